This is an optimization exercise on Yosys and OpenROAD, whose aim is a short achievable clock period and few clock cycles, not a production implementation.
The RTL was checked by simulation tests, not by an equivalence proof against the original design.
Runs are listed by start time; runs that overlapped did not see each other's results, and the first one shown may already differ from the original design.
The series may have gaps, and a smaller design here may also do less where the tests do not look.

`design.v`:
```
`default_nettype none
package cache_pkg;
    localparam int addr_bits   = 32;
    localparam int word_bits   = 32;
    localparam int byte_lanes  = 4;
    localparam int index_bits  = 4;
    localparam int offset_bits = 2;
    localparam int tag_bits    = addr_bits - index_bits - offset_bits;
    localparam int num_lines   = 1 << index_bits;
    typedef enum logic [6:0] {
        op_load  = 7'h03,
        op_store = 7'h23
    } opcode_e;
    typedef enum logic [2:0] {
        acc_byte   = 3'd0,
        acc_half   = 3'd1,
        acc_word   = 3'd2,
        acc_byte_u = 3'd4,
        acc_half_u = 3'd5
    } access_e;
    typedef enum logic [2:0] {
        st_idle,
        st_lookup,
        st_writeback,
        st_refill,
        st_respond
    } cache_state_e;
    typedef struct packed {
        logic                    is_store;
        logic [2:0]              kind;      
        logic [tag_bits-1:0]     tag;
        logic [index_bits-1:0]   index;
        logic [offset_bits-1:0]  offset;
        logic [word_bits-1:0]    wdata;
        logic [byte_lanes-1:0]   be;
    } cache_access_t;
    typedef struct packed {
        logic                    start;
        logic                    we;
        logic [addr_bits-1:0]    addr;
        logic [word_bits-1:0]    wdata;
    } mem_req_t;
    typedef struct packed {
        logic                    en;
        logic [index_bits-1:0]   index;
        logic [byte_lanes-1:0]   be;
        logic [word_bits-1:0]    data;
        logic                    set_valid;
        logic                    set_dirty;
        logic [tag_bits-1:0]     tag;
    } line_wr_t;
endpackage
`default_nettype wire
`timescale 1ns/1ps
`default_nettype none
import cache_pkg::*;
module cache_req_decoder (
    input  logic                 clk,
    input  logic                 rst_b,
    input  logic                 req_valid,
    input  logic [6:0]           req_opcode,
    input  logic [2:0]           req_funct3,
    input  logic [addr_bits-1:0] req_addr,
    input  logic [word_bits-1:0] req_wdata,
    input  logic                 busy,
    output logic                 ready,
    output logic                 acc_valid,
    output cache_pkg::cache_access_t        acc
);
    logic                   accept;
    logic                   is_store;
    logic                   is_mem;
    logic [offset_bits-1:0] offset;
    logic [2*word_bits-1:0] doubled;
    logic [word_bits-1:0]   lane_data;
    logic [byte_lanes-1:0]  lane_be;
    cache_pkg::cache_access_t          acc_nx;
    assign ready    = !busy && !acc_valid;
    assign accept   = req_valid && ready;
    assign offset   = req_addr[offset_bits-1:0];
    assign is_store = (req_opcode == op_store);
    assign is_mem   = is_store || (req_opcode == op_load);
    assign doubled = {req_wdata, req_wdata} << {offset, 3'b000};
    always_comb begin
        lane_data = req_wdata;
        lane_be   = '0;
        if (is_store) begin
            case (req_funct3)
                acc_byte: begin
                    lane_data = doubled[2*word_bits-1:word_bits];
                    lane_be   = 4'b0001 << offset;
                end
                acc_half: begin
                    lane_data = doubled[2*word_bits-1:word_bits];
                    case (offset)
                        2'd0:    lane_be = 4'b0011;
                        2'd1:    lane_be = 4'b0110;
                        2'd2:    lane_be = 4'b1100;
                        default: lane_be = 4'b1001;
                    endcase
                end
                acc_word: lane_be = '1;
                default:  lane_be = '0;
            endcase
        end
    end
    always_comb begin
        acc_nx.is_store = is_store;
        acc_nx.kind     = req_funct3;
        acc_nx.tag      = req_addr[addr_bits-1 -: tag_bits];
        acc_nx.index    = req_addr[offset_bits +: index_bits];
        acc_nx.offset   = offset;
        acc_nx.wdata    = lane_data;
        acc_nx.be       = lane_be;
    end
    always_ff @(posedge clk or negedge rst_b) begin
        if (!rst_b) begin
            acc_valid <= 1'b0;
        end else begin
            acc_valid <= accept && is_mem;
        end
    end
    always_ff @(posedge clk) begin
        if (accept) begin
            acc <= acc_nx;
        end
    end
endmodule
`default_nettype wire
`timescale 1ns/1ps
`default_nettype none
import cache_pkg::*;
module cache_line_store (
    input  logic                  clk,
    input  logic                  rst_b,
    input  logic [index_bits-1:0] rd_index,
    output logic                  rd_valid,
    output logic                  rd_dirty,
    output logic [tag_bits-1:0]   rd_tag,
    output logic [word_bits-1:0]  rd_data,
    input  cache_pkg::line_wr_t              wr
);
    logic                 valid_q [num_lines];
    logic                 dirty_q [num_lines];
    logic [tag_bits-1:0]  tag_q   [num_lines];
    logic [word_bits-1:0] data_q  [num_lines];
    assign rd_valid = valid_q[rd_index];
    assign rd_dirty = dirty_q[rd_index];
    assign rd_tag   = tag_q[rd_index];
    assign rd_data  = data_q[rd_index];
    always_ff @(posedge clk or negedge rst_b) begin
        if (!rst_b) begin
            for (int i = 0; i < num_lines; i++) begin
                valid_q[i] <= 1'b0;
                dirty_q[i] <= 1'b0;
            end
        end else if (wr.en) begin
            valid_q[wr.index] <= wr.set_valid;
            dirty_q[wr.index] <= wr.set_dirty;
        end
    end
    always_ff @(posedge clk) begin
        if (wr.en) begin
            tag_q[wr.index] <= wr.tag;
            for (int b = 0; b < byte_lanes; b++) begin
                if (wr.be[b]) begin
                    data_q[wr.index][8*b +: 8] <= wr.data[8*b +: 8];
                end
            end
        end
    end
endmodule
`default_nettype wire
`timescale 1ns/1ps
`default_nettype none
import cache_pkg::*;
module cache_load_format (
    input  logic [word_bits-1:0]   word,
    input  logic [2:0]                kind,
    input  logic [offset_bits-1:0] offset,
    output logic [word_bits-1:0]   result
);
    logic [2*word_bits-1:0] doubled;
    logic [7:0]             byte_sel;
    logic [15:0]            half_sel;
    assign doubled  = {word, word} >> {offset, 3'b000};
    assign byte_sel = doubled[7:0];
    assign half_sel = doubled[15:0];
    always_comb begin
        case (kind)
            acc_byte:   result = {{(word_bits-8){byte_sel[7]}}, byte_sel};
            acc_half:   result = {{(word_bits-16){half_sel[15]}}, half_sel};
            acc_word:   result = word;
            acc_byte_u: result = {{(word_bits-8){1'b0}}, byte_sel};
            acc_half_u: result = {{(word_bits-16){1'b0}}, half_sel};
            default:    result = '0;
        endcase
    end
endmodule
`default_nettype wire
`timescale 1ns/1ps
`default_nettype none
import cache_pkg::*;
module cache_ctrl (
    input  logic                  clk,
    input  logic                  rst_b,
    input  logic                  acc_valid,
    input  cache_pkg::cache_access_t         acc,
    output logic                  busy,
    output logic [index_bits-1:0] index,
    input  logic                  line_valid,
    input  logic                  line_dirty,
    input  logic [tag_bits-1:0]   line_tag,
    input  logic [word_bits-1:0]  line_data,
    output cache_pkg::line_wr_t              line_wr,
    output cache_pkg::mem_req_t              mem_req,
    input  logic                  mem_done,
    input  logic [word_bits-1:0]  mem_rdata,
    output logic                  resp_valid,
    output logic [word_bits-1:0]  resp_rdata
);
    cache_pkg::cache_state_e         state;
    cache_pkg::mem_req_t             mem_q;
    logic                 hit;
    logic                 refill_done;
    logic [word_bits-1:0] load_word;
    assign index       = acc.index;
    assign hit         = line_valid && (line_tag == acc.tag);
    assign busy        = (state != st_idle);
    assign mem_req     = mem_q;
    assign refill_done = (state == st_refill) && mem_q.start && mem_done;
    assign resp_valid  = (state == st_respond);
    assign resp_rdata  = (resp_valid && !acc.is_store) ? load_word : '0;
    cache_load_format u_load_format (
        .word   (line_data),
        .kind   (acc.kind),
        .offset (acc.offset),
        .result (load_word)
    );
    always_ff @(posedge clk or negedge rst_b) begin
        if (!rst_b) begin
            state <= st_idle;
            mem_q <= '0;
        end else begin
            case (state)
                st_idle: begin
                    if (acc_valid) begin
                        state <= hit ? st_respond : st_lookup;
                    end
                end
                st_lookup: begin
                    if (line_valid && line_dirty) begin
                        mem_q.start <= 1'b1;
                        mem_q.we    <= 1'b1;
                        mem_q.addr  <= {line_tag, acc.index, {offset_bits{1'b0}}};
                        mem_q.wdata <= line_data;
                        state       <= st_writeback;
                    end else begin
                        state <= st_refill;
                    end
                end
                st_writeback: begin
                    if (mem_done) begin
                        mem_q.start <= 1'b0;
                        mem_q.we    <= 1'b0;
                        state       <= st_refill;
                    end
                end
                st_refill: begin
                    if (!mem_q.start) begin
                        mem_q.start <= 1'b1;
                        mem_q.we    <= 1'b0;
                        mem_q.addr  <= {acc.tag, acc.index, {offset_bits{1'b0}}};
                    end else if (mem_done) begin
                        mem_q.start <= 1'b0;
                        state       <= st_respond;
                    end
                end
                st_respond: state <= st_idle;
                default:    state <= st_idle;
            endcase
        end
    end
    always_comb begin
        line_wr           = '0;
        line_wr.index     = acc.index;
        line_wr.tag       = acc.tag;
        line_wr.set_valid = 1'b1;
        if (refill_done) begin
            line_wr.en        = 1'b1;
            line_wr.be        = '1;
            line_wr.data      = mem_rdata;
            line_wr.set_dirty = 1'b0;
        end else if (resp_valid && acc.is_store && (acc.be != '0)) begin
            line_wr.en        = 1'b1;
            line_wr.be        = acc.be;
            line_wr.data      = acc.wdata;
            line_wr.set_dirty = 1'b1;
        end
    end
endmodule
`default_nettype wire
`timescale 1ns/1ps
`default_nettype none
import cache_pkg::*;
module cache_top (
    input  logic                 clk,
    input  logic                 rst_b,
    input  logic                 req_valid,
    input  logic [6:0]           req_opcode,
    input  logic [2:0]           req_funct3,
    input  logic [addr_bits-1:0] req_addr,
    input  logic [word_bits-1:0] req_wdata,
    output logic                 ready,
    output logic                 resp_valid,
    output logic [word_bits-1:0] resp_rdata,
    output logic                 mem_start,
    output logic                 mem_we,
    output logic [addr_bits-1:0] mem_addr,
    output logic [word_bits-1:0] mem_wdata,
    input  logic                 mem_done,
    input  logic [word_bits-1:0] mem_rdata
);
    logic                  acc_valid;
    cache_pkg::cache_access_t         acc;
    logic                  busy;
    logic [index_bits-1:0] line_index;
    logic                  line_valid;
    logic                  line_dirty;
    logic [tag_bits-1:0]   line_tag;
    logic [word_bits-1:0]  line_data;
    cache_pkg::line_wr_t              line_wr;
    cache_pkg::mem_req_t              mem_req;
    assign mem_start = mem_req.start;
    assign mem_we    = mem_req.we;
    assign mem_addr  = mem_req.addr;
    assign mem_wdata = mem_req.wdata;
    cache_req_decoder u_decoder (
        .clk        (clk),
        .rst_b      (rst_b),
        .req_valid  (req_valid),
        .req_opcode (req_opcode),
        .req_funct3 (req_funct3),
        .req_addr   (req_addr),
        .req_wdata  (req_wdata),
        .busy       (busy),
        .ready      (ready),
        .acc_valid  (acc_valid),
        .acc        (acc)
    );
    cache_line_store u_line_store (
        .clk      (clk),
        .rst_b    (rst_b),
        .rd_index (line_index),
        .rd_valid (line_valid),
        .rd_dirty (line_dirty),
        .rd_tag   (line_tag),
        .rd_data  (line_data),
        .wr       (line_wr)
    );
    cache_ctrl u_ctrl (
        .clk        (clk),
        .rst_b      (rst_b),
        .acc_valid  (acc_valid),
        .acc        (acc),
        .busy       (busy),
        .index      (line_index),
        .line_valid (line_valid),
        .line_dirty (line_dirty),
        .line_tag   (line_tag),
        .line_data  (line_data),
        .line_wr    (line_wr),
        .mem_req    (mem_req),
        .mem_done   (mem_done),
        .mem_rdata  (mem_rdata),
        .resp_valid (resp_valid),
        .resp_rdata (resp_rdata)
    );
endmodule
`default_nettype wire
```
`run.sh`:
```
#!/bin/bash
# synth_recipe.tcl (not shown) runs the flow's synth.tcl, then flattens the netlist and writes it again
# the make line also repeats each setting of config.mk as NAME=value (left out here)
make -C /OpenROAD-flow-scripts/flow DESIGN_CONFIG=/design/flow/config.mk WORK_HOME=/design/flow/orfs CLKGATE_MAP_FILE= SYNTH_SCRIPT=/design/flow/synth_recipe.tcl finish
```
`config.mk`:
```
export PLATFORM = sky130hd
export DESIGN_NAME = cache_top
export DESIGN_NICKNAME = cache_top
export VERILOG_FILES = /design/flow/design.v
export SDC_FILE = /design/flow/constraint.sdc
export NUM_CORES = 4
export LEC_CHECK = 0
export CAP_MARGIN = 20
export CORE_MARGIN = 2
export CORE_UTILIZATION = 40
export SLEW_MARGIN = 20
```
`constraint.sdc`:
```
create_clock -name core_clock -period 10.0 [get_ports {clk}]
set_input_delay 2.0000 -clock core_clock [delete_from_list [all_inputs] [get_ports {clk}]]
set_output_delay 2.0000 -clock core_clock [all_outputs]
set_load 0.01 [all_outputs]
```
==> qor.txt, run 1 <==
status - finished clean
CTS Buf Count - 111
Syn Inst Count - 2,462
I/O pins - 210
die width - 342 um
Max-slew headroom - 20.6%
post-synth top area share - 65.7%
I/O Buffers - 207
Max Cap Viol - 0
post-DP HPWL - 79,400 um
Setup violations, final - 0
remaining antenna violation count after routing - 0
pin count of the biggest net entering global routing - 130
DRC errors left - 0
Critical Path RT - 8000 ps
antenna cells - 0
Final Wtd Congestion - 0.850
initial core utilization - 40.1%
Clock Latency Late Sink - 710 ps
Synth area leader - edfxtp_1
Startpoint Class - flop
Seq cells post-synth - 1,104
multi-input combinational cell area - 12,300 um^2
Max Clk Rate - 124 MHz
vias in the first global route - 24,915
global-route wire length before repair - 180,000 um
Mapped Area - 45,700 um^2
Max Transition Viols Final - 0
clk_skew - 34.9 ps
fin crit period - 8050 ps
Post-synth top flop - edfxtp_1
Crit. End Element - primary output
Syn Area/Cell - 18.6 um^2
post-cts sizing count - 0
hold crit path type - reg2reg
NumNets Final - 2,797
Least-Margin Pin Slew - 1190 ps
Post-Place Worst Slack - 2540 ps
share of layout cells above drive strength 1 - 23.3%
CTS tree - done
die area - 117,000 um^2
Synthesis Warnings - 6
DR WL/cell - 29.5 um
top-count cell post-synth - edfxtp_1
initial drt markers - 2,740
Crit Path Max Fanout - 39
CTS Root Cell - clkbuf_16
DRT Pass-1 Iters - 5
Vias/cell - 5.86
final wirelength - 127,000 um
RSZ-0062 raised after global routing - false
CTS clock-pin slew for the worst setup and hold paths - 60 ps
Area growth syn-to-layout - 16.5%
number of distinct library cells after synthesis - 76
GRT Total Usage - 21.5%
Setup Crit Path Kind - reg2out
clock sink total - 1,104
H-tree depth - 3
number of synthesized flops with an enable pin - 1,000
setup repair bufs after CTS - 0
fraction of registers with async set/reset - 9.06%
gr ovfl total - 0
Worst Slack Setup Final - 1950 ps
initial antenna violation count - 6
Setup TNS - 0 ps
CTS Buffer Depth - 3
FF+latch area - 32,600 um^2
Tcrit/Tclk final - 80.5%
DIE HEIGHT - 342 um
fillers - 9,534
Rows - 124
top cells by area, synth - edfxtp_1 66%, mux4_2 14%, dfrtp_1 5.5%
register area share after synthesis - 71.4%
final hold vios - 0
Hold Buf Count CTS - 0
vias - 25,140
Critical Path AT - 6050 ps
Synth top cells by count - 1,000 x edfxtp_1, 284 x mux4_2, 153 x nand2_1
Core ar. - 114,000 um^2
[flip-flops by register name, summed over array words and instances (netlist names), named ones only]
signal	cells
u_line_store.data_q	512
u_decoder.acc	72
u_line_store.dirty_q	16
u_ctrl.mem_q	64
u_decoder.acc_valid	1
u_line_store.valid_q	16
u_ctrl.state	3
u_line_store.tag_q	416
[path summary, 6_finish.rpt]
path / slack, ps / start / to / cells after the start
min in group asynchronous: 1350 / rst_b / u_ctrl.mem_q[19] / 1
min: 460 / u_line_store.valid_q[4] / u_line_store.valid_q[4] / 2
max: 1950 / flop / resp_rdata[21] / 10
max reg2reg: 4620 / flop / u_ctrl.state[2] / 10
min reg2reg: 460 / u_line_store.valid_q[4] / u_line_store.valid_q[4] / 2
max in group asynchronous: 7170 / rst_b / u_ctrl.mem_q[4] / 2
[cells by family (layout without fill, tap and decap cells)]
logic type | Yosys count | in the layout | share of synthesized area, %
buf+inv | 188 | 505 | 1.88
xor+xnor | 22 | 22 | 0.422
flops | 1104 | 1104 | 71.4
simple gates | 408 | 408 | 4.05
other cells | 1 | 2 | 0.00821
compound gates | 281 | 281 | 4.18
fa+ha+maj | 5 | 5 | 0.137
mux | 453 | 453 | 18.0
[layout by cell type (no fill, tap or decap), types with 33 or more instances in the layout]
cell type / instances
edfxtp_1: 1000
mux4_2: 284
clkdlybuf4s50_1: 204
nand2_1: 153
clkbuf_16: 113
nor2_1: 104
dfrtp_1: 100
mux2_2: 96
o21ai_0: 79
mux2i_1: 73
a21oi_1: 47
buf_4: 47
a22o_1: 33
inv_1: 33
[per-layer routing]
| metal | wire length [um] | GRT usage [%] | vias to the layer above |
|---|---|---|---|
| met5 | 13 | 0 | - |
| met4 | 2540 | 5.08 | 2 |
| met3 | 10100 | 4.03 | 163 |
| met2 | 58000 | 32.7 | 1214 |
| met1 | 56100 | 32.2 | 13371 |
| li1 | - | - | 10390 |
[worst max-delay path, cell delays in order, from the launching register on]
cell and delay [ps]:
dfxtp_4 840, buf_4 730, mux4_2 590, mux4_2 550, mux4_2 500, nand2_1 90, or3_1 360, o21ai_1 140
nand2b_1 790, nand2_1 140, clkdlybuf4s50_1 530
[metrics by stage]
step	utilization [%]	area [um^2]	hold WS, ps	std cells
floorplan	-	45700	414	2463
global placement	43.3	49300	429	4076
detailed placement	43.3	49400	443	4077
CTS	46.7	53200	458	4288
global route	46.8	53300	481	4292
finish	46.8	53300	461	4292
[area by class of cell]
type                            count  share of cell area (%)
Timing Repair Buffer              256                    4.62
Clock inverter                     66                    1.49
Tap cell                         1512                    3.55
Clock buffer                      145                    5.70
Sequential cell                  1104                    61.3
Multi-Input combinational cell   1171                    23.1
Inverter                           38                   0.277
Testbench counts, summed over its fixed seeds: cycles 215,989.
Power of run 1 is not shown: the default activity estimate is doubtful for this run.
==> inputs of run 2 (changes only) <==
==> design.v (replaced) <==
`default_nettype none
package cache_pkg;
    localparam int addr_bits   = 32;
    localparam int word_bits   = 32;
    localparam int byte_lanes  = 4;
    localparam int index_bits  = 4;
    localparam int offset_bits = 2;
    localparam int tag_bits    = addr_bits - index_bits - offset_bits;
    localparam int num_lines   = 1 << index_bits;
    typedef enum logic [6:0] {
        op_load  = 7'h03,
        op_store = 7'h23
    } opcode_e;
    typedef enum logic [2:0] {
        acc_byte   = 3'd0,
        acc_half   = 3'd1,
        acc_word   = 3'd2,
        acc_byte_u = 3'd4,
        acc_half_u = 3'd5
    } access_e;
    typedef enum logic [2:0] {
        st_idle,
        st_lookup,
        st_writeback,
        st_refill,
        st_respond
    } cache_state_e;
    typedef struct packed {
        logic                    is_store;
        logic [2:0]              kind;      
        logic [tag_bits-1:0]     tag;
        logic [index_bits-1:0]   index;
        logic [offset_bits-1:0]  offset;
        logic [word_bits-1:0]    wdata;
        logic [byte_lanes-1:0]   be;
    } cache_access_t;
    typedef struct packed {
        logic                    start;
        logic                    we;
        logic [addr_bits-1:0]    addr;
        logic [word_bits-1:0]    wdata;
    } mem_req_t;
    typedef struct packed {
        logic                    en;
        logic [index_bits-1:0]   index;
        logic [byte_lanes-1:0]   be;
        logic [word_bits-1:0]    data;
        logic                    set_valid;
        logic                    set_dirty;
        logic [tag_bits-1:0]     tag;
    } line_wr_t;
endpackage
`default_nettype wire
`timescale 1ns/1ps
`default_nettype none
module cache_top (
    input  logic        clk,
    input  logic        rst_b,
    input  logic        req_valid,
    input  logic [6:0]  req_opcode,
    input  logic [2:0]  req_funct3,
    input  logic [31:0] req_addr,
    input  logic [31:0] req_wdata,
    output logic        ready,
    output logic        resp_valid,
    output logic [31:0] resp_rdata,
    output logic        mem_start,
    output logic        mem_we,
    output logic [31:0] mem_addr,
    output logic [31:0] mem_wdata,
    input  logic        mem_done,
    input  logic [31:0] mem_rdata
);
    localparam int RQN = 8;
    localparam int MQN = 4;
    logic        a_v, s_v;
    logic        a_st, s_st;
    logic [2:0]  a_f3, s_f3;
    logic [31:0] a_addr, s_addr;
    logic [31:0] a_wd, s_wd;
    logic in_mem;
    logic go;
    logic a_free;
    assign in_mem = (req_opcode == 7'h03) || (req_opcode == 7'h23);
    assign ready  = !s_v;
    assign a_free = !a_v || go;
    always_ff @(posedge clk or negedge rst_b) begin
        if (!rst_b) begin
            a_v <= 1'b0;
            s_v <= 1'b0;
        end else begin
            if (a_free) begin
                a_v <= s_v || (req_valid && in_mem);
                s_v <= 1'b0;
            end else if (!s_v) begin
                s_v <= req_valid && in_mem;
            end
        end
    end
    always_ff @(posedge clk) begin
        if (a_free) begin
            if (s_v) begin
                a_st   <= s_st;
                a_f3   <= s_f3;
                a_addr <= s_addr;
                a_wd   <= s_wd;
            end else begin
                a_st   <= req_opcode[5];
                a_f3   <= req_funct3;
                a_addr <= req_addr;
                a_wd   <= req_wdata;
            end
        end else if (!s_v) begin
            s_st   <= req_opcode[5];
            s_f3   <= req_funct3;
            s_addr <= req_addr;
            s_wd   <= req_wdata;
        end
    end
    logic        valid_q [16];
    logic        dirty_q [16];
    logic        pend_q  [16];
    logic [25:0] tag_q   [16];
    logic [31:0] data_q  [16];
    logic [3:0]  idx;
    logic [25:0] tag;
    logic [1:0]  off;
    logic        l_valid, l_dirty, l_pend;
    logic [25:0] l_tag;
    logic [31:0] l_data;
    logic        hit;
    logic        st_ok;
    logic [3:0]  be;
    logic [31:0] lane;
    logic [63:0] dbl;
    assign idx     = a_addr[5:2];
    assign tag     = a_addr[31:6];
    assign off     = a_addr[1:0];
    assign l_valid = valid_q[idx];
    assign l_dirty = dirty_q[idx];
    assign l_pend  = pend_q[idx];
    assign l_tag   = tag_q[idx];
    assign l_data  = data_q[idx];
    assign hit     = l_valid && (l_tag == tag);
    assign st_ok   = a_st && (a_f3 == 3'd0 || a_f3 == 3'd1 || a_f3 == 3'd2);
    assign dbl = {a_wd, a_wd} << {off, 3'b000};
    always_comb begin
        lane = dbl[63:32];
        be   = 4'b0000;
        if (a_st) begin
            case (a_f3)
                3'd0: be = 4'b0001 << off;
                3'd1: begin
                    case (off)
                        2'd0:    be = 4'b0011;
                        2'd1:    be = 4'b0110;
                        2'd2:    be = 4'b1100;
                        default: be = 4'b1001;
                    endcase
                end
                3'd2: begin
                    be   = 4'b1111;
                    lane = a_wd;
                end
                default: be = 4'b0000;
            endcase
        end
    end
    logic [3:0]  rq_cnt;
    logic [2:0]  rq_hd, rq_tl;
    logic        rq_rdy  [RQN];
    logic [31:0] rq_data [RQN];
    logic [2:0]  rq_fmt  [RQN];
    logic [1:0]  rq_off  [RQN];
    logic        rq_full;
    logic        rq_pop;
    assign rq_full = (rq_cnt == 4'(RQN));
    assign rq_pop  = (rq_cnt != 4'd0) && rq_rdy[rq_hd];
    logic [2:0]  mq_cnt;
    logic [1:0]  mq_hd, mq_tl;
    logic        mq_wb    [MQN];
    logic [25:0] mq_wtag  [MQN];
    logic [31:0] mq_wdat  [MQN];
    logic [25:0] mq_rtag  [MQN];
    logic [3:0]  mq_idx   [MQN];
    logic [3:0]  mq_be    [MQN];
    logic [31:0] mq_sd    [MQN];
    logic [2:0]  mq_slot  [MQN];
    logic        mq_full;
    logic        mq_empty;
    assign mq_full  = (mq_cnt == 3'(MQN));
    assign mq_empty = (mq_cnt == 3'd0);
    logic stall;
    logic miss_go;
    assign stall   = l_pend || rq_full || (!hit && mq_full);
    assign go      = a_v && !stall;
    assign miss_go = go && !hit;
    logic        ms_q, mwe_q;
    logic [29:0] maddr_q;
    logic [31:0] mwd_q;
    logic [25:0] c_rtag;
    logic [3:0]  c_idx;
    logic [3:0]  c_be;
    logic [31:0] c_sd;
    logic [2:0]  c_slot;
    logic        fill;
    logic        take;
    logic        take_q;       
    logic        take_f;       
    assign mem_start = ms_q;
    assign mem_we    = mwe_q;
    assign mem_addr  = {maddr_q, 2'b00};
    assign mem_wdata = mwd_q;
    assign fill   = ms_q && mem_done && !mwe_q;
    assign take   = !ms_q || fill;
    assign take_q = take && !mq_empty;
    assign take_f = take && mq_empty && miss_go;
    always_ff @(posedge clk or negedge rst_b) begin
        if (!rst_b) begin
            ms_q <= 1'b0;
        end else if (ms_q && mem_done && mwe_q) begin
            ms_q <= 1'b1;
        end else if (take) begin
            ms_q <= take_q || take_f;
        end
    end
    always_ff @(posedge clk) begin
        if (ms_q && mem_done && mwe_q) begin
            mwe_q   <= 1'b0;
            maddr_q <= {c_rtag, c_idx};
        end else if (take_q) begin
            mwe_q   <= mq_wb[mq_hd];
            maddr_q <= mq_wb[mq_hd] ? {mq_wtag[mq_hd], mq_idx[mq_hd]}
                                    : {mq_rtag[mq_hd], mq_idx[mq_hd]};
            mwd_q   <= mq_wdat[mq_hd];
            c_rtag  <= mq_rtag[mq_hd];
            c_idx   <= mq_idx[mq_hd];
            c_be    <= mq_be[mq_hd];
            c_sd    <= mq_sd[mq_hd];
            c_slot  <= mq_slot[mq_hd];
        end else if (take_f) begin
            mwe_q   <= l_valid && l_dirty;
            maddr_q <= (l_valid && l_dirty) ? {l_tag, idx} : {tag, idx};
            mwd_q   <= l_data;
            c_rtag  <= tag;
            c_idx   <= idx;
            c_be    <= be;
            c_sd    <= lane;
            c_slot  <= rq_tl;
        end
    end
    logic mq_push;
    assign mq_push = miss_go && !take_f;
    always_ff @(posedge clk or negedge rst_b) begin
        if (!rst_b) begin
            mq_cnt <= '0;
            mq_hd  <= '0;
            mq_tl  <= '0;
        end else begin
            if (mq_push) mq_tl <= mq_tl + 2'd1;
            if (take_q)  mq_hd <= mq_hd + 2'd1;
            mq_cnt <= mq_cnt + {2'b00, mq_push} - {2'b00, take_q};
        end
    end
    always_ff @(posedge clk) begin
        if (mq_push) begin
            mq_wb[mq_tl]   <= l_valid && l_dirty;
            mq_wtag[mq_tl] <= l_tag;
            mq_wdat[mq_tl] <= l_data;
            mq_rtag[mq_tl] <= tag;
            mq_idx[mq_tl]  <= idx;
            mq_be[mq_tl]   <= be;
            mq_sd[mq_tl]   <= lane;
            mq_slot[mq_tl] <= rq_tl;
        end
    end
    always_ff @(posedge clk or negedge rst_b) begin
        if (!rst_b) begin
            for (int i = 0; i < 16; i++) begin
                valid_q[i] <= 1'b0;
                dirty_q[i] <= 1'b0;
                pend_q[i]  <= 1'b0;
            end
        end else begin
            for (int i = 0; i < 16; i++) begin
                if (go && idx == 4'(i)) begin
                    valid_q[i] <= 1'b1;
                    dirty_q[i] <= (hit && l_dirty) || st_ok;
                    pend_q[i]  <= !hit;
                end else if (fill && c_idx == 4'(i)) begin
                    pend_q[i]  <= 1'b0;
                end
            end
        end
    end
    always_ff @(posedge clk) begin
        for (int i = 0; i < 16; i++) begin
            if (go && idx == 4'(i)) begin
                tag_q[i] <= tag;
                for (int b = 0; b < 4; b++) begin
                    if (hit && be[b]) data_q[i][8*b +: 8] <= lane[8*b +: 8];
                end
            end else if (fill && c_idx == 4'(i)) begin
                for (int b = 0; b < 4; b++) begin
                    data_q[i][8*b +: 8] <= c_be[b] ? c_sd[8*b +: 8] : mem_rdata[8*b +: 8];
                end
            end
        end
    end
    always_ff @(posedge clk or negedge rst_b) begin
        if (!rst_b) begin
            rq_cnt <= '0;
            rq_hd  <= '0;
            rq_tl  <= '0;
        end else begin
            if (go)     rq_tl <= rq_tl + 3'd1;
            if (rq_pop) rq_hd <= rq_hd + 3'd1;
            rq_cnt <= rq_cnt + {3'b000, go} - {3'b000, rq_pop};
        end
    end
    always_ff @(posedge clk) begin
        for (int j = 0; j < RQN; j++) begin
            if (go && rq_tl == 3'(j)) begin
                rq_rdy[j]  <= hit;
                rq_data[j] <= l_data;
                rq_fmt[j]  <= a_st ? 3'd3 : a_f3;
                rq_off[j]  <= off;
            end else if (fill && c_slot == 3'(j)) begin
                rq_rdy[j]  <= 1'b1;
                rq_data[j] <= mem_rdata;
            end
        end
    end
    logic        rv_q;
    logic [31:0] rd_q;
    logic [31:0] h_data;
    logic [2:0]  h_fmt;
    logic [63:0] h_dbl;
    logic [7:0]  h_b;
    logic [15:0] h_h;
    logic [31:0] h_res;
    assign h_data = rq_data[rq_hd];
    assign h_fmt  = rq_fmt[rq_hd];
    assign h_dbl  = {h_data, h_data} >> {rq_off[rq_hd], 3'b000};
    assign h_b    = h_dbl[7:0];
    assign h_h    = h_dbl[15:0];
    always_comb begin
        case (h_fmt)
            3'd0:    h_res = {{24{h_b[7]}}, h_b};
            3'd1:    h_res = {{16{h_h[15]}}, h_h};
            3'd2:    h_res = h_data;
            3'd4:    h_res = {24'b0, h_b};
            3'd5:    h_res = {16'b0, h_h};
            default: h_res = 32'b0;
        endcase
    end
    always_ff @(posedge clk or negedge rst_b) begin
        if (!rst_b) begin
            rv_q <= 1'b0;
        end else begin
            rv_q <= rq_pop;
        end
    end
    always_ff @(posedge clk) begin
        if (rq_pop) rd_q <= h_res;
    end
    assign resp_valid = rv_q;
    assign resp_rdata = rd_q;
endmodule
`default_nettype wire
==> qor.txt, run 2 <==
clock sink total - 2,113 (+91%)
top cells by area, synth - edfxtp_1 66%, mux2i_1 6.4%, mux2_2 5.5%
gr ovfl total - 0 (unchanged)
Critical Path AT - 7900 ps (+1850 ps)
RSZ-0062 raised after global routing - false
Crit Path Max Fanout - 36 (-7.7%)
I/O Buffers - 207 (unchanged)
Least-Margin Pin Slew - 1260 ps (+76.3 ps)
number of distinct library cells after synthesis - 90 (+18%)
H-tree depth - 4 (+1)
Setup violations, final - 0 (unchanged)
number of synthesized flops with an enable pin - 2,043 (+100%)
CTS Buffer Depth - 3 (unchanged)
Critical Path RT - 10,480 ps (+2480 ps)
final wirelength - 305,000 um (+140%)
final hold vios - 0 (unchanged)
Hold Buf Count CTS - 0 (unchanged)
Tcrit/Tclk final - 74.2% (-6.3 points)
most common cell after layout, fill and taps aside - edfxtp_1
NumNets Final - 6,355 (+130%)
register area share after synthesis - 67.6% (-3.7 points)
global-route wire length before repair - 430,000 um (+140%)
Max Clk Rate - 135 MHz (+8.4%)
CTS Root Cell - clkbuf_16
Syn Inst Count - 6,039 (+150%)
initial antenna violation count - 19 (+13)
initial drt markers - 9,320 (+240%)
Crit. End Element - flop
critical path buffer and inverter count - 2 (unchanged)
pin count of the biggest net entering global routing - 92 (-29%)
CTS clock-pin slew for the worst setup and hold paths - 60 ps (about the same)
Max Transition Viols Final - 0 (unchanged)
vias - 59,252 (+140%)
Clock Latency Late Sink - 910 ps (+200 ps)
Setup TNS - 0 ps (unchanged)
CP peak stage delay - 1040 ps (+200 ps)
slowest CP cell - o41ai_2
CTS tree - done
Startpoint Class - flop
cell family with most CP delay - simple AND/OR/NAND/NOR gates
GRT Total Usage - 25.1% (+3.7 points)
post-cts sizing count - 0 (unchanged)
remaining antenna violation count after routing - 0 (unchanged)
share of layout cells above drive strength 1 - 21.6% (-1.7 points)
max FFs per register - 512 (unchanged)
crit-path cells - buf_4 -> nor2b_2 -> a32o_1 -> nor4_1 -> a31oi_1 -> xor2_1 -> a2111oi_0 -> and4b_1 -> nand2_4 -> buf_4 -> o41ai_2
CTS Buf Count - 220 (+98%)
DRC errors left - 0 (unchanged)
biggest regs - data_q: 512 flops, tag_q: 416 flops, rq_data: 256 flops
Synth top cells by count - 2,043 x edfxtp_1, 597 x mux2i_1, 456 x mux2_2
status - finished clean
Seq cells post-synth - 2,113 (+91%)
top-count cell post-synth - edfxtp_1
vias in the first global route - 56,777 (+130%)
Syn Area/Cell - 15.5 um^2 (-17%)
DIE HEIGHT - 487 um (+42%)
fraction of registers with async set/reset - 3.27% (-5.8 points)
most frequent cells in the layout - 2,043 x edfxtp_1, 575 x mux2i_1, 456 x mux2_2
Max-slew headroom - 15.2% (-5.4 points)
clk_skew - 72.8 ps (+37.9 ps)
initial core utilization - 40.2% (+0.041 points)
die area - 237,000 um^2 (+100%)
Max Cap Viol - 0 (unchanged)
Final Wtd Congestion - 0.936 (+10%)
Synth area leader - edfxtp_1
Core ar. - 232,000 um^2 (+100%)
Rows - 177 (+43%)
Mapped Area - 93,300 um^2 (+100%)
Area growth syn-to-layout - 15.8%
largest reg by FF count - data_q
Post-synth top flop - edfxtp_1
DRT Pass-1 Iters - 8 (+3)
post-DP HPWL - 192,000 um (+140%)
I/O pins - 210 (unchanged)
fin crit period - 7420 ps (-626 ps)
Synthesis Warnings - 10 (+4)
setup repair bufs after CTS - 0 (unchanged)
Setup Crit Path Kind - reg2reg
CP dominant cell by count - buf_4
hold crit path type - reg2reg
die width - 487 um (+42%)
post-synth top area share - 65.7% (about the same)
Vias/cell - 6.26 (+6.9%)
DR WL/cell - 32.2 um (+9.0%)
## run 2: metrics by stage
stage | instance area, um^2 | util (%) | setup WS [ps] | hold WS (ps) | cells
after floorplan | 93300 | - | 211 | 431 | 6040
after global placement | 100000 | 43.2 | 2710 | 446 | 9030
after detailed placement | 100000 | 43.2 | 2750 | 448 | 9033
after CTS | 108000 | 46.5 | 2670 | 464 | 9448
after global routing | 108000 | 46.5 | 2320 | 475 | 9451
final | 108000 | 46.5 | 2580 | 461 | 9459
## run 2: final timing paths
check                      slack (ps)  depth (start not counted)        start           end
max reg2reg                      2580                         11    a_addr[2]  data_q[5][8]
min                               460                          1  valid_q[11]   valid_q[11]
min in group asynchronous        1000                          1        rst_b      rq_hd[1]
min reg2reg                       460                          1  valid_q[11]   valid_q[11]
max in group asynchronous        7650                          2        rst_b           s_v
max                              2580                         11    a_addr[2]  data_q[5][8]
## run 2: logic make-up (layout without fill, tap and decap cells)
kind of cell             count (synthesis)  in the layout  synth area share (%)
AO/OA/AOI/OAI                         1041           1041                  8.10
other                                    1             11               0.00402
multiplexers                          1207           1207                  15.5
buffers and inverters                  583            950                  2.69
adder cells (fa/ha/maj)                 31             31                 0.432
XOR/XNOR                                14             14                 0.131
flip-flops                            2113           2113                  67.6
AND/OR/NAND/NOR                       1049           1049                  5.57
## run 2: layout make-up
type                            instances  area (um^2)
Timing Repair Buffer                  444         4100
Fill cell                           19918       124000
Inverter                               91          343
Clock inverter                        144         1750
Antenna cell                            9         22.5
Sequential cell                      2113        63100
Clock buffer                          271         5740
Tap cell                             3043         3810
Multi-Input combinational cell       3344        29200
## run 2: routing by layer
layer,up-vias,global-route usage (%),routed length [um]
li1,24437,-,-
met1,30399,37.1,127000
met2,3851,36.0,130000
met3,553,6.94,38200
met4,12,7.61,9210
met5,-,0,347
Testbench counts for the RTL of run 2, summed over its fixed seeds: cycles 88,479.
Power of run 2 is not shown: the default activity estimate is doubtful for this run.
==> inputs of run 3 (changes only) <==
--- a/design.v
+++ b/design.v
@@ -72,7 +72,9 @@
     input  logic [31:0] mem_rdata
 );
     localparam int RQN = 8;
+    localparam int RQB = 3;
     localparam int MQN = 4;
+    localparam int MQB = 2;
     logic        a_v, s_v;
     logic        a_st, s_st;
     logic [2:0]  a_f3, s_f3;
@@ -117,28 +119,34 @@
             s_wd   <= req_wdata;
         end
     end
-    logic        valid_q [16];
-    logic        dirty_q [16];
-    logic        pend_q  [16];
-    logic [25:0] tag_q   [16];
-    logic [31:0] data_q  [16];
-    logic [3:0]  idx;
-    logic [25:0] tag;
-    logic [1:0]  off;
-    logic        l_valid, l_dirty, l_pend;
-    logic [25:0] l_tag;
-    logic [31:0] l_data;
-    logic        hit;
-    logic        st_ok;
-    logic [3:0]  be;
-    logic [31:0] lane;
-    logic [63:0] dbl;
+    logic           valid_q [16];
+    logic           dirty_q [16];
+    logic           pend_q  [16];
+    logic [RQB-1:0] pseq_q  [16];
+    logic [3:0]     pmask_q [16];
+    logic [25:0]    tag_q   [16];
+    logic [31:0]    data_q  [16];
+    logic [3:0]     idx;
+    logic [25:0]    tag;
+    logic [1:0]     off;
+    logic           l_valid, l_dirty, l_pend;
+    logic [RQB-1:0] l_pseq;
+    logic [3:0]     l_pmask;
+    logic [25:0]    l_tag;
+    logic [31:0]    l_data;
+    logic           hit;
+    logic           st_ok;
+    logic [3:0]     be;
+    logic [31:0]    lane;
+    logic [63:0]    dbl;
     assign idx     = a_addr[5:2];
     assign tag     = a_addr[31:6];
     assign off     = a_addr[1:0];
     assign l_valid = valid_q[idx];
     assign l_dirty = dirty_q[idx];
     assign l_pend  = pend_q[idx];
+    assign l_pseq  = pseq_q[idx];
+    assign l_pmask = pmask_q[idx];
     assign l_tag   = tag_q[idx];
     assign l_data  = data_q[idx];
     assign hit     = l_valid && (l_tag == tag);
@@ -166,55 +174,75 @@
             endcase
         end
     end
-    logic [3:0]  rq_cnt;
-    logic [2:0]  rq_hd, rq_tl;
-    logic        rq_rdy  [RQN];
-    logic [31:0] rq_data [RQN];
-    logic [2:0]  rq_fmt  [RQN];
-    logic [1:0]  rq_off  [RQN];
-    logic        rq_full;
-    logic        rq_pop;
-    assign rq_full = (rq_cnt == 4'(RQN));
-    assign rq_pop  = (rq_cnt != 4'd0) && rq_rdy[rq_hd];
-    logic [2:0]  mq_cnt;
-    logic [1:0]  mq_hd, mq_tl;
-    logic        mq_wb    [MQN];
-    logic [25:0] mq_wtag  [MQN];
-    logic [31:0] mq_wdat  [MQN];
-    logic [25:0] mq_rtag  [MQN];
-    logic [3:0]  mq_idx   [MQN];
-    logic [3:0]  mq_be    [MQN];
-    logic [31:0] mq_sd    [MQN];
-    logic [2:0]  mq_slot  [MQN];
-    logic        mq_full;
-    logic        mq_empty;
-    assign mq_full  = (mq_cnt == 3'(MQN));
-    assign mq_empty = (mq_cnt == 3'd0);
-    logic stall;
-    logic miss_go;
-    assign stall   = l_pend || rq_full || (!hit && mq_full);
+    logic [RQB:0]   rq_cnt;
+    logic [RQB-1:0] rq_hd, rq_tl;
+    logic           rq_rdy  [RQN];
+    logic [RQB-1:0] rq_wid  [RQN];
+    logic [3:0]     rq_mask [RQN];
+    logic [31:0]    rq_data [RQN];
+    logic [2:0]     rq_fmt  [RQN];
+    logic [1:0]     rq_off  [RQN];
+    logic           rq_full;
+    logic           rq_pop;
+    assign rq_full = (rq_cnt == (RQB+1)'(RQN));
+    assign rq_pop  = (rq_cnt != '0) && rq_rdy[rq_hd];
+    logic [MQB:0]   mq_cnt;
+    logic [MQB-1:0] mq_hd, mq_tl;
+    logic           mq_wb    [MQN];
+    logic           mq_ww    [MQN];    
+    logic [RQB-1:0] mq_wid   [MQN];
+    logic [3:0]     mq_wmask [MQN];
+    logic [25:0]    mq_wtag  [MQN];
+    logic [31:0]    mq_wdat  [MQN];
+    logic [25:0]    mq_rtag  [MQN];
+    logic [3:0]     mq_idx   [MQN];
+    logic [RQB-1:0] mq_slot  [MQN];
+    logic           mq_full;
+    logic           mq_empty;
+    assign mq_full  = (mq_cnt == (MQB+1)'(MQN));
+    assign mq_empty = (mq_cnt == '0);
+    logic           ms_q, mwe_q;
+    logic [29:0]    maddr_q;
+    logic [31:0]    mwd_q;
+    logic [25:0]    c_rtag;
+    logic [3:0]     c_idx;
+    logic [RQB-1:0] c_slot;
+    logic           fill;
+    assign fill = ms_q && mem_done && !mwe_q;
+    logic        stall;
+    logic        miss_go;
+    logic        l_fm;         
+    logic        e_pend;       
+    logic [31:0] e_data;       
+    assign l_fm   = fill && l_pend && (l_pseq == c_slot);
+    assign e_pend = l_pend && !l_fm;
+    always_comb begin
+        for (int b = 0; b < 4; b++) begin
+            e_data[8*b +: 8] = (l_fm && !l_pmask[b]) ? mem_rdata[8*b +: 8] : l_data[8*b +: 8];
+        end
+    end
+    assign stall   = rq_full || (!hit && mq_full);
     assign go      = a_v && !stall;
     assign miss_go = go && !hit;
-    logic        ms_q, mwe_q;
-    logic [29:0] maddr_q;
-    logic [31:0] mwd_q;
-    logic [25:0] c_rtag;
-    logic [3:0]  c_idx;
-    logic [3:0]  c_be;
-    logic [31:0] c_sd;
-    logic [2:0]  c_slot;
-    logic        fill;
-    logic        take;
-    logic        take_q;       
-    logic        take_f;       
+    logic take;
+    logic take_q;       
+    logic take_f;       
+    logic l_wb;
+    logic [31:0] h_wd;
+    assign take   = !ms_q || fill;
+    assign take_q = take && !mq_empty;
+    assign take_f = take && mq_empty && miss_go;
+    assign l_wb   = l_valid && l_dirty;
     assign mem_start = ms_q;
     assign mem_we    = mwe_q;
     assign mem_addr  = {maddr_q, 2'b00};
     assign mem_wdata = mwd_q;
-    assign fill   = ms_q && mem_done && !mwe_q;
-    assign take   = !ms_q || fill;
-    assign take_q = take && !mq_empty;
-    assign take_f = take && mq_empty && miss_go;
+    always_comb begin
+        for (int b = 0; b < 4; b++) begin
+            h_wd[8*b +: 8] = (mq_ww[mq_hd] && !mq_wmask[mq_hd][b]) ? mem_rdata[8*b +: 8]
+                                                                   : mq_wdat[mq_hd][8*b +: 8];
+        end
+    end
     always_ff @(posedge clk or negedge rst_b) begin
         if (!rst_b) begin
             ms_q <= 1'b0;
@@ -232,20 +260,16 @@
             mwe_q   <= mq_wb[mq_hd];
             maddr_q <= mq_wb[mq_hd] ? {mq_wtag[mq_hd], mq_idx[mq_hd]}
                                     : {mq_rtag[mq_hd], mq_idx[mq_hd]};
-            mwd_q   <= mq_wdat[mq_hd];
+            mwd_q   <= h_wd;
             c_rtag  <= mq_rtag[mq_hd];
             c_idx   <= mq_idx[mq_hd];
-            c_be    <= mq_be[mq_hd];
-            c_sd    <= mq_sd[mq_hd];
             c_slot  <= mq_slot[mq_hd];
         end else if (take_f) begin
-            mwe_q   <= l_valid && l_dirty;
-            maddr_q <= (l_valid && l_dirty) ? {l_tag, idx} : {tag, idx};
-            mwd_q   <= l_data;
+            mwe_q   <= l_wb;
+            maddr_q <= l_wb ? {l_tag, idx} : {tag, idx};
+            mwd_q   <= e_data;
             c_rtag  <= tag;
             c_idx   <= idx;
-            c_be    <= be;
-            c_sd    <= lane;
             c_slot  <= rq_tl;
         end
     end
@@ -257,21 +281,29 @@
             mq_hd  <= '0;
             mq_tl  <= '0;
         end else begin
-            if (mq_push) mq_tl <= mq_tl + 2'd1;
-            if (take_q)  mq_hd <= mq_hd + 2'd1;
-            mq_cnt <= mq_cnt + {2'b00, mq_push} - {2'b00, take_q};
+            if (mq_push) mq_tl <= mq_tl + 1'b1;
+            if (take_q)  mq_hd <= mq_hd + 1'b1;
+            mq_cnt <= mq_cnt + (MQB+1)'(mq_push) - (MQB+1)'(take_q);
         end
     end
     always_ff @(posedge clk) begin
-        if (mq_push) begin
-            mq_wb[mq_tl]   <= l_valid && l_dirty;
-            mq_wtag[mq_tl] <= l_tag;
-            mq_wdat[mq_tl] <= l_data;
-            mq_rtag[mq_tl] <= tag;
-            mq_idx[mq_tl]  <= idx;
-            mq_be[mq_tl]   <= be;
-            mq_sd[mq_tl]   <= lane;
-            mq_slot[mq_tl] <= rq_tl;
+        for (int k = 0; k < MQN; k++) begin
+            if (mq_push && mq_tl == MQB'(k)) begin
+                mq_wb[k]    <= l_wb;
+                mq_ww[k]    <= e_pend;
+                mq_wid[k]   <= l_pseq;
+                mq_wmask[k] <= l_pmask;
+                mq_wtag[k]  <= l_tag;
+                mq_wdat[k]  <= e_data;
+                mq_rtag[k]  <= tag;
+                mq_idx[k]   <= idx;
+                mq_slot[k]  <= rq_tl;
+            end else if (fill && mq_ww[k] && mq_wid[k] == c_slot) begin
+                mq_ww[k] <= 1'b0;
+                for (int b = 0; b < 4; b++) begin
+                    if (!mq_wmask[k][b]) mq_wdat[k][8*b +: 8] <= mem_rdata[8*b +: 8];
+                end
+            end
         end
     end
     always_ff @(posedge clk or negedge rst_b) begin
@@ -286,9 +318,11 @@
                 if (go && idx == 4'(i)) begin
                     valid_q[i] <= 1'b1;
                     dirty_q[i] <= (hit && l_dirty) || st_ok;
-                    pend_q[i]  <= !hit;
-                end else if (fill && c_idx == 4'(i)) begin
-                    pend_q[i]  <= 1'b0;
+                end
+                if (miss_go && idx == 4'(i)) begin
+                    pend_q[i] <= 1'b1;
+                end else if (fill && c_idx == 4'(i) && pseq_q[i] == c_slot) begin
+                    pend_q[i] <= 1'b0;
                 end
             end
         end
@@ -297,12 +331,19 @@
         for (int i = 0; i < 16; i++) begin
             if (go && idx == 4'(i)) begin
                 tag_q[i] <= tag;
-                for (int b = 0; b < 4; b++) begin
-                    if (hit && be[b]) data_q[i][8*b +: 8] <= lane[8*b +: 8];
+                if (!hit) begin
+                    pseq_q[i]  <= rq_tl;
+                    pmask_q[i] <= be;
+                end else begin
+                    pmask_q[i] <= pmask_q[i] | be;
                 end
-            end else if (fill && c_idx == 4'(i)) begin
-                for (int b = 0; b < 4; b++) begin
-                    data_q[i][8*b +: 8] <= c_be[b] ? c_sd[8*b +: 8] : mem_rdata[8*b +: 8];
+            end
+            for (int b = 0; b < 4; b++) begin
+                if (go && idx == 4'(i) && be[b]) begin
+                    data_q[i][8*b +: 8] <= lane[8*b +: 8];
+                end else if (fill && c_idx == 4'(i) && pend_q[i] && pseq_q[i] == c_slot &&
+                             !pmask_q[i][b]) begin
+                    data_q[i][8*b +: 8] <= mem_rdata[8*b +: 8];
                 end
             end
         end
@@ -313,21 +354,31 @@
             rq_hd  <= '0;
             rq_tl  <= '0;
         end else begin
-            if (go)     rq_tl <= rq_tl + 3'd1;
-            if (rq_pop) rq_hd <= rq_hd + 3'd1;
-            rq_cnt <= rq_cnt + {3'b000, go} - {3'b000, rq_pop};
+            if (go)     rq_tl <= rq_tl + 1'b1;
+            if (rq_pop) rq_hd <= rq_hd + 1'b1;
+            rq_cnt <= rq_cnt + (RQB+1)'(go) - (RQB+1)'(rq_pop);
         end
     end
     always_ff @(posedge clk) begin
         for (int j = 0; j < RQN; j++) begin
-            if (go && rq_tl == 3'(j)) begin
-                rq_rdy[j]  <= hit;
-                rq_data[j] <= l_data;
-                rq_fmt[j]  <= a_st ? 3'd3 : a_f3;
-                rq_off[j]  <= off;
-            end else if (fill && c_slot == 3'(j)) begin
-                rq_rdy[j]  <= 1'b1;
-                rq_data[j] <= mem_rdata;
+            if (go && rq_tl == RQB'(j)) begin
+                rq_fmt[j] <= a_st ? 3'd3 : a_f3;
+                rq_off[j] <= off;
+                rq_data[j] <= e_data;
+                if (!hit) begin
+                    rq_rdy[j]  <= 1'b0;
+                    rq_wid[j]  <= rq_tl;
+                    rq_mask[j] <= 4'b0000;
+                end else begin
+                    rq_rdy[j]  <= a_st || !e_pend;
+                    rq_wid[j]  <= l_pseq;
+                    rq_mask[j] <= l_pmask;
+                end
+            end else if (fill && !rq_rdy[j] && rq_wid[j] == c_slot) begin
+                rq_rdy[j] <= 1'b1;
+                for (int b = 0; b < 4; b++) begin
+                    if (!rq_mask[j][b]) rq_data[j][8*b +: 8] <= mem_rdata[8*b +: 8];
+                end
             end
         end
     end
--- a/config.mk
+++ b/config.mk
@@ -5,7 +5,11 @@
 export SDC_FILE = /design/flow/constraint.sdc
 export NUM_CORES = 4
 export LEC_CHECK = 0
+export ABC_CLOCK_PERIOD_IN_PS = 3000
 export CAP_MARGIN = 20
 export CORE_MARGIN = 2
-export CORE_UTILIZATION = 40
+export CORE_UTILIZATION = 55
+export PLACE_DENSITY = 0.7
+export SETUP_SLACK_MARGIN = 5
 export SLEW_MARGIN = 20
+export TNS_END_PERCENT = 100
==> qor.txt, run 3 <==
Area growth syn-to-layout - 16.0%
die width - 425 um (-13%)
clk_skew - 43.0 ps (-29.8 ps)
Post-synth top flop - edfxtp_1
share of layout cells above drive strength 1 - 26.2% (+4.5 points)
Seq cells post-synth - 2,133 (+0.95%)
cell family with most CP delay - compound AO/OA/AOI/OAI gates
register area share after synthesis - 65.3% (-2.3 points)
Crit. End Element - flop
vias - 68,725 (+16%)
Final Cell Area - 113,000 um^2 (+4.7%)
initial core utilization - 55.4% (+15 points)
Setup Crit Path Kind - reg2reg
Crit Path Max Fanout - 29 (-19%)
CTS Root Cell - clkbuf_16
most common cell after layout, fill and taps aside - edfxtp_1
number of distinct library cells after synthesis - 97 (+7.8%)
Critical Path RT - 10,500 ps (+20 ps)
fin crit period - 5200 ps (-2230 ps)
clock sink total - 2,133 (+0.95%)
max FFs per register - 512 (unchanged)
Final Wtd Congestion - 0.967 (+3.2%)
Max Transition Viols Final - 0 (unchanged)
I/O Buffers - 207 (unchanged)
status - finished clean
Core ar. - 176,000 um^2 (-24%)
Max-slew headroom - 20.9% (+5.7 points)
RSZ-0062 raised after global routing - true
CTS Buf Count - 214 (-2.7%)
gr ovfl total - 0 (unchanged)
pin count of the biggest net entering global routing - 92 (unchanged)
I/O pins - 210 (unchanged)
die area - 181,000 um^2 (-24%)
Setup TNS - 0 ps (unchanged)
initial antenna violation count - 10 (-9)
Syn Area/Cell - 14.2 um^2 (-8.2%)
CTS clock-pin slew for the worst setup and hold paths - 60 ps (about the same)
Synthesis Warnings - 23 (+13)
CTS Buffer Depth - 3 (unchanged)
Rows - 154 (-13%)
vias in the first global route - 65,491 (+15%)
CP peak stage delay - 640 ps (-400 ps)
largest reg by FF count - data_q
GRT Total Usage - 35.8% (+11 points)
Syn Inst Count - 6,879 (+14%)
global-route wire length before repair - 469,000 um (+9.0%)
final wirelength - 333,000 um (+9.5%)
Synth area leader - edfxtp_1
number of synthesized flops with an enable pin - 2,063 (+0.98%)
Critical Path AT - 5700 ps (-2200 ps)
H-tree depth - 4 (unchanged)
fraction of registers with async set/reset - 3.23% (-0.031 points)
Least-Margin Pin Slew - 1190 ps (-76.0 ps)
CTS tree - done
hold crit path type - reg2reg
top cells by area, synth - edfxtp_1 63%, mux2_2 9.5%, o22a_1 2.5%
final hold vios - 0 (unchanged)
initial drt markers - 12,160 (+30%)
DR WL/cell - 34.6 um (+7.4%)
Clock Latency Late Sink - 880 ps (-30 ps)
Synth top cells by count - 2,063 x edfxtp_1, 823 x mux2_2, 452 x nand2_1
Mapped Area - 97,600 um^2 (+4.6%)
DIE HEIGHT - 425 um (-13%)
top-count cell post-synth - edfxtp_1
crit-path cells - buf_4 -> buf_16 -> and2_1 -> buf_4 -> a22o_1 -> a222oi_1 -> a21oi_2 -> xnor2_1 -> nand4_1 -> nand4b_1 -> buf_4 -> or4_4 -> a211oi_4 -> buf_6 -> buf_8 -> o21bai_4
Max Cap Viol - 0 (unchanged)
CP dominant cell by count - buf_4
DP Area - 102,000 um^2 (+2.0%)
NumNets Final - 7,252 (+14%)
Hold Buf Count CTS - 0 (unchanged)
biggest regs - data_q: 512 flops, tag_q: 416 flops, rq_data: 256 flops
Startpoint Class - flop
Tcrit/Tclk final - 52.0% (-22 points)
post-synth top area share - 63.5% (-2.3 points)
Vias/cell - 7.13 (+14%)
slowest CP cell - a222oi_1
post-DP HPWL - 199,000 um (+3.8%)
most frequent cells in the layout - 2,063 x edfxtp_1, 823 x mux2_2, 446 x nand2_1
critical path buffer and inverter count - 6 (+4)
Max Clk Rate - 192 MHz (+43%)
Setup violations, final - 0 (unchanged)
DRT Pass-1 Iters - 12 (+4)
remaining antenna violation count after routing - 0 (unchanged)
DRC errors left - 0 (unchanged)
-- run 3: stage by stage --
stage                     cells  hold slack, ps  setup slack (ps)  utilization [%]
after detailed placement   9051             453              2770             58.1
final                      9641             467              4800             64.2
after CTS                  9558             468              4960             63.5
after global placement     9038             455              2820             58.0
after floorplan            6880             433              4770                -
after global routing       9636             470              4940             64.2
-- run 3: cell families (layout without fill, tap and decap cells) --
group,count (synthesis),after routing,synth area share [%]
fa+ha+maj,35,35,0.464
simple gates,1154,1168,5.62
flops,2133,2133,65.3
compound gates,1859,1864,14.4
buf+inv,688,1085,2.97
mux,904,904,10.4
xor+xnor,105,105,0.942
other cells,1,7,0.00384
-- run 3: worst paths after layout --
path | cells after the start | endpoint | from | slack, ps
worst max-delay path | 16 | rq_data[2][26] | a_addr[3] | 4800
worst min-delay path | 1 | valid_q[13] | valid_q[13] | 470
worst max register to register | 16 | rq_data[2][26] | a_addr[3] | 4800
worst min register to register | 1 | valid_q[13] | valid_q[13] | 470
max in group asynchronous | 3 | s_v | rst_b | 8040
min in group asynchronous | 1 | rq_hd[1] | rst_b | 960
-- run 3: metal layers --
layer,vias to the layer above,track usage (%),wire (um)
li1,27929,-,-
met4,12,18.5,20300
met5,-,0.423,167
met3,1168,11.3,48900
met2,5760,53.7,147000
met1,33856,46.8,117000
-- run 3: final cells by class --
type                    count  area (um^2)
fillers                 12568        63100
clock inverters           136         1320
multi-input cells        4078        33000
repair buffers            610         6190
clock buffers             269         5770
repair inverters            2         15.0
well taps                2340         2930
flip-flops and latches   2133        63700
diodes                      5         12.5
inverters                  68          285
-- run 3: repair_timing --
item                                     CTS  global route
cloned                                    29            16
endpoints found under the setup margin  3181          2037
setup buffers                             73            61
resized for setup                        250           101
pin swaps                                 41            27
Testbench counts for the RTL of run 3, summed over its fixed seeds: cycles 83,660.
Power of run 3 is not shown: the default activity estimate is doubtful for this run.
==> inputs of run 4 (changes only) <==
--- a/design.v
+++ b/design.v
@@ -73,105 +73,136 @@
 );
     localparam int RQN = 8;
     localparam int RQB = 3;
-    localparam int MQN = 4;
-    localparam int MQB = 2;
-    logic        a_v, s_v;
-    logic        a_st, s_st;
-    logic [2:0]  a_f3, s_f3;
-    logic [31:0] a_addr, s_addr;
-    logic [31:0] a_wd, s_wd;
+    localparam int MQN = 2;
+    localparam int MQB = 1;
+    logic           valid_q [16];
+    logic           dirty_q [16];
+    logic           pend_q  [16];
+    logic [RQB-1:0] pseq_q  [16];
+    logic [3:0]     pmask_q [16];
+    logic [25:0]    tag_q   [16];
+    logic [31:0]    data_q  [16];
+    typedef struct packed {
+        logic        st;       
+        logic        st_ok;    
+        logic [2:0]  fmt;      
+        logic [1:0]  off;
+        logic [25:0] tag;
+        logic [15:0] oh;       
+        logic [3:0]  idx;
+        logic [3:0]  be;
+        logic [31:0] lane;     
+    } req_t;
+    logic        a_v, s_v, rdy_q;
+    req_t        a_r, s_r, in_r;
+    logic [15:0] a_m, s_m, in_m, sk_m;    
     logic in_mem;
     logic go;
     logic a_free;
     assign in_mem = (req_opcode == 7'h03) || (req_opcode == 7'h23);
-    assign ready  = !s_v;
+    assign ready  = rdy_q;
+    logic [63:0] in_dbl;
+    logic [1:0]  in_o;
+    always_comb begin
+        in_o       = req_addr[1:0];
+        in_dbl     = {req_wdata, req_wdata} << {in_o, 3'b000};
+        in_r.st    = req_opcode[5];
+        in_r.st_ok = req_opcode[5] && (req_funct3 == 3'd0 || req_funct3 == 3'd1 ||
+                                       req_funct3 == 3'd2);
+        in_r.fmt   = req_opcode[5] ? 3'd3 : req_funct3;
+        in_r.off   = in_o;
+        in_r.tag   = req_addr[31:6];
+        in_r.idx   = req_addr[5:2];
+        in_r.oh    = 16'd1 << req_addr[5:2];
+        in_r.lane  = in_dbl[63:32];
+        in_r.be    = 4'b0000;
+        if (req_opcode[5]) begin
+            case (req_funct3)
+                3'd0: in_r.be = 4'b0001 << in_o;
+                3'd1: begin
+                    case (in_o)
+                        2'd0:    in_r.be = 4'b0011;
+                        2'd1:    in_r.be = 4'b0110;
+                        2'd2:    in_r.be = 4'b1100;
+                        default: in_r.be = 4'b1001;
+                    endcase
+                end
+                3'd2: begin
+                    in_r.be   = 4'b1111;
+                    in_r.lane = req_wdata;
+                end
+                default: in_r.be = 4'b0000;
+            endcase
+        end
+    end
     assign a_free = !a_v || go;
+    always_comb begin
+        for (int i = 0; i < 16; i++) begin
+            if (go && a_r.oh[i]) begin
+                in_m[i] = (a_r.tag == in_r.tag);
+                sk_m[i] = (a_r.tag == s_r.tag);
+            end else begin
+                in_m[i] = valid_q[i] && (tag_q[i] == in_r.tag);
+                sk_m[i] = s_m[i];
+            end
+        end
+    end
     always_ff @(posedge clk or negedge rst_b) begin
         if (!rst_b) begin
-            a_v <= 1'b0;
-            s_v <= 1'b0;
+            a_v   <= 1'b0;
+            s_v   <= 1'b0;
+            rdy_q <= 1'b1;
         end else begin
             if (a_free) begin
-                a_v <= s_v || (req_valid && in_mem);
-                s_v <= 1'b0;
+                a_v   <= s_v || (req_valid && in_mem);
+                s_v   <= 1'b0;
+                rdy_q <= 1'b1;
             end else if (!s_v) begin
-                s_v <= req_valid && in_mem;
+                s_v   <= req_valid && in_mem;
+                rdy_q <= !(req_valid && in_mem);
             end
         end
     end
     always_ff @(posedge clk) begin
         if (a_free) begin
             if (s_v) begin
-                a_st   <= s_st;
-                a_f3   <= s_f3;
-                a_addr <= s_addr;
-                a_wd   <= s_wd;
+                a_r <= s_r;
+                a_m <= sk_m;
             end else begin
-                a_st   <= req_opcode[5];
-                a_f3   <= req_funct3;
-                a_addr <= req_addr;
-                a_wd   <= req_wdata;
+                a_r <= in_r;
+                a_m <= in_m;
             end
         end else if (!s_v) begin
-            s_st   <= req_opcode[5];
-            s_f3   <= req_funct3;
-            s_addr <= req_addr;
-            s_wd   <= req_wdata;
+            s_r <= in_r;
+            s_m <= in_m;
         end
     end
-    logic           valid_q [16];
-    logic           dirty_q [16];
-    logic           pend_q  [16];
-    logic [RQB-1:0] pseq_q  [16];
-    logic [3:0]     pmask_q [16];
-    logic [25:0]    tag_q   [16];
-    logic [31:0]    data_q  [16];
-    logic [3:0]     idx;
-    logic [25:0]    tag;
-    logic [1:0]     off;
+    logic           hit;
     logic           l_valid, l_dirty, l_pend;
     logic [RQB-1:0] l_pseq;
     logic [3:0]     l_pmask;
     logic [25:0]    l_tag;
     logic [31:0]    l_data;
-    logic           hit;
-    logic           st_ok;
-    logic [3:0]     be;
-    logic [31:0]    lane;
-    logic [63:0]    dbl;
-    assign idx     = a_addr[5:2];
-    assign tag     = a_addr[31:6];
-    assign off     = a_addr[1:0];
-    assign l_valid = valid_q[idx];
-    assign l_dirty = dirty_q[idx];
-    assign l_pend  = pend_q[idx];
-    assign l_pseq  = pseq_q[idx];
-    assign l_pmask = pmask_q[idx];
-    assign l_tag   = tag_q[idx];
-    assign l_data  = data_q[idx];
-    assign hit     = l_valid && (l_tag == tag);
-    assign st_ok   = a_st && (a_f3 == 3'd0 || a_f3 == 3'd1 || a_f3 == 3'd2);
-    assign dbl = {a_wd, a_wd} << {off, 3'b000};
     always_comb begin
-        lane = dbl[63:32];
-        be   = 4'b0000;
-        if (a_st) begin
-            case (a_f3)
-                3'd0: be = 4'b0001 << off;
-                3'd1: begin
-                    case (off)
-                        2'd0:    be = 4'b0011;
-                        2'd1:    be = 4'b0110;
-                        2'd2:    be = 4'b1100;
-                        default: be = 4'b1001;
-                    endcase
-                end
-                3'd2: begin
-                    be   = 4'b1111;
-                    lane = a_wd;
-                end
-                default: be = 4'b0000;
-            endcase
+        hit     = 1'b0;
+        l_valid = 1'b0;
+        l_dirty = 1'b0;
+        l_pend  = 1'b0;
+        l_pseq  = '0;
+        l_pmask = '0;
+        l_tag   = '0;
+        l_data  = '0;
+        for (int i = 0; i < 16; i++) begin
+            if (a_r.oh[i]) begin
+                hit     = hit     | a_m[i];
+                l_valid = l_valid | valid_q[i];
+                l_dirty = l_dirty | dirty_q[i];
+                l_pend  = l_pend  | pend_q[i];
+                l_pseq  = l_pseq  | pseq_q[i];
+                l_pmask = l_pmask | pmask_q[i];
+                l_tag   = l_tag   | tag_q[i];
+                l_data  = l_data  | data_q[i];
+            end
         end
     end
     logic [RQB:0]   rq_cnt;
@@ -209,11 +240,11 @@
     logic [RQB-1:0] c_slot;
     logic           fill;
     assign fill = ms_q && mem_done && !mwe_q;
-    logic        stall;
     logic        miss_go;
     logic        l_fm;         
     logic        e_pend;       
     logic [31:0] e_data;       
+    logic        l_wb;
     assign l_fm   = fill && l_pend && (l_pseq == c_slot);
     assign e_pend = l_pend && !l_fm;
     always_comb begin
@@ -221,18 +252,16 @@
             e_data[8*b +: 8] = (l_fm && !l_pmask[b]) ? mem_rdata[8*b +: 8] : l_data[8*b +: 8];
         end
     end
-    assign stall   = rq_full || (!hit && mq_full);
-    assign go      = a_v && !stall;
+    assign go      = a_v && !rq_full && !mq_full;
     assign miss_go = go && !hit;
+    assign l_wb    = l_valid && l_dirty;
     logic take;
     logic take_q;       
     logic take_f;       
-    logic l_wb;
     logic [31:0] h_wd;
     assign take   = !ms_q || fill;
     assign take_q = take && !mq_empty;
     assign take_f = take && mq_empty && miss_go;
-    assign l_wb   = l_valid && l_dirty;
     assign mem_start = ms_q;
     assign mem_we    = mwe_q;
     assign mem_addr  = {maddr_q, 2'b00};
@@ -266,10 +295,10 @@
             c_slot  <= mq_slot[mq_hd];
         end else if (take_f) begin
             mwe_q   <= l_wb;
-            maddr_q <= l_wb ? {l_tag, idx} : {tag, idx};
+            maddr_q <= l_wb ? {l_tag, a_r.idx} : {a_r.tag, a_r.idx};
             mwd_q   <= e_data;
-            c_rtag  <= tag;
-            c_idx   <= idx;
+            c_rtag  <= a_r.tag;
+            c_idx   <= a_r.idx;
             c_slot  <= rq_tl;
         end
     end
@@ -288,15 +317,15 @@
     end
     always_ff @(posedge clk) begin
         for (int k = 0; k < MQN; k++) begin
-            if (mq_push && mq_tl == MQB'(k)) begin
+            if (go && mq_tl == MQB'(k)) begin
                 mq_wb[k]    <= l_wb;
                 mq_ww[k]    <= e_pend;
                 mq_wid[k]   <= l_pseq;
                 mq_wmask[k] <= l_pmask;
                 mq_wtag[k]  <= l_tag;
                 mq_wdat[k]  <= e_data;
-                mq_rtag[k]  <= tag;
-                mq_idx[k]   <= idx;
+                mq_rtag[k]  <= a_r.tag;
+                mq_idx[k]   <= a_r.idx;
                 mq_slot[k]  <= rq_tl;
             end else if (fill && mq_ww[k] && mq_wid[k] == c_slot) begin
                 mq_ww[k] <= 1'b0;
@@ -315,11 +344,11 @@
             end
         end else begin
             for (int i = 0; i < 16; i++) begin
-                if (go && idx == 4'(i)) begin
+                if (go && a_r.oh[i]) begin
                     valid_q[i] <= 1'b1;
-                    dirty_q[i] <= (hit && l_dirty) || st_ok;
+                    dirty_q[i] <= (hit && dirty_q[i]) || a_r.st_ok;
                 end
-                if (miss_go && idx == 4'(i)) begin
+                if (go && a_r.oh[i] && !hit) begin
                     pend_q[i] <= 1'b1;
                 end else if (fill && c_idx == 4'(i) && pseq_q[i] == c_slot) begin
                     pend_q[i] <= 1'b0;
@@ -329,18 +358,18 @@
     end
     always_ff @(posedge clk) begin
         for (int i = 0; i < 16; i++) begin
-            if (go && idx == 4'(i)) begin
-                tag_q[i] <= tag;
+            if (go && a_r.oh[i]) begin
+                tag_q[i] <= a_r.tag;
                 if (!hit) begin
                     pseq_q[i]  <= rq_tl;
-                    pmask_q[i] <= be;
+                    pmask_q[i] <= a_r.be;
                 end else begin
-                    pmask_q[i] <= pmask_q[i] | be;
+                    pmask_q[i] <= pmask_q[i] | a_r.be;
                 end
             end
             for (int b = 0; b < 4; b++) begin
-                if (go && idx == 4'(i) && be[b]) begin
-                    data_q[i][8*b +: 8] <= lane[8*b +: 8];
+                if (go && a_r.oh[i] && a_r.be[b]) begin
+                    data_q[i][8*b +: 8] <= a_r.lane[8*b +: 8];
                 end else if (fill && c_idx == 4'(i) && pend_q[i] && pseq_q[i] == c_slot &&
                              !pmask_q[i][b]) begin
                     data_q[i][8*b +: 8] <= mem_rdata[8*b +: 8];
@@ -362,15 +391,15 @@
     always_ff @(posedge clk) begin
         for (int j = 0; j < RQN; j++) begin
             if (go && rq_tl == RQB'(j)) begin
-                rq_fmt[j] <= a_st ? 3'd3 : a_f3;
-                rq_off[j] <= off;
+                rq_fmt[j]  <= a_r.fmt;
+                rq_off[j]  <= a_r.off;
                 rq_data[j] <= e_data;
                 if (!hit) begin
                     rq_rdy[j]  <= 1'b0;
                     rq_wid[j]  <= rq_tl;
                     rq_mask[j] <= 4'b0000;
                 end else begin
-                    rq_rdy[j]  <= a_st || !e_pend;
+                    rq_rdy[j]  <= a_r.st || !e_pend;
                     rq_wid[j]  <= l_pseq;
                     rq_mask[j] <= l_pmask;
                 end
==> qor.txt, run 4 <==
post-DP HPWL - 211,000 um (+6.0%)
vias - 64,365 (-6.3%)
Max Clk Rate - 208 MHz (+8.1%)
Seq cells post-synth - 2,005 (-6.0%)
multi-input combinational cell area - 33,900 um^2 (+2.8%)
initial drt markers - 10,906 (-10%)
most frequent cells in the layout - 1,937 x edfxtp_1, 678 x mux2_2, 486 x xnor2_1
die area - 178,000 um^2 (-1.5%)
Max Cap Viol - 0 (unchanged)
RSZ-0062 raised after global routing - false
register area share after synthesis - 62.3% (-3.0 points)
CP peak stage delay - 890 ps (+250 ps)
post-synthesis adder-cell area fraction - 0.346% (-0.12 points)
Synth top cells by count - 1,937 x edfxtp_1, 678 x mux2_2, 486 x xnor2_1
number of distinct library cells after synthesis - 79 (-19%)
I/O Buffers - 207 (unchanged)
Syn Inst Count - 6,499 (-5.5%)
main combinational cell family by area after synthesis - multiplexers
die width - 422 um (-0.75%)
max FFs per register - 512 (unchanged)
largest reg by FF count - data_q
DRC errors left - 0 (unchanged)
top cells by area, synth - edfxtp_1 61%, mux2_2 7.9%, mux2_4 4.9%
share of layout cells above drive strength 1 - 24.4% (-1.7 points)
biggest regs - data_q: 512 flops, tag_q: 416 flops, rq_data: 256 flops
simple-gate share of the synthesized area - 4.57% (-1.0 points)
slowest CP cell - o21ai_1
Final Wtd Congestion - 1.02 (+5.1%)
final hold vios - 0 (unchanged)
Synthesis Warnings - 23 (unchanged)
Tcrit/Tclk final - 48.1% (-3.9 points)
initial antenna violation count - 32 (+22)
Startpoint Class - input port
dpl cells - 8,738 (-3.5%)
Cell Count, Final, Fillers Out - 9,143 (-5.2%)
fillers - 12,971 (+3.2%)
fin crit period - 4810 ps (-390 ps)
Crit. End Element - flop
DR WL/cell - 35.4 um (+2.5%)
Area growth syn-to-layout - 11.9%
Rows - 153 (-0.65%)
Setup TNS - 0 ps (unchanged)
post-synth top area share - 60.5% (-3.0 points)
Mapped Area - 96,100 um^2 (-1.5%)
remaining antenna violation count after routing - 0 (unchanged)
Core ar. - 174,000 um^2 (-1.4%)
global-route wire length before repair - 454,000 um (-3.2%)
Post-synth top flop - edfxtp_1
Synth area leader - edfxtp_1
CTS Root Cell - clkbuf_16
NumNets Final - 6,766 (-6.7%)
CTS tree - done
Critical Path RT - 10,470 ps (-30 ps)
CTS Buf Count - 202 (-5.6%)
Max-slew headroom - 18.0% (-2.8 points)
gr ovfl total - 0 (unchanged)
setup repair bufs after CTS - 0 (-100%)
Vias/cell - 7.04 (-1.2%)
most common cell after layout, fill and taps aside - edfxtp_1
Hold Buf Count CTS - 0 (unchanged)
hold crit path type - reg2reg
clock sink total - 2,005 (-6.0%)
Max Transition Viols Final - 0 (unchanged)
number of synthesized flops with an enable pin - 1,937 (-6.1%)
complex-gate fraction of the synthesized area - 10.4% (-4.0 points)
pin count of the biggest net entering global routing - 85 (-7.6%)
GRT Total Usage - 35.6% (-0.19 points)
Least-Margin Pin Slew - 1230 ps (+39.0 ps)
Clock Latency Late Sink - 890 ps (about the same)
DIE HEIGHT - 422 um (-0.75%)
final wirelength - 324,000 um (-2.8%)
FF+latch area - 59,900 um^2 (-6.0%)
vias in the first global route - 61,845 (-5.6%)
XOR/XNOR Fraction of Synth Area - 5.08% (+4.1 points)
fraction of registers with async set/reset - 3.34% (+0.11 points)
CTS Buffer Depth - 3 (unchanged)
clk_skew - 53.5 ps (+10.5 ps)
CTS clock-pin slew for the worst setup and hold paths - 60 ps (about the same)
Setup Crit Path Kind - in2reg
status - finished clean
Setup violations, final - 0 (unchanged)
I/O pins - 210 (unchanged)
DRT Pass-1 Iters - 12 (unchanged)
H-tree depth - 4 (unchanged)
mux share of post-synthesis cell area - 14.8% (+4.4 points)
Critical Path AT - 5280 ps (-420 ps)
top-count cell post-synth - edfxtp_1
Crit Path Max Fanout - 8 (-72%)
crit-path cells - clkdlybuf4s50_1 -> nand3b_1 -> nor2_1 -> and2_1 -> nand3_1 -> o21ai_1
initial core utilization - 55.3% (about the same)
Syn Area/Cell - 14.8 um^2 (+4.3%)
-- run 4: layout make-up --
class,count,share of cell area [%]
sequential,2005,55.6
antenna,19,0.0442
tap,2325,2.70
timing repair buffer,435,3.51
clock buffer,258,4.97
clock inverter,115,1.28
inverter,98,0.351
multi-input combinational,3888,31.5
-- run 4: final timing paths --
| path | cells after the start | endpoint | start | slack [ps] |
|---|---|---|---|---|
| max in group asynchronous | 2 | valid_q[14] | rst_b | 7910 |
| worst max register to register | 11 | rq_data[2][1] | a_r[52] | 5230 |
| worst max-delay path | 6 | data_q[9][2] | mem_done | 5190 |
| worst min register to register | 0 | mq_idx[1][2] | a_r[38] | 480 |
| min in group asynchronous | 1 | rq_cnt[2] | rst_b | 960 |
| worst min-delay path | 0 | mq_idx[1][2] | a_r[38] | 480 |
-- run 4: metal layers --
metal  routed length, um  vias up  GRT usage [%]  share of wire [%]
li1                    -    25789              -                  -
met1              118000    32229           48.3                 37
met2              139000     5374           51.7                 43
met3               48700      959           12.1                 15
met4               17300       14           16.7                5.4
met5                 264        -              0              0.081
-- run 4: timing repair --
| item | CTS | global route |
|---|---|---|
| hold endpoints to repair | 0 | 0 |
| setup endpoints to repair | 104 | 184 |
| resized for setup | 13 | 6 |
| pin swaps | 0 | 0 |
-- run 4: per-stage QoR --
step | setup slack [ps] | hold slack [ps] | util [%] | cell area [um^2]
6_report | 5190 | 479 | 61.9 | 108000
5_1_grt | 5060 | 490 | 61.9 | 108000
4_1_cts | 5060 | 474 | 61.8 | 107000
2_1_floorplan | 5150 | 446 | - | 96200
3_5_place_dp | 3960 | 461 | 57.9 | 101000
3_3_place_gp | 4050 | 452 | 57.9 | 101000
-- run 4: cells by family after synthesis --
family,count (synthesis)
compound gates,1273
buf+inv,607
simple gates,893
flops,2005
mux,1137
other cells,1
xor+xnor,557
fa+ha+maj,26
-- run 4: worst max-delay path, delay by kind of cell --
family,cells,cell delay (ps)
buffers and inverters,1,650
AND/OR/NAND/NOR,4,1710
AO/OA/AOI/OAI,1,890
Testbench counts for the RTL of run 4, summed over its fixed seeds: cycles 83,772.
Power of run 4 is not shown: the default activity estimate is doubtful for this run.
==> inputs of run 5 (changes only) <==
==> flow/run.sh (new file) <==
#!/bin/bash
set -euo pipefail
export SETUP_SLACK_MARGIN=${SETUP_SLACK_MARGIN_OVERRIDE:-7}
bash standard.sh > standard_flow.log 2>&1
==> standard.sh (new file) <==
#!/bin/bash
# synth_recipe.tcl (not shown) runs the flow's synth.tcl, then flattens the netlist and writes it again
# the make line also repeats each setting of config.mk as NAME=value (left out here)
make -C /OpenROAD-flow-scripts/flow DESIGN_CONFIG=/design/flow/config.mk WORK_HOME=/design/flow/orfs CLKGATE_MAP_FILE= SYNTH_SCRIPT=/design/flow/synth_recipe.tcl "${@:-finish}"
--- a/config.mk
+++ b/config.mk
@@ -10,6 +10,5 @@
 export CORE_MARGIN = 2
 export CORE_UTILIZATION = 55
 export PLACE_DENSITY = 0.7
-export SETUP_SLACK_MARGIN = 5
 export SLEW_MARGIN = 20
 export TNS_END_PERCENT = 100
removed: run.sh
==> qor.txt, run 5 <==
status - finished clean
register area share after synthesis - 62.3% (unchanged)
Post-synth top flop - edfxtp_1
initial drt markers - 12,518 (+15%)
Synth top cells by count - 1,937 x edfxtp_1, 678 x mux2_2, 486 x xnor2_1
Area growth syn-to-layout - 24.9%
cell family with most CP delay - flip-flops
remaining antenna violation count after routing - 0 (unchanged)
Crit. End Element - primary output
Max Clk Rate - 277 MHz (+33%)
Cell Count, Final, Fillers Out - 9,675 (+5.8%)
CP peak stage delay - 540 ps (-350 ps)
Vias/cell - 7.18 (+2.0%)
die width - 422 um (unchanged)
Synth area leader - edfxtp_1
Setup violations, final - 0 (unchanged)
Worst Slack Setup Final - 6390 ps (+1200 ps)
final wirelength - 372,000 um (+15%)
Rows - 153 (unchanged)
Syn Area/Cell - 14.8 um^2 (unchanged)
DR WL/cell - 38.5 um (+8.6%)
CTS Root Cell - clkbuf_16
Synthesis Warnings - 23 (unchanged)
biggest regs - data_q: 512 flops, tag_q: 416 flops, rq_data: 256 flops
Startpoint Class - flop
most common cell after layout, fill and taps aside - edfxtp_1
number of distinct library cells after synthesis - 79 (unchanged)
CTS tree - done
Setup TNS - 0 ps (unchanged)
top cells by area, synth - edfxtp_1 61%, mux2_2 7.9%, mux2_4 4.9%
final hold vios - 0 (unchanged)
post-DP HPWL - 220,000 um (+4.1%)
post-synth top area share - 60.5% (unchanged)
share of layout cells above drive strength 1 - 40.5% (+16 points)
Clock Latency Late Sink - 860 ps (-30 ps)
I/O pins - 210 (unchanged)
CTS Buf Count - 205 (+1.5%)
die area - 178,000 um^2 (unchanged)
Tcrit/Tclk final - 36.1% (-12 points)
vias in the first global route - 65,763 (+6.3%)
slowest CP cell - edfxtp_1
top-count cell post-synth - edfxtp_1
critical path buffer and inverter count - 1 (unchanged)
DRT Pass-1 Iters - 8 (-4)
Setup Crit Path Kind - reg2out
number of synthesized flops with an enable pin - 1,937 (unchanged)
Syn Inst Count - 6,499 (unchanged)
NumNets Final - 7,310 (+8.0%)
most frequent cells in the layout - 1,937 x edfxtp_1, 660 x mux2_2, 411 x buf_4
Critical Path RT - 8000 ps (-2470 ps)
H-tree depth - 4 (unchanged)
GRT Total Usage - 40.1% (+4.5 points)
Mapped Area - 96,100 um^2 (unchanged)
max FFs per register - 512 (unchanged)
clk_skew - 36.9 ps (-16.6 ps)
Max-slew headroom - 9.02% (-9.0 points)
Post-Place Worst Slack - 4150 ps (+193 ps)
fin crit period - 3610 ps (-1200 ps)
crit-path cells - buf_2
CTS clock-pin slew for the worst setup and hold paths - 60 ps (about the same)
worst reg2reg setup slack - 6640 ps (+1410 ps)
vias - 69,461 (+7.9%)
initial antenna violation count - 36 (+13%)
I/O Buffers - 207 (unchanged)
clock sink total - 2,005 (unchanged)
pin count of the biggest net entering global routing - 66 (-22%)
Core ar. - 174,000 um^2 (unchanged)
Max Transition Viols Final - 0 (unchanged)
gr ovfl total - 0 (unchanged)
RSZ-0062 raised after global routing - true
Max Cap Viol - 0 (unchanged)
Crit Path Max Fanout - 2 (-6)
Critical Path AT - 1610 ps (-3670 ps)
dpl cells - 8,695 (-0.49%)
largest reg by FF count - data_q
Final Wtd Congestion - 1.04 (+2.5%)
DIE HEIGHT - 422 um (unchanged)
hold crit path type - reg2reg
global-route wire length before repair - 503,000 um (+11%)
Least-Margin Pin Slew - 1350 ps (+129 ps)
CTS Buffer Depth - 3 (unchanged)
DRC errors left - 0 (unchanged)
Seq cells post-synth - 2,005 (unchanged)
fraction of registers with async set/reset - 3.34% (unchanged)
initial core utilization - 55.3% (unchanged)
## run 5: cell types whose count changed in the layout (fill, tap and decap cells not counted), sizes merged, moves of 3 or more
cell           change
buf              +621
clkdlybuf4s50    -164
dlymetal6s2s      +31
clkbuf            +26
inv               -24
bufbuf            +23
bufinv            -15
clkinvlp          +15
clkinv             +5
clkdlybuf4s15      +4
o22a               +3
## run 5: kinds of logic after synthesis
group           after synthesis  share of synthesized area, %
compound gates             1273                          10.4
buf+inv                     607                          2.57
other cells                   1                       0.00390
mux                        1137                          14.8
xor+xnor                    557                          5.08
flops                      2005                          62.3
simple gates                893                          4.57
fa+ha+maj                    26                         0.346
## run 5: metrics by stage
stage | instance area [um^2] | util, % | hold WS (ps)
floorplan | 98700 | - | 446
global placement | 102000 | 58.7 | 455
detailed placement | 102000 | 58.7 | 466
CTS | 117000 | 67.2 | 485
global route | 120000 | 69.1 | 501
finish | 120000 | 69.1 | 485
## run 5: timing repair
action | CTS | global route
setup buffers | 421 | 117
setup endpoints to repair | 2963 | 1807
cloned | 44 | 15
hold endpoints to repair | 0 | 0
pin swaps | 227 | 158
hold buffers | 0 | 0
resized for setup | 1210 | 415
## run 5: cell type report
type                            instances  area (um^2)
Antenna cell                           21         52.6
Timing Repair Buffer                  964        11100
Sequential cell                      2005        59900
Fill cell                           11323        53700
Clock inverter                         92          701
Timing Repair inverter                  4         28.8
Tap cell                             2325         2910
Inverter                               98          567
Clock buffer                          270         5600
Multi-Input combinational cell       3896        39200
## run 5: final timing paths
kind                           endpoint     start  depth (start not counted)
max                        mem_wdata[0]  mwd_q[0]                          1
min                               rdy_q     rdy_q                          2
max reg2reg                    rd_q[17]  rq_hd[1]                         13
min reg2reg                       rdy_q     rdy_q                          2
max in group asynchronous           s_v     rst_b                          2
min in group asynchronous     rq_cnt[1]     rst_b                          1
## run 5: layer usage
layer	wire length [um]	up-vias	GRT usage (%)
li1	-	26971	-
met1	128000	34853	51.3
met2	158000	6205	57.3
met3	58900	1410	15.9
met4	26900	22	23.9
met5	274	-	0
Power of run 5 is not shown: the default activity estimate is doubtful for this run.
==> inputs of run 6 (changes only) <==
--- a/design.v
+++ b/design.v
@@ -73,8 +73,7 @@
 );
     localparam int RQN = 8;
     localparam int RQB = 3;
-    localparam int MQN = 2;
-    localparam int MQB = 1;
+    localparam int MQN = 3;
     logic           valid_q [16];
     logic           dirty_q [16];
     logic           pend_q  [16];
@@ -93,12 +92,14 @@
         logic [3:0]  be;
         logic [31:0] lane;     
     } req_t;
-    logic        a_v, s_v, rdy_q;
-    req_t        a_r, s_r, in_r;
-    logic [15:0] a_m, s_m, in_m, sk_m;    
+    logic        a_v, rdy_q;
+    logic        nrdy_q;       
+    req_t        a_r, in_r;
+    logic [15:0] a_m0, a_m1, in_m0, in_m1;    
     logic in_mem;
     logic go;
-    logic a_free;
+    logic a_v_n;
+    logic rdy_n;
     assign in_mem = (req_opcode == 7'h03) || (req_opcode == 7'h23);
     assign ready  = rdy_q;
     logic [63:0] in_dbl;
@@ -135,46 +136,34 @@
             endcase
         end
     end
-    assign a_free = !a_v || go;
     always_comb begin
         for (int i = 0; i < 16; i++) begin
             if (go && a_r.oh[i]) begin
-                in_m[i] = (a_r.tag == in_r.tag);
-                sk_m[i] = (a_r.tag == s_r.tag);
+                in_m0[i] = (a_r.tag[12:0] == in_r.tag[12:0]);
+                in_m1[i] = (a_r.tag[25:13] == in_r.tag[25:13]);
             end else begin
-                in_m[i] = valid_q[i] && (tag_q[i] == in_r.tag);
-                sk_m[i] = s_m[i];
+                in_m0[i] = valid_q[i] && (tag_q[i][12:0] == in_r.tag[12:0]);
+                in_m1[i] = (tag_q[i][25:13] == in_r.tag[25:13]);
             end
         end
     end
+    assign a_v_n = !nrdy_q ? (req_valid && in_mem) : a_v;
     always_ff @(posedge clk or negedge rst_b) begin
         if (!rst_b) begin
             a_v   <= 1'b0;
-            s_v   <= 1'b0;
-            rdy_q <= 1'b1;
+            rdy_q  <= 1'b0;
+            nrdy_q <= 1'b1;
         end else begin
-            if (a_free) begin
-                a_v   <= s_v || (req_valid && in_mem);
-                s_v   <= 1'b0;
-                rdy_q <= 1'b1;
-            end else if (!s_v) begin
-                s_v   <= req_valid && in_mem;
-                rdy_q <= !(req_valid && in_mem);
-            end
+            a_v   <= a_v_n;
+            rdy_q  <= rdy_n;
+            nrdy_q <= !rdy_n;
         end
     end
     always_ff @(posedge clk) begin
-        if (a_free) begin
-            if (s_v) begin
-                a_r <= s_r;
-                a_m <= sk_m;
-            end else begin
-                a_r <= in_r;
-                a_m <= in_m;
-            end
-        end else if (!s_v) begin
-            s_r <= in_r;
-            s_m <= in_m;
+        if (!nrdy_q) begin
+            a_r <= in_r;
+            a_m0 <= in_m0;
+            a_m1 <= in_m1;
         end
     end
     logic           hit;
@@ -194,7 +183,7 @@
         l_data  = '0;
         for (int i = 0; i < 16; i++) begin
             if (a_r.oh[i]) begin
-                hit     = hit     | a_m[i];
+                hit     = hit     | (a_m0[i] & a_m1[i]);
                 l_valid = l_valid | valid_q[i];
                 l_dirty = l_dirty | dirty_q[i];
                 l_pend  = l_pend  | pend_q[i];
@@ -206,19 +195,24 @@
         end
     end
     logic [RQB:0]   rq_cnt;
-    logic [RQB-1:0] rq_hd, rq_tl;
+    logic [RQB-1:0] rq_tl;
+    logic [RQN-1:0] rq_hoh, rq_toh;    
     logic           rq_rdy  [RQN];
     logic [RQB-1:0] rq_wid  [RQN];
     logic [3:0]     rq_mask [RQN];
     logic [31:0]    rq_data [RQN];
     logic [2:0]     rq_fmt  [RQN];
     logic [1:0]     rq_off  [RQN];
-    logic           rq_full;
     logic           rq_pop;
-    assign rq_full = (rq_cnt == (RQB+1)'(RQN));
-    assign rq_pop  = (rq_cnt != '0) && rq_rdy[rq_hd];
-    logic [MQB:0]   mq_cnt;
-    logic [MQB-1:0] mq_hd, mq_tl;
+    logic           h_rdy;
+    always_comb begin
+        h_rdy = 1'b0;
+        for (int j = 0; j < RQN; j++) h_rdy = h_rdy | (rq_hoh[j] & rq_rdy[j]);
+    end
+    assign rq_pop  = (rq_cnt != '0) && h_rdy;
+    logic [1:0]     mq_cnt;
+    logic [MQN-1:0] mq_hoh, mq_toh;    
+    logic [MQN-1:0] mq_noh;            
     logic           mq_wb    [MQN];
     logic           mq_ww    [MQN];    
     logic [RQB-1:0] mq_wid   [MQN];
@@ -228,18 +222,45 @@
     logic [25:0]    mq_rtag  [MQN];
     logic [3:0]     mq_idx   [MQN];
     logic [RQB-1:0] mq_slot  [MQN];
-    logic           mq_full;
-    logic           mq_empty;
-    assign mq_full  = (mq_cnt == (MQB+1)'(MQN));
-    assign mq_empty = (mq_cnt == '0);
-    logic           ms_q, mwe_q;
+    assign mq_noh = {mq_hoh[MQN-2:0], mq_hoh[MQN-1]};
+    logic           hd_wb, nx_wb, nx_ww;
+    logic [25:0]    hd_wtag, hd_rtag, nx_wtag, nx_rtag;
+    logic [3:0]     hd_idx, nx_idx, nx_wmask;
+    logic [31:0]    hd_wdat, nx_wdat;
+    logic [RQB-1:0] hd_slot;
+    always_comb begin
+        hd_wb = 1'b0; hd_wtag = '0; hd_rtag = '0; hd_idx = '0; hd_wdat = '0; hd_slot = '0;
+        nx_wb = 1'b0; nx_ww = 1'b0; nx_wtag = '0; nx_rtag = '0; nx_idx = '0; nx_wdat = '0;
+        nx_wmask = '0;
+        for (int k = 0; k < MQN; k++) begin
+            if (mq_hoh[k]) begin
+                hd_wb   = hd_wb   | mq_wb[k];
+                hd_wtag = hd_wtag | mq_wtag[k];
+                hd_rtag = hd_rtag | mq_rtag[k];
+                hd_idx  = hd_idx  | mq_idx[k];
+                hd_wdat = hd_wdat | mq_wdat[k];
+                hd_slot = hd_slot | mq_slot[k];
+            end
+            if (mq_noh[k]) begin
+                nx_wb    = nx_wb    | mq_wb[k];
+                nx_ww    = nx_ww    | mq_ww[k];
+                nx_wtag  = nx_wtag  | mq_wtag[k];
+                nx_rtag  = nx_rtag  | mq_rtag[k];
+                nx_idx   = nx_idx   | mq_idx[k];
+                nx_wdat  = nx_wdat  | mq_wdat[k];
+                nx_wmask = nx_wmask | mq_wmask[k];
+            end
+        end
+    end
+    logic           ms_q, mwe_q, wbd_q;
     logic [29:0]    maddr_q;
     logic [31:0]    mwd_q;
-    logic [25:0]    c_rtag;
     logic [3:0]     c_idx;
     logic [RQB-1:0] c_slot;
     logic           fill;
-    assign fill = ms_q && mem_done && !mwe_q;
+    assign c_idx  = hd_idx;
+    assign c_slot = hd_slot;
+    assign fill   = ms_q && mem_done && !mwe_q;
     logic        miss_go;
     logic        l_fm;         
     logic        e_pend;       
@@ -252,72 +273,69 @@
             e_data[8*b +: 8] = (l_fm && !l_pmask[b]) ? mem_rdata[8*b +: 8] : l_data[8*b +: 8];
         end
     end
-    assign go      = a_v && !rq_full && !mq_full;
+    assign go      = a_v && !nrdy_q;
     assign miss_go = go && !hit;
     assign l_wb    = l_valid && l_dirty;
-    logic take;
-    logic take_q;       
-    logic take_f;       
-    logic [31:0] h_wd;
-    assign take   = !ms_q || fill;
-    assign take_q = take && !mq_empty;
-    assign take_f = take && mq_empty && miss_go;
+    logic        use_hd;       
+    logic        use_nx;       
+    logic        use_f;        
+    logic        hd_we_n;
+    logic [31:0] nx_wd;
+    assign use_hd  = ms_q && !fill;
+    assign use_nx  = fill && mq_cnt[1];
+    assign use_f   = (!ms_q || (fill && !mq_cnt[1])) && miss_go;
+    assign hd_we_n = hd_wb && !wbd_q && !mem_done;
     assign mem_start = ms_q;
     assign mem_we    = mwe_q;
     assign mem_addr  = {maddr_q, 2'b00};
     assign mem_wdata = mwd_q;
     always_comb begin
         for (int b = 0; b < 4; b++) begin
-            h_wd[8*b +: 8] = (mq_ww[mq_hd] && !mq_wmask[mq_hd][b]) ? mem_rdata[8*b +: 8]
-                                                                   : mq_wdat[mq_hd][8*b +: 8];
+            nx_wd[8*b +: 8] = (nx_ww && !nx_wmask[b]) ? mem_rdata[8*b +: 8] : nx_wdat[8*b +: 8];
         end
     end
     always_ff @(posedge clk or negedge rst_b) begin
         if (!rst_b) begin
-            ms_q <= 1'b0;
-        end else if (ms_q && mem_done && mwe_q) begin
-            ms_q <= 1'b1;
-        end else if (take) begin
-            ms_q <= take_q || take_f;
+            ms_q  <= 1'b0;
+            wbd_q <= 1'b0;
+        end else begin
+            ms_q <= use_hd || use_nx || use_f;
+            if (!use_hd) begin
+                wbd_q <= 1'b0;
+            end else if (mem_done) begin
+                wbd_q <= 1'b1;
+            end
         end
     end
     always_ff @(posedge clk) begin
-        if (ms_q && mem_done && mwe_q) begin
-            mwe_q   <= 1'b0;
-            maddr_q <= {c_rtag, c_idx};
-        end else if (take_q) begin
-            mwe_q   <= mq_wb[mq_hd];
-            maddr_q <= mq_wb[mq_hd] ? {mq_wtag[mq_hd], mq_idx[mq_hd]}
-                                    : {mq_rtag[mq_hd], mq_idx[mq_hd]};
-            mwd_q   <= h_wd;
-            c_rtag  <= mq_rtag[mq_hd];
-            c_idx   <= mq_idx[mq_hd];
-            c_slot  <= mq_slot[mq_hd];
-        end else if (take_f) begin
+        if (use_hd) begin
+            mwe_q   <= hd_we_n;
+            maddr_q <= hd_we_n ? {hd_wtag, hd_idx} : {hd_rtag, hd_idx};
+            mwd_q   <= hd_wdat;
+        end else if (use_nx) begin
+            mwe_q   <= nx_wb;
+            maddr_q <= nx_wb ? {nx_wtag, nx_idx} : {nx_rtag, nx_idx};
+            mwd_q   <= nx_wd;
+        end else begin
             mwe_q   <= l_wb;
             maddr_q <= l_wb ? {l_tag, a_r.idx} : {a_r.tag, a_r.idx};
             mwd_q   <= e_data;
-            c_rtag  <= a_r.tag;
-            c_idx   <= a_r.idx;
-            c_slot  <= rq_tl;
         end
     end
-    logic mq_push;
-    assign mq_push = miss_go && !take_f;
     always_ff @(posedge clk or negedge rst_b) begin
         if (!rst_b) begin
             mq_cnt <= '0;
-            mq_hd  <= '0;
-            mq_tl  <= '0;
+            mq_hoh <= MQN'(1);
+            mq_toh <= MQN'(1);
         end else begin
-            if (mq_push) mq_tl <= mq_tl + 1'b1;
-            if (take_q)  mq_hd <= mq_hd + 1'b1;
-            mq_cnt <= mq_cnt + (MQB+1)'(mq_push) - (MQB+1)'(take_q);
+            if (miss_go) mq_toh <= {mq_toh[MQN-2:0], mq_toh[MQN-1]};
+            if (fill)    mq_hoh <= mq_noh;
+            mq_cnt <= mq_cnt + 2'(miss_go) - 2'(fill);
         end
     end
     always_ff @(posedge clk) begin
         for (int k = 0; k < MQN; k++) begin
-            if (go && mq_tl == MQB'(k)) begin
+            if (go && mq_toh[k]) begin
                 mq_wb[k]    <= l_wb;
                 mq_ww[k]    <= e_pend;
                 mq_wid[k]   <= l_pseq;
@@ -377,20 +395,32 @@
             end
         end
     end
+    logic [RQB:0] rq_cnt_n;
+    assign rq_cnt_n = rq_cnt + (RQB+1)'(go) - (RQB+1)'(rq_pop);
+    logic rq_full_n, mq_full_n;
+    assign rq_full_n = !rq_pop && ((rq_cnt == (RQB+1)'(RQN)) || (rq_cnt == (RQB+1)'(RQN-1) && go));
+    assign mq_full_n = !fill && ((mq_cnt == 2'(MQN)) || (mq_cnt == 2'(MQN-1) && miss_go));
+    assign rdy_n     = !a_v_n || (!rq_full_n && !mq_full_n);
     always_ff @(posedge clk or negedge rst_b) begin
         if (!rst_b) begin
             rq_cnt <= '0;
-            rq_hd  <= '0;
             rq_tl  <= '0;
+            rq_hoh <= RQN'(1);
+            rq_toh <= RQN'(1);
         end else begin
-            if (go)     rq_tl <= rq_tl + 1'b1;
-            if (rq_pop) rq_hd <= rq_hd + 1'b1;
-            rq_cnt <= rq_cnt + (RQB+1)'(go) - (RQB+1)'(rq_pop);
+            if (go) begin
+                rq_tl  <= rq_tl + 1'b1;
+                rq_toh <= {rq_toh[RQN-2:0], rq_toh[RQN-1]};
+            end
+            if (rq_pop) begin
+                rq_hoh <= {rq_hoh[RQN-2:0], rq_hoh[RQN-1]};
+            end
+            rq_cnt <= rq_cnt_n;
         end
     end
     always_ff @(posedge clk) begin
         for (int j = 0; j < RQN; j++) begin
-            if (go && rq_tl == RQB'(j)) begin
+            if (go && rq_toh[j]) begin
                 rq_fmt[j]  <= a_r.fmt;
                 rq_off[j]  <= a_r.off;
                 rq_data[j] <= e_data;
@@ -419,9 +449,20 @@
     logic [7:0]  h_b;
     logic [15:0] h_h;
     logic [31:0] h_res;
-    assign h_data = rq_data[rq_hd];
-    assign h_fmt  = rq_fmt[rq_hd];
-    assign h_dbl  = {h_data, h_data} >> {rq_off[rq_hd], 3'b000};
+    logic [1:0]  h_off;
+    always_comb begin
+        h_data = '0;
+        h_fmt  = '0;
+        h_off  = '0;
+        for (int j = 0; j < RQN; j++) begin
+            if (rq_hoh[j]) begin
+                h_data = h_data | rq_data[j];
+                h_fmt  = h_fmt  | rq_fmt[j];
+                h_off  = h_off  | rq_off[j];
+            end
+        end
+    end
+    assign h_dbl  = {h_data, h_data} >> {h_off, 3'b000};
     assign h_b    = h_dbl[7:0];
     assign h_h    = h_dbl[15:0];
     always_comb begin
@@ -442,7 +483,7 @@
         end
     end
     always_ff @(posedge clk) begin
-        if (rq_pop) rd_q <= h_res;
+        rd_q <= h_res;
     end
     assign resp_valid = rv_q;
     assign resp_rdata = rd_q;
==> qor.txt, run 6 <==
status - finished clean
CP dominant cell by count - buf_12
WL met1 - 124,000 um (-3.2%)
Syn Inst Count - 6,449 (-0.77%)
Met3 Routed Length - 46,900 um (-20%)
top cells by area, synth - edfxtp_1 58%, mux2_2 10%, xnor2_1 2.9%
DIE HEIGHT - 417 um (-1.2%)
final wirelength - 336,000 um (-9.8%)
largest reg by FF count - data_q
WL met2 - 146,000 um (-7.8%)
vias - 66,788 (-3.8%)
Highest Signal Layer - met5
Max-slew headroom - 19.7% (+11 points)
max FFs per register - 512 (unchanged)
number of distinct library cells after synthesis - 66 (-16%)
fin crit period - 3430 ps (-184 ps)
Startpoint Class - flop
CTS Root Cell - clkbuf_16
remaining antenna violation count after routing - 0 (unchanged)
GRT Total Usage - 37.3% (-2.8 points)
crit-path cells - buf_6 -> buf_6 -> buf_12 -> buf_12 -> buf_12 -> a22o_1 -> a221oi_2 -> and4_4 -> xnor2_4 -> nand4_1 -> buf_12 -> buf_16 -> nand2_8 -> mux2_4
RSZ-0062 raised after global routing - true
Syn Area/Cell - 14.6 um^2 (-1.6%)
Rows - 151 (-1.3%)
final hold vios - 0 (unchanged)
Crit. End Element - flop
Area growth syn-to-layout - 22.5%
most frequent cells in the layout - 1,821 x edfxtp_1, 506 x mux2_2, 436 x mux2_4
Crit Path Max Fanout - 8 (+6)
Hold Buf Count CTS - 0 (unchanged)
DRT Pass-1 Iters - 8 (unchanged)
Least-Margin Pin Slew - 1200 ps (-150 ps)
cell family with most CP delay - buffers and inverters
DR WL/cell - 36.3 um (-5.7%)
I/O pins - 210 (unchanged)
die width - 417 um (-1.2%)
post-synth top area share - 58.2% (-2.3 points)
CTS clock-pin slew for the worst setup and hold paths - 60 ps (about the same)
most common cell after layout, fill and taps aside - edfxtp_1
NumNets Final - 6,964 (-4.7%)
initial antenna violation count - 31 (-14%)
clock sink total - 2,001 (-0.20%)
gr ovfl total - 0 (unchanged)
Worst Slack Setup Final - 6570 ps (+184 ps)
DP Area - 100,000 um^2 (-1.6%)
post-DP HPWL - 201,000 um (-8.3%)
Max Clk Rate - 292 MHz (+5.4%)
CTS Buffer Depth - 3 (unchanged)
biggest regs - data_q: 512 flops, tag_q: 416 flops, rq_data: 256 flops
initial drt markers - 11,466 (-8.4%)
fraction of registers with async set/reset - 4.25% (+0.91 points)
H-tree depth - 4 (unchanged)
number of synthesized flops with an enable pin - 1,821 (-6.0%)
CP peak stage delay - 410 ps (-130 ps)
Setup Crit Path Kind - reg2reg
Max Transition Viols Final - 0 (unchanged)
slowest CP cell - edfxtp_1
CTS Buf Count - 203 (-0.98%)
share of layout cells above drive strength 1 - 35.7% (-4.8 points)
global-route wire length before repair - 466,000 um (-7.5%)
Final Cell Area - 115,000 um^2 (-4.3%)
Max Cap Viol - 0 (unchanged)
Post-Place Worst Slack - 4490 ps (+338 ps)
hold crit path type - reg2reg
Synth top cells by count - 1,821 x edfxtp_1, 862 x mux2_2, 404 x clkbuf_1
Tcrit/Tclk final - 34.3% (-1.8 points)
critical path buffer and inverter count - 7 (+6)
Critical Path AT - 4030 ps (+2420 ps)
initial core utilization - 55.4% (+0.087 points)
Critical Path RT - 10,600 ps (+2600 ps)
Mapped Area - 93,900 um^2 (-2.3%)
DRC errors left - 0 (unchanged)
Final Wtd Congestion - 0.950 (-8.8%)
Setup TNS - 0 ps (unchanged)
Seq cells post-synth - 2,001 (-0.20%)
die area - 174,000 um^2 (-2.3%)
Clock Latency Late Sink - 870 ps (about the same)
I/O Buffers - 207 (unchanged)
register area share after synthesis - 62.5% (+0.28 points)
clk_skew - 37.9 ps (+1.02 ps)
Synth area leader - edfxtp_1
CTS tree - done
Core ar. - 169,000 um^2 (-2.5%)
Synthesis Warnings - 23 (unchanged)
Vias/cell - 7.22 (+0.56%)
pin count of the biggest net entering global routing - 80 (+21%)
Post-synth top flop - edfxtp_1
top-count cell post-synth - edfxtp_1
Setup violations, final - 0 (unchanged)
vias in the first global route - 63,648 (-3.2%)
-- run 6: cell count changes in the layout (fill, tap and decap cells not counted), moves of 72 or more --
cell	change
a222oi_1	+90
a22oi_1	+144
mux2_2	-154
edfxtp_1	-116
xor2_1	+151
buf_4	-123
mux2_4	+106
xnor2_1	-72
-- run 6: final cells by class --
class	instances	area, um^2
Sequential cell	2001	58800
Fill cell	11244	54500
Multi-Input combinational cell	3840	38100
Timing Repair Buffer	736	8220
Clock buffer	295	5820
Tap cell	2218	2780
Clock inverter	85	671
Inverter	56	534
Antenna cell	20	50.0
-- run 6: kinds of logic after synthesis --
logic type | share of synthesized area, %
flops | 62.5
simple gates | 4.72
compound gates | 11.4
other cells | 0.00399
xor+xnor | 4.99
buf+inv | 2.79
fa+ha+maj | 0.221
mux | 13.3
-- run 6: final timing paths --
check,start,end,slack (ps),cells after the start
worst min register to register,rq_toh[0],rq_toh[0],500,2
worst min-delay path,rq_toh[0],rq_toh[0],500,2
worst max-delay path,a_r[54],rq_data[1][12],6570,14
max in group asynchronous,rst_b,mq_hoh[2],7530,2
min in group asynchronous,rst_b,ms_q,1110,1
worst max register to register,a_r[54],rq_data[1][12],6570,14
-- run 6: routing by layer --
metal	track usage, %	vias up
met5	0	-
met4	18.7	6
met3	10.2	991
met2	54.6	5588
met1	51.3	33680
li1	-	26523
-- run 6: timing repair --
action / CTS / global route
cloned: 19 / 4
setup buffers: 302 / 64
setup endpoints to repair: 2960 / 1436
resized for setup: 1156 / 296
pin swaps: 195 / 157
-- run 6: tightest hold or removal path, delay by kind of cell (launching register included) --
family | cells | cell delay [ps]
simple gates | 2 | 100
flops | 1 | 400
-- run 6: metrics by stage --
stage | util (%) | hold slack, ps | std cells
finish | 67.8 | 504 | 9251
global route | 67.8 | 517 | 9249
CTS | 66.7 | 494 | 9163
detailed placement | 59.2 | 472 | 8462
global placement | 59.2 | 458 | 8460
floorplan | - | 447 | 6450
Testbench counts for the RTL of run 6, summed over its fixed seeds: cycles 83,747.
Power of run 6 is not shown: the default activity estimate is doubtful for this run.
==> inputs of run 7 (changes only) <==
--- a/design.v
+++ b/design.v
@@ -253,6 +253,7 @@
         end
     end
     logic           ms_q, mwe_q, wbd_q;
+    logic           idle_q, nwe_q;    
     logic [29:0]    maddr_q;
     logic [31:0]    mwd_q;
     logic [3:0]     c_idx;
@@ -260,13 +261,22 @@
     logic           fill;
     assign c_idx  = hd_idx;
     assign c_slot = hd_slot;
-    assign fill   = ms_q && mem_done && !mwe_q;
+    assign fill   = !idle_q && mem_done && nwe_q;
     logic        miss_go;
     logic        l_fm;         
     logic        e_pend;       
     logic [31:0] e_data;       
     logic        l_wb;
-    assign l_fm   = fill && l_pend && (l_pseq == c_slot);
+    logic [15:0] pm;
+    logic        l_pm;
+    always_comb begin
+        l_pm = 1'b0;
+        for (int i = 0; i < 16; i++) begin
+            pm[i] = pend_q[i] && (pseq_q[i] == c_slot);
+            l_pm  = l_pm | (a_r.oh[i] & pm[i]);
+        end
+    end
+    assign l_fm   = fill && l_pm;
     assign e_pend = l_pend && !l_fm;
     always_comb begin
         for (int b = 0; b < 4; b++) begin
@@ -281,9 +291,9 @@
     logic        use_f;        
     logic        hd_we_n;
     logic [31:0] nx_wd;
-    assign use_hd  = ms_q && !fill;
+    assign use_hd  = !idle_q && !fill;
     assign use_nx  = fill && mq_cnt[1];
-    assign use_f   = (!ms_q || (fill && !mq_cnt[1])) && miss_go;
+    assign use_f   = (idle_q || (fill && !mq_cnt[1])) && miss_go;
     assign hd_we_n = hd_wb && !wbd_q && !mem_done;
     assign mem_start = ms_q;
     assign mem_we    = mwe_q;
@@ -296,10 +306,12 @@
     end
     always_ff @(posedge clk or negedge rst_b) begin
         if (!rst_b) begin
-            ms_q  <= 1'b0;
-            wbd_q <= 1'b0;
+            ms_q   <= 1'b0;
+            idle_q <= 1'b1;
+            wbd_q  <= 1'b0;
         end else begin
-            ms_q <= use_hd || use_nx || use_f;
+            ms_q   <= use_hd || use_nx || use_f;
+            idle_q <= !(use_hd || use_nx || use_f);
             if (!use_hd) begin
                 wbd_q <= 1'b0;
             end else if (mem_done) begin
@@ -310,14 +322,17 @@
     always_ff @(posedge clk) begin
         if (use_hd) begin
             mwe_q   <= hd_we_n;
+            nwe_q   <= !hd_we_n;
             maddr_q <= hd_we_n ? {hd_wtag, hd_idx} : {hd_rtag, hd_idx};
             mwd_q   <= hd_wdat;
         end else if (use_nx) begin
             mwe_q   <= nx_wb;
+            nwe_q   <= !nx_wb;
             maddr_q <= nx_wb ? {nx_wtag, nx_idx} : {nx_rtag, nx_idx};
             mwd_q   <= nx_wd;
         end else begin
             mwe_q   <= l_wb;
+            nwe_q   <= !l_wb;
             maddr_q <= l_wb ? {l_tag, a_r.idx} : {a_r.tag, a_r.idx};
             mwd_q   <= e_data;
         end
@@ -368,7 +383,7 @@
                 end
                 if (go && a_r.oh[i] && !hit) begin
                     pend_q[i] <= 1'b1;
-                end else if (fill && c_idx == 4'(i) && pseq_q[i] == c_slot) begin
+                end else if (fill && c_idx == 4'(i) && pm[i]) begin
                     pend_q[i] <= 1'b0;
                 end
             end
@@ -388,8 +403,7 @@
             for (int b = 0; b < 4; b++) begin
                 if (go && a_r.oh[i] && a_r.be[b]) begin
                     data_q[i][8*b +: 8] <= a_r.lane[8*b +: 8];
-                end else if (fill && c_idx == 4'(i) && pend_q[i] && pseq_q[i] == c_slot &&
-                             !pmask_q[i][b]) begin
+                end else if (fill && c_idx == 4'(i) && pm[i] && !pmask_q[i][b]) begin
                     data_q[i][8*b +: 8] <= mem_rdata[8*b +: 8];
                 end
             end
==> qor.txt, run 7 <==
H-tree depth - 4 (unchanged)
CP startpoint - mq_hoh[0]
largest reg by FF count - data_q
I/O pins - 210 (unchanged)
DR WL/cell - 35.5 um (-2.0%)
GRT Total Usage - 39.1% (+1.8 points)
gr ovfl total - 0 (unchanged)
clock sink total - 2,003 (+0.10%)
Critical Path AT - 4370 ps (+340 ps)
Core ar. - 169,000 um^2 (-0.33%)
remaining antenna violation count after routing - 0 (unchanged)
fillers - 11,422 (+1.6%)
vias - 70,955 (+6.2%)
initial antenna violation count - 12 (-61%)
Synthesis Warnings - 23 (unchanged)
Clock Latency Late Sink - 890 ps (+20 ps)
DRC errors left - 0 (unchanged)
HP Start - rq_toh[0]
number of synthesized flops with an enable pin - 1,821 (unchanged)
Seq cells post-synth - 2,003 (+0.10%)
Rows - 151 (unchanged)
post-DP HPWL - 197,000 um (-2.3%)
Synth area leader - edfxtp_1
Post-Place Worst Slack - 4430 ps (-60.0 ps)
most frequent cells in the layout - 1,821 x edfxtp_1, 687 x nand2_1, 533 x mux2_2
die width - 416 um (-0.36%)
Setup Crit Path Kind - reg2reg
fin crit period - 3650 ps (+225 ps)
Post-synth top flop - edfxtp_1
worst reg2reg setup slack - 6350 ps (-220 ps)
initial drt markers - 12,995 (+13%)
WP depth - 15 (+1)
Synth top cells by count - 1,821 x edfxtp_1, 778 x nand2_1, 550 x mux2_2
number of distinct library cells after synthesis - 61 (-7.6%)
Setup TNS - 0 ps (unchanged)
fraction of registers with async set/reset - 4.29% (+0.046 points)
register area share after synthesis - 63.1% (+0.50 points)
Syn Inst Count - 7,035 (+9.1%)
final hold vios - 0 (unchanged)
CTS tree - done
slowest CP cell - dfstp_4
Vias/cell - 7.23 (+0.21%)
top cells by area, synth - edfxtp_1 59%, mux2_2 6.6%, nand2_1 3.1%
CTS Buf Count - 203 (unchanged)
R2R cell count - 15 (+1)
clk_skew - 43.4 ps (+5.52 ps)
initial core utilization - 55.2% (-0.22 points)
Max Transition Viols Final - 0 (unchanged)
reg2reg start - mq_hoh[0]
vias in the first global route - 66,367 (+4.3%)
CP peak stage delay - 490 ps (+80 ps)
Crit. End Element - flop
top-count cell post-synth - edfxtp_1
final wirelength - 349,000 um (+3.9%)
Final Wtd Congestion - 0.985 (+3.8%)
CTS clock-pin slew for the worst setup and hold paths - 70 ps (about the same)
global-route wire length before repair - 485,000 um (+4.1%)
Critical Path RT - 10,720 ps (+120 ps)
Max Cap Viol - 0 (unchanged)
share of layout cells above drive strength 1 - 30.4% (-5.3 points)
cell family with most CP delay - compound AO/OA/AOI/OAI gates
max FFs per register - 512 (unchanged)
CTS Buffer Depth - 3 (unchanged)
Syn Area/Cell - 13.2 um^2 (-9.0%)
DIE HEIGHT - 416 um (-0.36%)
CP dominant cell by count - buf_12
pin count of the biggest net entering global routing - 104 (+30%)
NumNets Final - 7,534 (+8.2%)
die area - 173,000 um^2 (-0.72%)
Crit Path Max Fanout - 7 (-1)
Setup violations, final - 0 (unchanged)
crit-path cells - buf_12 -> a222oi_1 -> buf_4 -> buf_6 -> buf_12 -> xnor2_4 -> nor4_2 -> a31oi_2 -> nand4_4 -> or2_4 -> buf_12 -> buf_12 -> buf_16 -> a22o_4 -> o21ai_1
Area growth syn-to-layout - 22.8%
Max-slew headroom - 20.9% (+1.2 points)
CTS Root Cell - clkbuf_16
Worst Slack Setup Final - 6350 ps (-225 ps)
Mapped Area - 93,200 um^2 (-0.72%)
Startpoint Class - flop
biggest regs - data_q: 512 flops, tag_q: 416 flops, rq_data: 256 flops
RSZ-0062 raised after global routing - true
critical path buffer and inverter count - 7 (unchanged)
hold crit path type - reg2reg
worst hold stages - 2 (unchanged)
Least-Margin Pin Slew - 1190 ps (-17.8 ps)
Max Clk Rate - 274 MHz (-6.2%)
DRT Pass-1 Iters - 11 (+3)
post-synth top area share - 58.7% (+0.42 points)
Hold Buf Count CTS - 0 (unchanged)
I/O Buffers - 207 (unchanged)
Tcrit/Tclk final - 36.5% (+2.2 points)
status - finished clean
most common cell after layout, fill and taps aside - edfxtp_1
==> run 7: changes by cell type in the layout (fill, tap and decap cells not counted), sizes merged, moves of 43 or more <==
| cell | previous run | this run |
|---|---|---|
| a22o | 267 | 333 |
| inv | 52 | 95 |
| mux2 | 942 | 550 |
| nand2 | 369 | 778 |
| o211ai | 17 | 81 |
| o21ai | 223 | 537 |
==> run 7: layout make-up <==
type	count	area, um^2	share of cell area, %
Antenna cell	4	10.0	0.00875
Clock buffer	257	5410	4.73
Clock inverter	126	1270	1.11
Inverter	93	609	0.532
Multi-Input combinational cell	4322	36500	31.9
Sequential cell	2003	58900	51.5
Tap cell	2218	2780	2.43
Timing Repair Buffer	777	8800	7.69
Timing Repair inverter	8	70.1	0.0612
==> run 7: layer usage <==
metal | vias to the layer above | wire length [um] | GRT usage, % | part of all wire (%)
met5 | - | 101 | 0.389 | 0.029
met4 | 16 | 25100 | 22.4 | 7.2
met3 | 1384 | 57700 | 13.2 | 17
met2 | 6543 | 148000 | 56.1 | 42
met1 | 34620 | 118000 | 51.8 | 34
li1 | 28392 | - | - | -
==> run 7: logic make-up after synthesis <==
kind of cell	count (synthesis)	share of synthesized area, %
simple gates	1324	6.46
other cells	1	0.00402
xor+xnor	529	4.97
buf+inv	750	3.27
mux	650	8.15
flops	2003	63.1
fa+ha+maj	16	0.223
compound gates	1762	13.9
==> run 7: timing repair <==
item | CTS | global route
setup buffers | 227 | 138
hold endpoints to repair | 0 | 0
cloned | 68 | 6
pin swaps | 325 | 104
setup endpoints to repair | 3061 | 1534
gates resized for setup | 1218 | 245
==> run 7: tightest hold or removal path: cells and delay by family, from the launching register on <==
kind	cells	cell delay, ps
flip-flops	1	370
AND/OR/NAND/NOR	2	100
==> run 7: path summary, 6_finish.rpt <==
check,to
max reg2reg,mq_wdat[2][29]
max,mq_wdat[2][29]
min in group asynchronous,rq_cnt[1]
max in group asynchronous,mq_hoh[2]
min,rq_toh[0]
min reg2reg,rq_toh[0]
==> run 7: per-stage QoR <==
step | utilization, % | hold slack [ps] | area (um^2) | std cells
5_1_grt | 67.7 | 488 | 114000 | 9805
3_3_place_gp | 58.9 | 454 | 99400 | 8980
4_1_cts | 66.4 | 469 | 112000 | 9660
6_report | 67.8 | 471 | 114000 | 9808
2_1_floorplan | - | 439 | 96800 | 7036
3_5_place_dp | 58.9 | 459 | 99400 | 8982
Testbench counts for the RTL of run 7, summed over its fixed seeds: cycles 83,747.
Power of run 7 is not shown: the default activity estimate is doubtful for this run.
==> inputs of run 8 (changes only) <==
--- a/design.v
+++ b/design.v
@@ -227,11 +227,12 @@
     logic [25:0]    hd_wtag, hd_rtag, nx_wtag, nx_rtag;
     logic [3:0]     hd_idx, nx_idx, nx_wmask;
     logic [31:0]    hd_wdat, nx_wdat;
-    logic [RQB-1:0] hd_slot;
+    logic [RQB-1:0] hd_slot, nx_slot;
     always_comb begin
         hd_wb = 1'b0; hd_wtag = '0; hd_rtag = '0; hd_idx = '0; hd_wdat = '0; hd_slot = '0;
         nx_wb = 1'b0; nx_ww = 1'b0; nx_wtag = '0; nx_rtag = '0; nx_idx = '0; nx_wdat = '0;
         nx_wmask = '0;
+        nx_slot  = '0;
         for (int k = 0; k < MQN; k++) begin
             if (mq_hoh[k]) begin
                 hd_wb   = hd_wb   | mq_wb[k];
@@ -249,6 +250,7 @@
                 nx_idx   = nx_idx   | mq_idx[k];
                 nx_wdat  = nx_wdat  | mq_wdat[k];
                 nx_wmask = nx_wmask | mq_wmask[k];
+                nx_slot  = nx_slot  | mq_slot[k];
             end
         end
     end
@@ -260,7 +262,6 @@
     logic [RQB-1:0] c_slot;
     logic           fill;
     assign c_idx  = hd_idx;
-    assign c_slot = hd_slot;
     assign fill   = !idle_q && mem_done && nwe_q;
     logic        miss_go;
     logic        l_fm;         
@@ -337,6 +338,13 @@
             mwd_q   <= e_data;
         end
     end
+    always_ff @(posedge clk) begin
+        if (fill) begin
+            c_slot <= mq_cnt[1] ? nx_slot : rq_tl;
+        end else if (mq_cnt == 2'd0) begin
+            c_slot <= rq_tl;
+        end
+    end
     always_ff @(posedge clk or negedge rst_b) begin
         if (!rst_b) begin
             mq_cnt <= '0;
==> qor.txt, run 8 <==
status - finished clean
Setup violations, final - 0 (unchanged)
Vias/cell - 7.41 (+2.4%)
share of layout cells above drive strength 1 - 32.6% (+2.2 points)
Hold Buf Count CTS - 0 (unchanged)
worst setup path endpoint - mem_wdata[10]
DRT Pass-1 Iters - 10 (-1)
max FFs per register - 512 (unchanged)
remaining antenna violation count after routing - 0 (unchanged)
I/O pins - 210 (unchanged)
Syn Area/Cell - 13.6 um^2 (+2.8%)
Startpoint Class - flop
slowest CP cell - dfxtp_4
fraction of registers with async set/reset - 4.29% (-0.0064 points)
Seq cells post-synth - 2,006 (+0.15%)
Setup Crit Path Kind - reg2out
Synth area leader - edfxtp_1
Max Cap Viol - 0 (unchanged)
post-DP HPWL - 208,000 um (+5.7%)
Rows - 152 (+0.66%)
post-synth top area share - 57.5% (-1.2 points)
R2R cell count - 11 (-4)
number of synthesized flops with an enable pin - 1,824 (+0.16%)
Final Wtd Congestion - 0.957 (-2.9%)
Max Transition Viols Final - 0 (unchanged)
initial drt markers - 14,026 (+7.9%)
vias in the first global route - 68,781 (+3.6%)
CTS Buffer Depth - 3 (unchanged)
Least-Margin Pin Slew - 1080 ps (-102 ps)
I/O Buffers - 207 (unchanged)
clk_skew - 37.8 ps (-5.61 ps)
H-tree depth - 4 (unchanged)
CP startpoint - mwd_q[10]
CTS clock-pin slew for the worst setup and hold paths - 60 ps (about the same)
Max-slew headroom - 27.7% (+6.8 points)
initial antenna violation count - 20 (+8)
vias - 73,316 (+3.3%)
DIE HEIGHT - 420 um (+1.1%)
Area growth syn-to-layout - 23.1%
Crit Path Max Fanout - 1 (-6)
CTS tree - done
fin crit period - 3430 ps (-218 ps)
Setup TNS - 0 ps (unchanged)
Mapped Area - 95,300 um^2 (+2.2%)
die width - 420 um (+1.1%)
pin count of the biggest net entering global routing - 97 (-6.7%)
biggest regs - data_q: 512 flops, tag_q: 416 flops, rq_data: 256 flops
Clock Latency Late Sink - 890 ps (about the same)
clock sink total - 2,006 (+0.15%)
Crit. End Element - primary output
GRT Total Usage - 39.9% (+0.83 points)
most common cell after layout, fill and taps aside - edfxtp_1
register area share after synthesis - 61.8% (-1.3 points)
Tcrit/Tclk final - 34.3% (-2.2 points)
CTS Root Cell - clkbuf_16
Crit Reg-Reg Endpoint - rq_data[3][15]
Synth top cells by count - 1,824 x edfxtp_1, 596 x nand2_1, 558 x mux2_2
reg2reg start - a_r[55]
top cells by area, synth - edfxtp_1 57%, mux2_2 6.6%, xnor2_1 2.7%
RSZ-0062 raised after global routing - true
crit-path cells - buf_6
die area - 177,000 um^2 (+2.2%)
CP peak stage delay - 420 ps (-70 ps)
Critical Path RT - 8000 ps (-2720 ps)
WP depth - 1 (-14)
Core ar. - 172,000 um^2 (+1.8%)
DRC errors left - 0 (unchanged)
DR WL/cell - 37.5 um (+5.6%)
largest reg by FF count - data_q
Syn Inst Count - 6,998 (-0.53%)
Post-synth top flop - edfxtp_1
HP Start - rq_toh[0]
global-route wire length before repair - 501,000 um (+3.3%)
gr ovfl total - 0 (unchanged)
CTS Buf Count - 206 (+1.5%)
top-count cell post-synth - edfxtp_1
most frequent cells in the layout - 1,824 x edfxtp_1, 542 x mux2_2, 499 x nand2_1
hold crit path type - reg2reg
Critical Path AT - 1430 ps (-2940 ps)
critical path buffer and inverter count - 1 (-6)
number of distinct library cells after synthesis - 66 (+8.2%)
NumNets Final - 7,518 (-0.21%)
Max Clk Rate - 291 MHz (+6.4%)
cell family with most CP delay - flip-flops
final wirelength - 372,000 um (+6.6%)
final hold vios - 0 (unchanged)
initial core utilization - 55.4% (+0.24 points)
Synthesis Warnings - 23 (unchanged)
worst reg2reg setup slack - 6850 ps (+500 ps)
## run 8: stage by stage
step | area (um^2) | cells | util, % | setup slack [ps] | hold slack (ps)
6_report | 117000 | 9898 | 68.2 | 6570 | 487
5_1_grt | 117000 | 9891 | 68.2 | 6540 | 498
4_1_cts | 114000 | 9749 | 66.3 | 6550 | 481
3_5_place_dp | 101000 | 9009 | 58.6 | 4370 | 471
3_3_place_gp | 101000 | 9007 | 58.6 | 4370 | 467
2_1_floorplan | 98300 | 6999 | - | 5530 | 439
## run 8: routing by layer
layer / vias to the layer above / wire length [um] / global-route usage (%)
li1: 28625 / - / -
met5: - / 54 / 0
met1: 36229 / 126000 / 52.5
met4: 8 / 27200 / 22.4
met3: 1538 / 59500 / 12.0
met2: 6916 / 159000 / 59.0
## run 8: cells by family (layout without fill, tap and decap cells)
family / Yosys count / after routing / synth area share (%)
other: 1 / 17 / 0.00394
DFF: 2006 / 2006 / 61.8
buffers and inverters: 731 / 1287 / 3.32
AOI/OAI and AO/OA: 1784 / 1787 / 15.1
and+or+nand+nor: 1266 / 1281 / 6.54
xor gates and xnor gates: 529 / 529 / 4.86
adders and majority gates: 16 / 16 / 0.218
muxes: 665 / 665 / 8.14
## run 8: cell type report
cell class | count | area (um^2)
Inverter | 46 | 395
Clock buffer | 276 | 5710
Sequential cell | 2006 | 59000
Timing Repair Buffer | 848 | 10300
Timing Repair inverter | 4 | 41.3
Antenna cell | 15 | 37.5
Multi-Input combinational cell | 4280 | 38100
Clock inverter | 113 | 863
Fill cell | 11647 | 54600
Tap cell | 2310 | 2890
## run 8: worst min path at each step
stage           endpoint  depth (start not counted)
6_report       rq_toh[0]                          2
4_1_cts        rq_toh[0]                          2
2_1_floorplan  rq_toh[0]                          2
3_3_place_gp   rq_toh[0]                          2
5_1_grt        rq_toh[0]                          2
3_5_place_dp   rq_toh[0]                          2
## run 8: what timing repair did
action | CTS | global route
resized for setup | 1072 | 324
setup endpoints to repair | 2963 | 1612
setup buffers | 325 | 104
gates cloned | 26 | 30
pin swaps | 192 | 134
Testbench counts for the RTL of run 8, summed over its fixed seeds: cycles 83,747.
Power of run 8 is not shown: the default activity estimate is doubtful for this run.
==> inputs of run 9 (changes only) <==
--- a/design.v
+++ b/design.v
@@ -255,14 +255,13 @@
         end
     end
     logic           ms_q, mwe_q, wbd_q;
-    logic           idle_q, nwe_q;    
     logic [29:0]    maddr_q;
     logic [31:0]    mwd_q;
     logic [3:0]     c_idx;
     logic [RQB-1:0] c_slot;
     logic           fill;
     assign c_idx  = hd_idx;
-    assign fill   = !idle_q && mem_done && nwe_q;
+    assign fill   = ms_q && mem_done && !mwe_q;
     logic        miss_go;
     logic        l_fm;         
     logic        e_pend;       
@@ -292,9 +291,9 @@
     logic        use_f;        
     logic        hd_we_n;
     logic [31:0] nx_wd;
-    assign use_hd  = !idle_q && !fill;
+    assign use_hd  = ms_q && !fill;
     assign use_nx  = fill && mq_cnt[1];
-    assign use_f   = (idle_q || (fill && !mq_cnt[1])) && miss_go;
+    assign use_f   = (!ms_q || (fill && !mq_cnt[1])) && miss_go;
     assign hd_we_n = hd_wb && !wbd_q && !mem_done;
     assign mem_start = ms_q;
     assign mem_we    = mwe_q;
@@ -307,12 +306,10 @@
     end
     always_ff @(posedge clk or negedge rst_b) begin
         if (!rst_b) begin
-            ms_q   <= 1'b0;
-            idle_q <= 1'b1;
-            wbd_q  <= 1'b0;
+            ms_q  <= 1'b0;
+            wbd_q <= 1'b0;
         end else begin
-            ms_q   <= use_hd || use_nx || use_f;
-            idle_q <= !(use_hd || use_nx || use_f);
+            ms_q <= use_hd || use_nx || use_f;
             if (!use_hd) begin
                 wbd_q <= 1'b0;
             end else if (mem_done) begin
@@ -323,17 +320,14 @@
     always_ff @(posedge clk) begin
         if (use_hd) begin
             mwe_q   <= hd_we_n;
-            nwe_q   <= !hd_we_n;
             maddr_q <= hd_we_n ? {hd_wtag, hd_idx} : {hd_rtag, hd_idx};
             mwd_q   <= hd_wdat;
         end else if (use_nx) begin
             mwe_q   <= nx_wb;
-            nwe_q   <= !nx_wb;
             maddr_q <= nx_wb ? {nx_wtag, nx_idx} : {nx_rtag, nx_idx};
             mwd_q   <= nx_wd;
         end else begin
             mwe_q   <= l_wb;
-            nwe_q   <= !l_wb;
             maddr_q <= l_wb ? {l_tag, a_r.idx} : {a_r.tag, a_r.idx};
             mwd_q   <= e_data;
         end
==> qor.txt, run 9 <==
status - finished clean
initial antenna violation count - 16 (-20%)
Max-slew headroom - 19.2% (-8.5 points)
Tcrit/Tclk final - 34.2% (-0.17 points)
DR WL/cell - 36.8 um (-1.9%)
pin count of the biggest net entering global routing - 77 (-21%)
Critical Path RT - 8000 ps (about the same)
WL met2 - 148,000 um (-7.2%)
Synth top cells by count - 1,824 x edfxtp_1, 878 x mux2_2, 439 x clkbuf_1
RSZ-0062 raised after global routing - true
Crit. End Element - primary output
critical path buffer and inverter count - 1 (unchanged)
vias in the first global route - 63,285 (-8.0%)
fin crit period - 3420 ps (-16.8 ps)
complex-gate fraction of the synthesized area - 11.3% (-3.8 points)
Vias/cell - 7.26 (-1.9%)
XOR/XNOR Fraction of Synth Area - 4.95% (+0.083 points)
post-synthesis adder-cell area fraction - 0.222% (+0.0037 points)
DIE HEIGHT - 417 um (-0.84%)
Setup violations, final - 0 (unchanged)
Post-Place Worst Slack - 4360 ps (-4.64 ps)
Max Clk Rate - 293 MHz (+0.49%)
GRT Total Usage - 37.3% (-2.5 points)
global-route wire length before repair - 465,000 um (-7.2%)
post-DP HPWL - 201,000 um (-3.5%)
die area - 174,000 um^2 (-1.7%)
Worst Slack Setup Final - 6580 ps (+16.8 ps)
Startpoint Class - flop
DRC errors left - 0 (unchanged)
Highest Signal Layer - met5
Clock Latency Late Sink - 870 ps (-20 ps)
Met3 Routed Length - 48,800 um (-18%)
gr ovfl total - 0 (unchanged)
max FFs per register - 512 (unchanged)
Seq cells post-synth - 2,004 (-0.10%)
dpl cells - 8,428 (-6.4%)
fillers - 11,480 (-1.4%)
Critical Path AT - 1420 ps (about the same)
fraction of registers with async set/reset - 4.24% (-0.046 points)
Synthesis Warnings - 23 (unchanged)
Setup Crit Path Kind - reg2out
final hold vios - 0 (unchanged)
largest reg by FF count - data_q
share of layout cells above drive strength 1 - 34.7% (+2.1 points)
Least-Margin Pin Slew - 1210 ps (+127 ps)
simple-gate share of the synthesized area - 4.71% (-1.8 points)
initial core utilization - 55.3% (-0.080 points)
Core ar. - 169,000 um^2 (-1.5%)
Rows - 151 (-0.66%)
CTS Buf Count - 200 (-2.9%)
slowest CP cell - dfrtp_2
WP depth - 1 (unchanged)
R2R cell count - 10 (-1)
WHS - 487 ps (+0.323 ps)
top-count cell post-synth - edfxtp_1
Mapped Area - 93,700 um^2 (-1.7%)
number of distinct library cells after synthesis - 71 (+7.6%)
remaining antenna violation count after routing - 0 (unchanged)
Final Wtd Congestion - 0.955 (-0.21%)
post-synth top area share - 58.5% (+0.98 points)
I/O Buffers - 207 (unchanged)
Crit Path Max Fanout - 2 (+1)
CTS Buffer Depth - 3 (unchanged)
Cell Count, Final, Fillers Out - 9,155 (-7.5%)
main combinational cell family by area after synthesis - multiplexers
WL met1 - 122,000 um (-3.0%)
Synth area leader - edfxtp_1
hold crit path type - reg2reg
most frequent cells in the layout - 1,824 x edfxtp_1, 767 x mux2_2, 284 x xnor2_1, 284 x a221oi_1, 268 x a22o_1
register area share after synthesis - 62.8% (+1.0 points)
worst hold stages - 2 (unchanged)
number of synthesized flops with an enable pin - 1,824 (unchanged)
I/O pins - 210 (unchanged)
DRT Pass-1 Iters - 13 (+3)
CP peak stage delay - 430 ps (about the same)
final wirelength - 337,000 um (-9.3%)
mux share of post-synthesis cell area - 13.3% (+5.2 points)
Post-synth top flop - edfxtp_1
clk_skew - 31.9 ps (-5.86 ps)
vias - 66,501 (-9.3%)
die width - 417 um (-0.84%)
top cells by area, synth - edfxtp_1 58%, mux2_2 11%, xnor2_1 2.9%
Max Cap Viol - 0 (unchanged)
cell family with most CP delay - flip-flops
CTS tree - done
crit-path cells - buf_6
H-tree depth - 4 (unchanged)
Setup TNS - 0 ps (unchanged)
clock sink total - 2,004 (-0.10%)
biggest regs - data_q: 512 flops, tag_q: 416 flops, rq_data: 256 flops
CTS clock-pin slew for the worst setup and hold paths - 60 ps (about the same)
CTS Root Cell - clkbuf_16
NumNets Final - 6,882 (-8.5%)
Max Transition Viols Final - 0 (unchanged)
Area growth syn-to-layout - 20.7%
Syn Inst Count - 6,437 (-8.0%)
Syn Area/Cell - 14.6 um^2 (+6.9%)
most common cell after layout, fill and taps aside - edfxtp_1
initial drt markers - 11,712 (-16%)
==> run 9: changes by cell type after synthesis, sizes merged, moves of 43 or more <==
cell,delta
nand2,-228
o221ai,+59
clkbuf,-63
o31ai,-383
a21oi,-69
nor4,-43
mux2,+384
nor2,-78
buf,-61
==> run 9: kinds of logic after synthesis <==
logic type	Yosys count
and+or+nand+nor	848
xor gates and xnor gates	529
adders and majority gates	16
buffers and inverters	621
other	1
muxes	1066
DFF	2004
AOI/OAI and AO/OA	1352
==> run 9: per-stage QoR <==
step / utilization (%) / area (um^2)
floorplan: - / 96500
detailed placement: 58.8 / 99600
finish: 66.8 / 113000
CTS: 65.5 / 111000
global placement: 58.8 / 99600
global route: 66.8 / 113000
==> run 9: layout make-up <==
cell class	instances	area, um^2	area share (%)
tap	2218	2780	2.45
sequential	2004	59000	52.1
inverter	60	548	0.485
clock buffer	257	5400	4.78
timing repair inverter	3	26.3	0.0232
clock inverter	117	1010	0.897
timing repair buffer	671	7870	6.95
antenna	9	22.5	0.0199
multi-input combinational	3816	36500	32.3
==> run 9: timing repair <==
item,CTS,global route
hold buffers,0,0
resized for setup,985,288
pin swaps,133,110
setup buffers,240,65
endpoints found under the setup margin,3021,1697
cloned,24,15
==> run 9: final timing paths <==
path,startpoint,to,slack (ps)
min in group asynchronous,rst_b,rdy_q,1090
worst max-delay path,ms_q,mem_start,6580
worst min-delay path,rq_toh[0],rq_toh[0],490
worst max register to register,c_slot[1],mq_wdat[2][17],6860
max in group asynchronous,rst_b,mq_hoh[1],7650
worst min register to register,rq_toh[0],rq_toh[0],490
==> run 9: metal layers <==
| layer | vias to the layer above | global-route usage [%] |
|---|---|---|
| li1 | 26407 | - |
| met1 | 33316 | 51.6 |
| met2 | 5756 | 55.7 |
| met3 | 1018 | 9.95 |
| met4 | 4 | 16.6 |
| met5 | - | 0 |
Testbench counts for the RTL of run 9, summed over its fixed seeds: cycles 83,747.
Power of run 9 is not shown: the default activity estimate is doubtful for this run.

## separate check: timing with driven ports
In the flow no input, the clock included, has a driving cell. The finished layouts below were timed again as built, in two steps. Step 1 sets driving cells, clkbuf_16 on the clock port and buf_2 on the other inputs (assumed; they add their load-dependent delay and slew). Step 2 moves the port delays by t, midway between the first and last clock arrival at a register: inputs arrive t later, outputs are due t later. That takes back most of the time a late clock gives input paths. Three values: no drivers, after step 1, after step 2; two values: the first two.
run	t (ns)	setup slack, ns	worst register clock-pin slew, ns
run 1	0.758	1.954 / 1.885 / 2.644	0.07 / 0.07
run 2	0.962	2.579 / 2.579 / 2.579	0.07 / 0.07
run 3	0.943	4.804 / 4.804 / 4.010	0.07 / 0.07
run 4	0.945	5.195 / 5.235 / 4.309	0.07 / 0.07
run 5	0.925	6.390 / 6.307 / 5.760	0.07 / 0.07
run 6	0.941	6.573 / 6.497 / 5.746	0.07 / 0.07
run 7	0.962	6.349 / 6.349 / 5.856	0.07 / 0.07
run 8	0.958	6.567 / 6.482 / 5.882	0.07 / 0.07
run 9	0.939	6.583 / 6.495 / 5.910	0.07 / 0.07
After both steps every run listed still meets setup and hold. The setup slack of run 4, which loses most, moves by +0.040 ns with the drivers and by -0.886 ns with both steps.
